Context: an optimization exercise on an open-source flow, tuned for a short achievable clock period and few clock cycles. The choices shown serve that exercise and are no tape-out recipe.
Where RTL was checked, it was by simulation tests only, not by an equivalence proof against the original.
The runs stand in the order in which they began. Some may have run side by side, so a run need not build on the results above it, and the first need not be the original design.
Not every run is shown, and edits may drop behaviour that the tests do not exercise.
For run 3, only the layout was checked, not whether the RTL still works.
Power is estimated from default activity; no workload was simulated.

**flow/design.v**
```verilog
`default_nettype none
package core_pkg;
    typedef enum logic [6:0] {
        OPC_OP     = 7'b0110011,
        OPC_OP_IMM = 7'b0010011,
        OPC_LOAD   = 7'b0000011,
        OPC_STORE  = 7'b0100011,
        OPC_BRANCH = 7'b1100011,
        OPC_JAL    = 7'b1101111,
        OPC_LUI    = 7'b0110111
    } opcode_e;
    typedef enum logic [2:0] {
        ALU_ADD = 3'b000,
        ALU_SUB = 3'b001,
        ALU_AND = 3'b010,
        ALU_OR  = 3'b011,
        ALU_XOR = 3'b100,
        ALU_SLT = 3'b101
    } alu_op_e;
    typedef enum logic [2:0] {
        IMM_I = 3'b000,
        IMM_S = 3'b001,
        IMM_B = 3'b010,
        IMM_J = 3'b011,
        IMM_U = 3'b100
    } imm_sel_e;
    typedef enum logic [1:0] {
        RES_ALU = 2'b00,
        RES_MEM = 2'b01,
        RES_PC4 = 2'b10,
        RES_IMM = 2'b11
    } result_sel_e;
    typedef struct packed {
        logic zero;
        logic negative;
        logic carry;
        logic overflow;
    } alu_flags_t;
endpackage
`default_nettype wire
`default_nettype none
module control_decoder (
    input  wire logic [32-1:0] instr_i,
    input  core_pkg::alu_flags_t        flags_i,
    output core_pkg::alu_op_e        alu_op_o,
    output logic                  alu_src_o,
    output core_pkg::imm_sel_e        imm_sel_o,
    output core_pkg::result_sel_e        result_sel_o,
    output logic                  reg_write_o,
    output logic                  mem_write_o,
    output logic                  pc_src_o
);
    logic [6:0] opcode;
    logic [2:0] funct3;
    logic       funct7_b5;
    logic       fn_ok;
    core_pkg::alu_op_e    fn_op;
    logic       br_take;
    assign opcode    = instr_i[6:0];
    assign funct3    = instr_i[14:12];
    assign funct7_b5 = instr_i[30];
    always_comb begin
        fn_ok = 1'b1;
        case (funct3)
            3'b000:  fn_op = core_pkg::ALU_ADD;
            3'b010:  fn_op = core_pkg::ALU_SLT;
            3'b100:  fn_op = core_pkg::ALU_XOR;
            3'b110:  fn_op = core_pkg::ALU_OR;
            3'b111:  fn_op = core_pkg::ALU_AND;
            default: begin
                fn_op = core_pkg::ALU_ADD;
                fn_ok = 1'b0;
            end
        endcase
    end
    always_comb begin
        alu_op_o     = core_pkg::ALU_ADD;
        alu_src_o    = 1'b0;
        imm_sel_o    = core_pkg::IMM_I;
        result_sel_o = core_pkg::RES_ALU;
        reg_write_o  = 1'b0;
        mem_write_o  = 1'b0;
        case (opcode)
            core_pkg::OPC_OP: begin
                alu_op_o    = (funct3 == 3'b000 && funct7_b5) ? core_pkg::ALU_SUB : fn_op;
                reg_write_o = fn_ok;
            end
            core_pkg::OPC_OP_IMM: begin
                alu_op_o    = fn_op;
                alu_src_o   = 1'b1;
                reg_write_o = fn_ok;
            end
            core_pkg::OPC_LOAD: begin
                alu_src_o    = 1'b1;
                result_sel_o = core_pkg::RES_MEM;
                reg_write_o  = (funct3 == 3'b010);
            end
            core_pkg::OPC_STORE: begin
                alu_src_o   = 1'b1;
                imm_sel_o   = core_pkg::IMM_S;
                mem_write_o = (funct3 == 3'b010);
            end
            core_pkg::OPC_BRANCH: begin
                alu_op_o  = core_pkg::ALU_SUB;
                imm_sel_o = core_pkg::IMM_B;
            end
            core_pkg::OPC_JAL: begin
                imm_sel_o    = core_pkg::IMM_J;
                result_sel_o = core_pkg::RES_PC4;
                reg_write_o  = 1'b1;
            end
            core_pkg::OPC_LUI: begin
                imm_sel_o    = core_pkg::IMM_U;
                result_sel_o = core_pkg::RES_IMM;
                reg_write_o  = 1'b1;
            end
            default: ;
        endcase
    end
    always_comb begin
        case (funct3)
            3'b000:  br_take = flags_i.zero;
            3'b001:  br_take = !flags_i.zero;
            3'b100:  br_take = flags_i.negative ^ flags_i.overflow;
            default: br_take = 1'b0;
        endcase
        pc_src_o = (opcode == core_pkg::OPC_JAL) || ((opcode == core_pkg::OPC_BRANCH) && br_take);
    end
endmodule
`default_nettype wire
`default_nettype none
module imm_extend (
    input  wire logic [32-1:0] instr_i,
    input  core_pkg::imm_sel_e        imm_sel_i,
    output logic [32-1:0]      imm_o
);
    logic sgn;
    assign sgn = instr_i[31];
    always_comb begin
        case (imm_sel_i)
            core_pkg::IMM_I: begin
                imm_o = {{(32-12){sgn}}, instr_i[31:20]};
            end
            core_pkg::IMM_S: begin
                imm_o = {{(32-12){sgn}}, instr_i[31:25], instr_i[11:7]};
            end
            core_pkg::IMM_B: begin
                imm_o = {{(32-12){sgn}}, instr_i[7], instr_i[30:25],
                         instr_i[11:8], 1'b0};
            end
            core_pkg::IMM_J: begin
                imm_o = {{(32-20){sgn}}, instr_i[19:12], instr_i[20],
                         instr_i[30:21], 1'b0};
            end
            core_pkg::IMM_U: begin
                imm_o = {instr_i[31:12], 12'h000};
            end
            default: begin
                imm_o = '0;
            end
        endcase
    end
endmodule
`default_nettype wire
`default_nettype none
module alu (
    input  wire logic [32-1:0] a_i,
    input  wire logic [32-1:0] b_i,
    input  core_pkg::alu_op_e        op_i,
    output logic [32-1:0]      result_o,
    output core_pkg::alu_flags_t  flags_o
);
    logic             do_sub;
    logic [32-1:0] b_eff;
    logic [32-1:0] sum;
    logic             carry;
    logic             ovf;
    assign do_sub = (op_i == core_pkg::ALU_SUB) || (op_i == core_pkg::ALU_SLT);
    assign b_eff  = do_sub ? ~b_i : b_i;
    assign {carry, sum} = {1'b0, a_i} + {1'b0, b_eff} + {{32{1'b0}}, do_sub};
    assign ovf = (a_i[32-1] == b_eff[32-1]) && (sum[32-1] != a_i[32-1]);
    always_comb begin
        case (op_i)
            core_pkg::ALU_ADD, core_pkg::ALU_SUB: result_o = sum;
            core_pkg::ALU_AND:          result_o = a_i & b_i;
            core_pkg::ALU_OR:           result_o = a_i | b_i;
            core_pkg::ALU_XOR:          result_o = a_i ^ b_i;
            core_pkg::ALU_SLT:          result_o = {{(32-1){1'b0}}, sum[32-1] ^ ovf};
            default:          result_o = sum;
        endcase
    end
    assign flags_o.zero     = (result_o == '0);
    assign flags_o.negative = sum[32-1];
    assign flags_o.carry    = carry;
    assign flags_o.overflow = ovf;
endmodule
`default_nettype wire
`default_nettype none
module register_file (
    input  wire logic             clk,
    input  wire logic             arst_n_i,
    input  wire logic [4:0]       rs1_addr_i,
    input  wire logic [4:0]       rs2_addr_i,
    input  wire logic [4:0]       rd_addr_i,
    input  wire logic             rd_we_i,
    input  wire logic [32-1:0] rd_data_i,
    output logic [32-1:0]      rs1_data_o,
    output logic [32-1:0]      rs2_data_o
);
    logic [32-1:0] regs [32];
    always_ff @(posedge clk or negedge arst_n_i) begin
        if (!arst_n_i) begin
            for (int i = 0; i < 32; i++) begin
                regs[i] <= '0;
            end
        end else if (rd_we_i && (rd_addr_i != 5'd0)) begin
            regs[rd_addr_i] <= rd_data_i;
        end
    end
    assign rs1_data_o = regs[rs1_addr_i];
    assign rs2_data_o = regs[rs2_addr_i];
endmodule
`default_nettype wire
`default_nettype none
module pc_unit (
    input  wire logic             clk,
    input  wire logic             arst_n_i,
    input  wire logic [32-1:0] imm_i,
    input  wire logic             pc_src_i,
    output logic [32-1:0]      pc_o,
    output logic [32-1:0]      pc_plus4_o
);
    logic [32-1:0] pc_target;
    logic [32-1:0] pc_next;
    assign pc_plus4_o = pc_o + 32'd4;
    assign pc_target  = pc_o + imm_i;
    assign pc_next    = pc_src_i ? pc_target : pc_plus4_o;
    always_ff @(posedge clk or negedge arst_n_i) begin
        if (!arst_n_i) begin
            pc_o <= 32'h0000_0000;
        end else begin
            pc_o <= pc_next;
        end
    end
endmodule
`default_nettype wire
`default_nettype none
module risc_core (
    input  wire logic             clk,
    input  wire logic             arst_n_i,
    output logic [32-1:0]      pc_o,
    input  wire logic [32-1:0] instr_i,
    output logic [32-1:0]      dmem_addr_o,
    output logic [32-1:0]      dmem_wdata_o,
    output logic                  dmem_we_o,
    input  wire logic [32-1:0] dmem_rdata_i,
    output logic                  rf_we_o,
    output logic [4:0]            rf_waddr_o,
    output logic [32-1:0]      rf_wdata_o
);
    logic [32-1:0] rs1_data;
    logic [32-1:0] rs2_data;
    logic [32-1:0] imm;
    logic [32-1:0] alu_b;
    logic [32-1:0] alu_result;
    core_pkg::alu_flags_t       alu_flags;
    logic [32-1:0] pc_plus4;
    logic [32-1:0] wb_data;
    core_pkg::alu_op_e          ctrl_alu_op;
    logic             ctrl_alu_src;
    core_pkg::imm_sel_e         ctrl_imm_sel;
    core_pkg::result_sel_e      ctrl_result_sel;
    logic             ctrl_reg_write;
    logic             ctrl_mem_write;
    logic             ctrl_pc_src;
    pc_unit i_pc_unit (
        .clk        (clk),
        .arst_n_i   (arst_n_i),
        .imm_i      (imm),
        .pc_src_i   (ctrl_pc_src),
        .pc_o       (pc_o),
        .pc_plus4_o (pc_plus4)
    );
    control_decoder i_control_decoder (
        .instr_i (instr_i),
        .flags_i (alu_flags),
        .alu_op_o     (ctrl_alu_op),
        .alu_src_o    (ctrl_alu_src),
        .imm_sel_o    (ctrl_imm_sel),
        .result_sel_o (ctrl_result_sel),
        .reg_write_o  (ctrl_reg_write),
        .mem_write_o  (ctrl_mem_write),
        .pc_src_o     (ctrl_pc_src)
    );
    imm_extend i_imm_extend (
        .instr_i (instr_i),
        .imm_sel_i (ctrl_imm_sel),
        .imm_o   (imm)
    );
    register_file i_register_file (
        .clk        (clk),
        .arst_n_i   (arst_n_i),
        .rs1_addr_i (instr_i[19:15]),
        .rs2_addr_i (instr_i[24:20]),
        .rd_addr_i  (instr_i[11:7]),
        .rd_we_i    (ctrl_reg_write),
        .rd_data_i  (wb_data),
        .rs1_data_o (rs1_data),
        .rs2_data_o (rs2_data)
    );
    assign alu_b = ctrl_alu_src ? imm : rs2_data;
    alu i_alu (
        .a_i      (rs1_data),
        .b_i      (alu_b),
        .op_i     (ctrl_alu_op),
        .result_o (alu_result),
        .flags_o  (alu_flags)
    );
    assign dmem_addr_o  = alu_result;
    assign dmem_wdata_o = rs2_data;
    assign dmem_we_o    = ctrl_mem_write;
    always_comb begin
        case (ctrl_result_sel)
            core_pkg::RES_ALU: wb_data = alu_result;
            core_pkg::RES_MEM: wb_data = dmem_rdata_i;
            core_pkg::RES_PC4: wb_data = pc_plus4;
            core_pkg::RES_IMM: wb_data = imm;
            default: wb_data = alu_result;
        endcase
    end
    assign rf_we_o    = ctrl_reg_write;
    assign rf_waddr_o = instr_i[11:7];
    assign rf_wdata_o = wb_data;
endmodule
`default_nettype wire
```
**flow/run.sh**
```bash
#!/bin/bash
# synth_recipe.tcl (not shown) runs the flow's synth.tcl, then flattens the netlist and writes it again
# the make line also repeats each setting of config.mk as NAME=value (left out here)
make -C /OpenROAD-flow-scripts/flow DESIGN_CONFIG=/design/flow/config.mk WORK_HOME=/design/flow/orfs CLKGATE_MAP_FILE= SYNTH_SCRIPT=/design/flow/synth_recipe.tcl finish
```
**flow/config.mk**
```make
export PLATFORM = sky130hd
export DESIGN_NAME = risc_core
export DESIGN_NICKNAME = risc_core
export VERILOG_FILES = /design/flow/design.v
export SDC_FILE = /design/flow/constraint.sdc
export NUM_CORES = 4
export LEC_CHECK = 0
export CAP_MARGIN = 20
export CORE_MARGIN = 2
export CORE_UTILIZATION = 40
export SETUP_SLACK_MARGIN = 0.3
export SLEW_MARGIN = 20
```
**flow/constraint.sdc**
```tcl
create_clock -name core_clock -period 11.0 [get_ports {clk}]
set_input_delay 2.2000 -clock core_clock [delete_from_list [all_inputs] [get_ports {clk}]]
set_output_delay 2.2000 -clock core_clock [all_outputs]
set_load 0.01 [all_outputs]
```
==> results.tsv, run 1 <==
metric	value	unit
routed len/inst	37.6	um
post-route insts no fill	9030	
mapped cell area	57800	sq um
pin count of the biggest net entering global routing	173	
worst vdd ir	0.000163	V
vias in the first global route	56195	
Req. time, crit path	8.80	ns
Die X	384	um
MaxCap Viol Count	0	
Area growth, synth to finish	22.8	%
RSZ-0062 raised after global routing	true	
cell mode on critical path	buf_4	
TritonCTS Buffers	115	
Routed Antenna Nets	0	
placed insts	8731	
Crit path max-delay family	buffers and inverters	
layout cell share with drive strength beyond 1	14.6	%
crit path launch type	input pin	
die height	384	um
root buffer cell	clkbuf_16	
critical path class	input pin to primary output	
total negative slack	0	ns
PD cells	136	nW/um^2
Core ar.	143000	sq um
grt ovf	0	
I/O pin count	201	
f_max	94.2	MHz
worst path bufs/invs	12	
drt first pass iters	6	
Max Slew Vio Count	0	
average via count per standard cell	6.74	
outcome	finished clean	
Setup crit end kind	primary output	
Worst Tran Pin Value	1.26	ns
HPWL after DPL	223000	um
setup violators final	0	
CP arrival	8.42	ns
H-tree depth	3	
Crit-path slowest cell	nor2_4	
Synth area leaders	dfrtp_1 46%, o21ai_0 9.6%, nand2_1 9.1%	
top-area cell type share of the netlist area	45.7	%
Total GRT Usage	45.1	%
IO buf count	200	
clk buf depth	3	
Seq cells post-synth	1056	
routability cong.	1.03	
first-pass GRT wire length	465000	um
Starting Density	40.3	%
Max stage delay on crit path	0.54	ns
Clock Sinks	1056	
Pleak	31.7	nW
Final Util	49.4	%
via count	60862	
CTS tree	done	
clock latency on the worst-skew pair	0.82	ns
Tmin final	10.62	ns
sequential-to-total area share from yosys stat	45.7	%
Hold Vio Cnt, Final	0	
Hold Path Class	flip-flop to flip-flop	
DRC viols	0	
EDFF count, synth	0	
clock-pin slew on the worst setup and hold paths	0.05	ns
Syn Inst Count	6710	
Syn Area/Cell	8.61	sq um
Slew headroom	16.3	%
Final nets	7212	
CP Max Fanout	14	
routed wire length	340000	um
Die ar.	148000	sq um
pre-CTS setup slack	-0.248	ns
post-route cell area	70900	sq um
initial DRC count	8631	
fin worst setup slack	0.380	ns
antenna violations before repair	15	
dpl cell area	65800	sq um
Final Cycle Share	96.5	%
Async S/R FF share, synth	100	%
Fill cells	13667	
synth warn	7	
clock skew	0.0995	ns
num rows	139	
predominant post-synthesis flop cell	dfrtp_1	
area leader, netlist	dfrtp_1	
Synth cell types	77	
-- layout make-up --
class,instances,area [sq um],share of cell area (%)
sequential,1056,26400,37.2
antenna,14,35.0,0.0494
tap,1903,2380,3.36
clock inverter,51,661,0.931
multi-input combinational,4883,29600,41.8
inverter,139,522,0.735
clock buffer,161,3290,4.64
timing repair buffer,823,7980,11.3
-- metal layers --
metal,track usage (%),routed length [um],up-vias
met5,0,92,-
met4,29.2,28200,14
met3,12.0,40600,1296
met2,64.7,140000,4649
met1,60.1,130000,29871
li1,-,-,25032
-- cells by family after synthesis --
family | synth area share (%)
xor+xnor | 1.51
compound gates | 28.3
flops | 45.7
fa+ha+maj | 2.80
simple gates | 15.7
buf+inv | 5.09
mux | 0.806
-- cells in the mapped netlist (9+ instances only) --
cell / instances
nor2b_1: 16
and2_1: 20
o21a_1: 39
o2111ai_1: 10
nand4_1: 97
nor4_1: 36
xor2_1: 31
o21ai_0: 1104
nor4b_1: 25
a21oi_1: 180
a22o_1: 200
o31ai_1: 9
nor2_1: 173
a211oi_1: 16
o32a_1: 31
ha_1: 126
and3_1: 30
or3_1: 14
xnor2_1: 66
a221oi_1: 197
o21bai_1: 11
dfrtp_1: 1056
a21o_1: 33
nand2_1: 1407
mux2i_1: 33
buf_2: 13
inv_1: 139
nand3_1: 115
a31oi_1: 23
nor3_1: 73
clkbuf_1: 579
nand3b_1: 14
a22oi_1: 574
o211ai_1: 12
a211o_1: 27
buf_1: 33
nand2b_1: 24
-- per-stage QoR --
stage | hold slack (ns) | total power (W)
floorplan | 0.451 | 0.00481
global placement | 0.388 | 0.00553
detailed placement | 0.391 | 0.00555
CTS | 0.406 | 0.00963
global route | 0.418 | 0.00991
finish | 0.406 | 0.00966
-- state kept, by name, indices dropped and copies added (netlist names) --
signal,count
i_register_file.regs,1024
i_pc_unit.pc_o,32
-- worst paths after layout --
path                                             start                      endpoint  slack (ns)  cells past startpoint
hold reg to reg            i_register_file.regs[0][27]   i_register_file.regs[0][27]        0.41                      0
min in group asynchronous                     arst_n_i             i_pc_unit.pc_o[4]        1.37                      1
hold / removal             i_register_file.regs[0][27]   i_register_file.regs[0][27]        0.41                      0
max in group asynchronous                     arst_n_i  i_register_file.regs[31][21]        7.29                      3
setup reg to reg           i_register_file.regs[21][4]            i_pc_unit.pc_o[23]        3.46                     25
setup / recovery                           instr_i[18]                rf_wdata_o[23]        0.38                     29
-- worst reg2reg max path, stage by stage (launching register included) --
cell	delay (ns)
dfrtp_1	0.47
a22o_1	0.24
a221oi_1	0.36
nand3_1	0.12
o32a_1	0.47
mux2i_2	0.28
xnor2_1	0.11
ha_1	0.36
a21o_1	0.21
a21o_1	0.20
buf_4	0.15
a211o_1	0.32
a221oi_2	0.35
mux2i_1	0.16
a211o_1	0.44
a221o_1	0.34
or4_1	0.42
or4_1	0.40
nor4_1	0.43
and4_1	0.32
and4_1	0.19
buf_4	0.17
buf_4	0.14
o22a_1	0.29
nor2_1	0.09
or3_1	0.39
-- report_power, final --
part	internal (W)	switching [W]
logic	0.000524	0.000927
registers	0.00396	0.000128
clock network	0.00233	0.00179
-- placed cells by master, fill, tap and decap left out, types with 25 or more instances in the layout --
| cell type | count |
|---|---|
| nor3_1 | 73 |
| buf_4 | 519 |
| nor4b_1 | 25 |
| clkbuf_16 | 116 |
| a21o_1 | 32 |
| a221oi_1 | 185 |
| clkdlybuf4s50_1 | 188 |
| a22oi_1 | 573 |
| nor4_1 | 36 |
| xnor2_1 | 65 |
| a22o_1 | 200 |
| nor2_4 | 64 |
| xor2_1 | 31 |
| o21a_1 | 37 |
| o32a_1 | 29 |
| buf_12 | 97 |
| inv_1 | 139 |
| and3_1 | 30 |
| nand4_1 | 97 |
| dfrtp_1 | 1056 |
| ha_1 | 126 |
| nand3_1 | 107 |
| nor2_1 | 105 |
| o21ai_0 | 1074 |
| nand2_1 | 1382 |
| a211o_1 | 27 |
| o21ai_2 | 25 |
| a21oi_1 | 164 |
| mux2i_1 | 27 |
-- timing repair --
item,in CTS,in global routing
endpoints found under the setup margin,26,32
resized for setup,29,56
setup buffers,63,8
pin swaps,26,7
hold buffers,0,0
gates cloned,0,0
Testbench counts, summed over its fixed seeds: cycles 51,352.
==> run 2: changes to the inputs <==
==> flow/design.v (replaced) <==
`default_nettype none
package core_pkg;
    typedef enum logic [6:0] {
        OPC_OP     = 7'b0110011,
        OPC_OP_IMM = 7'b0010011,
        OPC_LOAD   = 7'b0000011,
        OPC_STORE  = 7'b0100011,
        OPC_BRANCH = 7'b1100011,
        OPC_JAL    = 7'b1101111,
        OPC_LUI    = 7'b0110111
    } opcode_e;
    typedef enum logic [2:0] {
        ALU_ADD = 3'b000,
        ALU_SUB = 3'b001,
        ALU_AND = 3'b010,
        ALU_OR  = 3'b011,
        ALU_XOR = 3'b100,
        ALU_SLT = 3'b101
    } alu_op_e;
    typedef enum logic [2:0] {
        IMM_I = 3'b000,
        IMM_S = 3'b001,
        IMM_B = 3'b010,
        IMM_J = 3'b011,
        IMM_U = 3'b100
    } imm_sel_e;
    typedef enum logic [1:0] {
        RES_ALU = 2'b00,
        RES_MEM = 2'b01,
        RES_PC4 = 2'b10,
        RES_IMM = 2'b11
    } result_sel_e;
    typedef struct packed {
        logic zero;
        logic negative;
        logic carry;
        logic overflow;
    } alu_flags_t;
endpackage
`default_nettype wire
`default_nettype none
module alu (
    input  wire logic [32-1:0] a_i,
    input  wire logic [32-1:0] b_i,
    input  wire logic             sub_i,     
    input  wire logic [1:0]       lsel_i,    
    input  wire logic             arith_i,   
    input  wire logic             slt_i,     
    output logic [32-1:0]      result_o,
    output logic                  eq_o,
    output logic                  lt_o
);
    logic [32-1:0] b_eff;
    logic [32-1:0] sum;
    logic [32-1:0] lres;
    assign b_eff = sub_i ? ~b_i : b_i;
    assign sum   = a_i + b_eff + {{(32-1){1'b0}}, sub_i};
    assign lt_o = (a_i[32-1] ^ b_i[32-1]) ? a_i[32-1] : sum[32-1];
    assign eq_o = (a_i == b_i);
    always_comb begin
        case (lsel_i)
            2'd0:    lres = a_i ^ b_i;
            2'd1:    lres = a_i | b_i;
            default: lres = a_i & b_i;
        endcase
    end
    always_comb begin
        if (slt_i)        result_o = {{(32-1){1'b0}}, lt_o};
        else if (arith_i) result_o = sum;
        else              result_o = lres;
    end
endmodule
`default_nettype wire
`default_nettype none
module register_file (
    input  wire logic             clk,
    input  wire logic             arst_n_i,
    input  wire logic [4:0]       rs1_addr_i,
    input  wire logic [4:0]       rs2_addr_i,
    input  wire logic [4:0]       rd_addr_i,
    input  wire logic             rd_we_i,
    input  wire logic [32-1:0] rd_data_i,
    output logic [32-1:0]      rs1_data_o,
    output logic [32-1:0]      rs2_data_o
);
    logic [32-1:0] regs [32];
    always_ff @(posedge clk or negedge arst_n_i) begin
        if (!arst_n_i) begin
            for (int i = 0; i < 32; i++) begin
                regs[i] <= '0;
            end
        end else if (rd_we_i && (rd_addr_i != 5'd0)) begin
            regs[rd_addr_i] <= rd_data_i;
        end
    end
    assign rs1_data_o = regs[rs1_addr_i];
    assign rs2_data_o = regs[rs2_addr_i];
endmodule
`default_nettype wire
`default_nettype none
module risc_core (
    input  wire logic             clk,
    input  wire logic             arst_n_i,
    output logic [32-1:0]      pc_o,
    input  wire logic [32-1:0] instr_i,
    output logic [32-1:0]      dmem_addr_o,
    output logic [32-1:0]      dmem_wdata_o,
    output logic                  dmem_we_o,
    input  wire logic [32-1:0] dmem_rdata_i,
    output logic                  rf_we_o,
    output logic [4:0]            rf_waddr_o,
    output logic [32-1:0]      rf_wdata_o
);
    localparam int BTB_N  = 16;
    localparam int BTB_IW = 4;      
    localparam int BTB_TW = 10;     
    logic [32-1:0] pc_q;
    logic             id_valid;
    logic [31:0]      id_ir;
    logic [32-1:0] id_pc;
    logic [32-1:0] id_pnext;     
    logic             id_hit;
    logic             id_ptaken;
    logic [1:0]       id_ctr;
    logic             ex_valid;
    logic [32-1:0] ex_a, ex_b, ex_sd;
    logic             ex_fa1, ex_fa2, ex_fb1, ex_fb2, ex_fs1, ex_fs2;
    logic             ex_sub, ex_arith, ex_slt;
    logic [1:0]       ex_lsel;
    logic [4:0]       ex_rd;
    logic             ex_wr, ex_ld, ex_st;
    logic             ex_jal, ex_beq, ex_bne, ex_blt, ex_isbr;
    logic [32-1:0] ex_tgt, ex_pc4, ex_pnext, ex_pc;
    logic             ex_hit;
    logic [1:0]       ex_ctr;
    logic             mem_valid;
    logic [32-1:0] mem_res, mem_sd;
    logic [4:0]       mem_rd;
    logic             mem_wr, mem_ld, mem_st;
    logic             wb_we;
    logic [4:0]       wb_rd;
    logic [32-1:0] wb_data;
    logic               btb_v   [BTB_N];
    logic [BTB_TW-1:0]  btb_tag [BTB_N];
    logic [32-1:2]   btb_tgt [BTB_N];
    logic [1:0]         btb_ctr [BTB_N];
    logic [BTB_IW-1:0] f_idx;
    logic              f_hit;
    logic              f_ptaken;
    logic [32-1:0]  f_pc4;
    logic [32-1:0]  f_pnext;
    assign pc_o     = pc_q;
    assign f_idx    = pc_q[BTB_IW+1:2];
    assign f_hit    = btb_v[f_idx] && (btb_tag[f_idx] == pc_q[BTB_TW+BTB_IW+1:BTB_IW+2]);
    assign f_ptaken = f_hit && btb_ctr[f_idx][1];
    assign f_pc4    = pc_q + 32'd4;
    assign f_pnext  = f_ptaken ? {btb_tgt[f_idx], 2'b00} : f_pc4;
    logic [6:0]  d_opc;
    logic [2:0]  d_f3;
    logic [4:0]  d_rd, d_rs1, d_rs2;
    logic        d_op, d_opi, d_ld, d_st, d_br, d_jal, d_lui;
    logic        d_fn_ok;
    logic        d_use1, d_use2, d_wr;
    logic [32-1:0] d_imm_i, d_imm_s, d_imm_b, d_imm_j, d_imm_u;
    logic [32-1:0] d_imm, d_boff;
    logic [32-1:0] d_tgt, d_pc4;
    logic [32-1:0] rf_rs1, rf_rs2;
    logic [32-1:0] d_rs1v, d_rs2v;
    logic [32-1:0] d_a, d_b;
    logic        d_stall;
    logic        d_redirect;
    logic        d_sub, d_arith, d_slt;
    logic [1:0]  d_lsel;
    assign d_opc = id_ir[6:0];
    assign d_f3  = id_ir[14:12];
    assign d_rd  = id_ir[11:7];
    assign d_rs1 = id_ir[19:15];
    assign d_rs2 = id_ir[24:20];
    assign d_op  = (d_opc == 7'b0110011);
    assign d_opi = (d_opc == 7'b0010011);
    assign d_ld  = (d_opc == 7'b0000011) && (d_f3 == 3'b010);
    assign d_st  = (d_opc == 7'b0100011) && (d_f3 == 3'b010);
    assign d_br  = (d_opc == 7'b1100011);
    assign d_jal = (d_opc == 7'b1101111);
    assign d_lui = (d_opc == 7'b0110111);
    assign d_fn_ok = (d_f3 == 3'b000) || (d_f3 == 3'b010) || (d_f3 == 3'b100) ||
                     (d_f3 == 3'b110) || (d_f3 == 3'b111);
    assign d_use1 = (d_op || d_opi || d_ld || d_st || d_br) && (d_rs1 != 5'd0);
    assign d_use2 = (d_op || d_st || d_br) && (d_rs2 != 5'd0);
    assign d_wr   = (((d_op || d_opi) && d_fn_ok) || d_ld || d_jal || d_lui) && (d_rd != 5'd0);
    assign d_imm_i = {{20{id_ir[31]}}, id_ir[31:20]};
    assign d_imm_s = {{20{id_ir[31]}}, id_ir[31:25], id_ir[11:7]};
    assign d_imm_b = {{20{id_ir[31]}}, id_ir[7], id_ir[30:25], id_ir[11:8], 1'b0};
    assign d_imm_j = {{12{id_ir[31]}}, id_ir[19:12], id_ir[20], id_ir[30:21], 1'b0};
    assign d_imm_u = {id_ir[31:12], 12'h000};
    assign d_imm  = d_lui ? d_imm_u : (d_st ? d_imm_s : d_imm_i);
    assign d_boff = d_jal ? d_imm_j : d_imm_b;
    assign d_tgt  = id_pc + d_boff;
    assign d_pc4  = id_pc + 32'd4;
    register_file i_register_file (
        .clk        (clk),
        .arst_n_i   (arst_n_i),
        .rs1_addr_i (d_rs1),
        .rs2_addr_i (d_rs2),
        .rd_addr_i  (wb_rd),
        .rd_we_i    (wb_we),
        .rd_data_i  (wb_data),
        .rs1_data_o (rf_rs1),
        .rs2_data_o (rf_rs2)
    );
    assign d_rs1v = (wb_we && (wb_rd == d_rs1)) ? wb_data : rf_rs1;
    assign d_rs2v = (wb_we && (wb_rd == d_rs2)) ? wb_data : rf_rs2;
    assign d_a = d_use1 ? d_rs1v : '0;
    always_comb begin
        if (d_op || d_br)  d_b = d_use2 ? d_rs2v : '0;
        else if (d_jal)    d_b = d_pc4;
        else               d_b = d_imm;
    end
    assign d_sub   = (d_op && d_f3 == 3'b000 && id_ir[30]) || ((d_op || d_opi) && d_f3 == 3'b010) || d_br;
    assign d_slt   = (d_op || d_opi) && (d_f3 == 3'b010);
    assign d_arith = !(d_op || d_opi) || (d_f3 == 3'b000);
    always_comb begin
        case (d_f3)
            3'b100:  d_lsel = 2'd0;
            3'b110:  d_lsel = 2'd1;
            default: d_lsel = 2'd2;
        endcase
    end
    assign d_stall = id_valid && ex_valid && ex_ld && ex_wr &&
                     ((d_use1 && d_rs1 == ex_rd) || (d_use2 && d_rs2 == ex_rd));
    assign d_redirect = id_valid && !id_ptaken && (d_jal || (d_br && id_ir[31]));
    logic [32-1:0] e_a, e_b, e_sd;
    logic [32-1:0] e_res;
    logic             e_eq, e_lt;
    logic             e_taken;
    logic             e_mispred;
    logic [32-1:0] e_next;
    always_comb begin
        if (ex_fa1)      e_a = mem_res;
        else if (ex_fa2) e_a = wb_data;
        else             e_a = ex_a;
        if (ex_fb1)      e_b = mem_res;
        else if (ex_fb2) e_b = wb_data;
        else             e_b = ex_b;
        if (ex_fs1)      e_sd = mem_res;
        else if (ex_fs2) e_sd = wb_data;
        else             e_sd = ex_sd;
    end
    alu i_alu (
        .a_i      (e_a),
        .b_i      (e_b),
        .sub_i    (ex_sub),
        .lsel_i   (ex_lsel),
        .arith_i  (ex_arith),
        .slt_i    (ex_slt),
        .result_o (e_res),
        .eq_o     (e_eq),
        .lt_o     (e_lt)
    );
    assign e_taken   = ex_jal || (ex_beq && e_eq) || (ex_bne && !e_eq) || (ex_blt && e_lt);
    assign e_mispred = ex_valid && (e_taken ? (ex_pnext != ex_tgt) : (ex_pnext != ex_pc4));
    assign e_next    = e_taken ? ex_tgt : ex_pc4;
    assign dmem_addr_o  = mem_res;
    assign dmem_wdata_o = mem_sd;
    assign dmem_we_o    = mem_valid && mem_st;
    assign rf_we_o    = wb_we;
    assign rf_waddr_o = wb_rd;
    assign rf_wdata_o = wb_data;
    always_ff @(posedge clk or negedge arst_n_i) begin
        if (!arst_n_i) begin
            pc_q      <= 32'h0000_0000;
            id_valid  <= 1'b0;
            ex_valid  <= 1'b0;
            mem_valid <= 1'b0;
            wb_we     <= 1'b0;
        end else begin
            if (e_mispred) begin
                pc_q     <= e_next;
                id_valid <= 1'b0;
            end else if (d_stall) begin
                pc_q     <= pc_q;
            end else if (d_redirect) begin
                pc_q     <= d_tgt;
                id_valid <= 1'b0;
            end else begin
                pc_q     <= f_pnext;
                id_valid <= 1'b1;
            end
            ex_valid  <= id_valid && !d_stall && !e_mispred;
            mem_valid <= ex_valid;
            wb_we     <= mem_valid && mem_wr;
        end
    end
    always_ff @(posedge clk) begin
        if (!d_stall || e_mispred) begin
            id_ir    <= instr_i;
            id_pc    <= pc_q;
            id_pnext <= f_pnext;
            id_hit   <= f_hit;
            id_ptaken <= f_ptaken;
            id_ctr   <= btb_ctr[f_idx];
        end
        ex_a    <= d_a;
        ex_b    <= d_b;
        ex_sd   <= d_use2 ? d_rs2v : '0;
        ex_fa1  <= d_use1 && ex_valid && ex_wr && (ex_rd == d_rs1);
        ex_fa2  <= d_use1 && mem_valid && mem_wr && (mem_rd == d_rs1);
        ex_fb1  <= (d_op || d_br) && d_use2 && ex_valid && ex_wr && (ex_rd == d_rs2);
        ex_fb2  <= (d_op || d_br) && d_use2 && mem_valid && mem_wr && (mem_rd == d_rs2);
        ex_fs1  <= d_use2 && ex_valid && ex_wr && (ex_rd == d_rs2);
        ex_fs2  <= d_use2 && mem_valid && mem_wr && (mem_rd == d_rs2);
        ex_sub   <= d_sub;
        ex_arith <= d_arith;
        ex_slt   <= d_slt;
        ex_lsel  <= d_lsel;
        ex_rd    <= d_rd;
        ex_wr    <= d_wr;
        ex_ld    <= d_ld;
        ex_st    <= d_st;
        ex_jal   <= d_jal;
        ex_isbr  <= d_br;
        ex_beq   <= d_br && (d_f3 == 3'b000);
        ex_bne   <= d_br && (d_f3 == 3'b001);
        ex_blt   <= d_br && (d_f3 == 3'b100);
        ex_tgt   <= d_tgt;
        ex_pc4   <= d_pc4;
        ex_pnext <= d_redirect ? d_tgt : id_pnext;
        ex_pc    <= id_pc;
        ex_hit   <= id_hit;
        ex_ctr   <= id_ctr;
        mem_res <= e_res;
        mem_sd  <= e_sd;
        mem_rd  <= ex_rd;
        mem_wr  <= ex_wr;
        mem_ld  <= ex_ld;
        mem_st  <= ex_st;
        wb_rd   <= mem_rd;
        wb_data <= mem_ld ? dmem_rdata_i : mem_res;
    end
    logic [BTB_IW-1:0] u_idx;
    assign u_idx = ex_pc[BTB_IW+1:2];
    always_ff @(posedge clk or negedge arst_n_i) begin
        if (!arst_n_i) begin
            for (int i = 0; i < BTB_N; i++) begin
                btb_v[i] <= 1'b0;
            end
        end else if (ex_valid) begin
            if (ex_jal || ex_isbr) begin
                if (e_taken) btb_v[u_idx] <= 1'b1;
            end else if (ex_hit) begin
                btb_v[u_idx] <= 1'b0;
            end
        end
    end
    always_ff @(posedge clk) begin
        if (ex_valid && (ex_jal || ex_isbr)) begin
            if (e_taken) begin
                btb_tag[u_idx] <= ex_pc[BTB_TW+BTB_IW+1:BTB_IW+2];
                btb_tgt[u_idx] <= ex_tgt[32-1:2];
                btb_ctr[u_idx] <= !ex_hit ? 2'd3 : (ex_ctr == 2'd3 ? 2'd3 : ex_ctr + 2'd1);
            end else if (ex_hit) begin
                btb_ctr[u_idx] <= (ex_ctr == 2'd0) ? 2'd0 : ex_ctr - 2'd1;
            end
        end
    end
endmodule
`default_nettype wire
--- a/flow/config.mk
+++ b/flow/config.mk
@@ -7,2 +7,3 @@
 export LEC_CHECK = 0
+export ABC_CLOCK_PERIOD_IN_PS = 3000
 export CAP_MARGIN = 20
@@ -10,3 +11,3 @@
 export CORE_UTILIZATION = 40
-export SETUP_SLACK_MARGIN = 0.3
+export SETUP_SLACK_MARGIN = 5
 export SLEW_MARGIN = 20
==> run 2 against run 1 <==
  * Still clean on timing, DRC and antenna
  * Sequential cell count increased by 1101
  * Worst hold slack lost 0.079 ns
  * Non-clock buffer count down 397
  * Critical path type is now flip-flop to flip-flop
  * Largest cell class is now registers
  * Highest routed layer unchanged
==> results.tsv, run 2 <==
metric	value	unit	change
Top Registers	i_register_file.regs (992), btb_tgt (480), btb_tag (160)		
outcome	finished clean		
PD cells	190	nW/um^2	+39%
Syn Inst Count	7584		+13%
P_sw	0.00643	W	+130%
grt ovf	0		unchanged
routed len/inst	37.4	um	-0.58%
CTS tree	done		
Final Util	45.9	%	-3.6 points
root buffer cell	clkbuf_16		
Setup crit end kind	flip-flop		
share of power burned in registers	46.9	%	+4.6 points
die height	501	um	+30%
Hold Path Class	flip-flop to flip-flop		
worst vdd ir	0.000203	V	+25%
CP arrival	6.32	ns	-2.10 ns
M2 GR Usage	45.4	%	-19 points
fin worst setup slack	5.25	ns	+4.87 ns
Final nets	7804		+8.2%
clock skew	0.0912	ns	-0.00822 ns
first-pass GRT wire length	573000	um	+23%
RSZ-0062 raised after global routing	false		
clock power share	36.1	%	-6.5 points
Total GRT Usage	32.2	%	-13 points
H-tree depth	4		+1
Syn Area/Cell	13.0	sq um	+51%
crit path launch type	flip-flop		
via count	75147		+23%
clock latency on the worst-skew pair	0.92	ns	+0.10 ns
Die X	501	um	+30%
Max Slew Vio Count	0		unchanged
DRC viols	0		unchanged
sw frac	30.0	%	+0.57 points
MaxCap Viol Count	0		unchanged
Worst Tran Pin Value	1.38	ns	+0.127 ns
IO buf count	200		unchanged
setup violators final	0		unchanged
Largest Register	i_register_file.regs		
pre-CTS setup slack	4.18	ns	+4.43 ns
routability cong.	0.963		-6.1%
quantity of hold-fixing buffers added after cts	0		unchanged
internal cell power	0.0150	W	+120%
critical path class	flip-flop to flip-flop		
Core ar.	246000	sq um	+71%
Starting Density	40.2	%	-0.075 points
met3 Use GR	12.7	%	+0.70 points
Area growth, synth to finish	14.1	%	
clock-pin slew on the worst setup and hold paths	0.06	ns	about the same
Async S/R FF share, synth	48.4	%	-52 points
predominant post-synthesis flop cell	dfrtp_1		
synth warn	5		-2
HPWL after DPL	238000	um	+6.8%
pin count of the biggest net entering global routing	167		-3.5%
Hold Vio Cnt, Final	0		unchanged
routed wire length	414000	um	+22%
area leader, netlist	dfrtp_1		
average via count per standard cell	6.79		+0.76%
TritonCTS Buffers	219		+90%
initial DRC count	12894		+49%
Synth cell types	85		+10%
vias in the first global route	72516		+29%
Routed Antenna Nets	0		unchanged
f_max	174	MHz	+85%
cell with the most instances after synthesis	dfrtp_1		
Req. time, crit path	11.57	ns	+2.77 ns
num rows	182		+31%
sequential-to-total area share from yosys stat	56.8	%	+11 points
clk buf depth	3		unchanged
I/O pin count	201		unchanged
drt first pass iters	10		+4
mapped cell area	98900	sq um	+71%
Pleak	45.7	nW	+44%
total negative slack	0	ns	unchanged
Commonest cells post-synth	1044 x dfrtp_1, 1040 x mux2_2, 772 x edfxtp_1, 484 x clkbuf_1, 416 x a22oi_1		
Slew headroom	7.78	%	-8.5 points
Final Cycle Share	52.3	%	-44 points
CP Max Fanout	75		+61
GRT met1 Usage	40.1	%	-20 points
top-area cell type share of the netlist area	26.4	%	-19 points
GRT Max-Usage Layer	met2		
Seq cells post-synth	2157		+100%
commonest non-fill, non-tap cells in the layout	1040 x mux2_2, 1040 x dfrtp_1, 772 x edfxtp_1		
Synth area leaders	dfrtp_1 26%, edfxtp_1 23%, mux2_2 12%		
max reg flops	992		-3.1%
combinational power share	17.0	%	+2.0 points
antenna violations before repair	34		+19
layout cell share with drive strength beyond 1	25.6	%	+11 points
EDFF count, synth	772		+772
Die ar.	251000	sq um	+70%
Tmin final	5.75	ns	-4.87 ns
Clock Sinks	2157		+100%
## run 2: cell types whose count changed after synthesis, sizes merged, moves of 85 or more
| cell | previous run | this run |
|---|---|---|
| o21ai | 1105 | 200 |
| clkbuf | 579 | 485 |
| a22oi | 574 | 416 |
| edfxtp | 0 | 772 |
| buf | 53 | 140 |
| mux2i | 33 | 175 |
| dfxtp | 0 | 341 |
| nor2 | 173 | 378 |
| mux4 | 2 | 208 |
| nand3 | 115 | 212 |
| mux2 | 8 | 1045 |
| xnor2 | 66 | 151 |
| nand2 | 1407 | 300 |
## run 2: timing repair
item                                    4_1_cts  5_1_grt
endpoints found under the setup margin      740      643
setup buffers                                 0        1
gates resized for setup                      10        8
pin swaps                                     0        1
gates cloned                                  0        1
## run 2: power by group through the flow
stage                     Combinational (W)  Sequential, W  Clock (W)
after floorplan                     0.00231        0.00966          0
after global placement              0.00356         0.0101          0
after detailed placement            0.00358         0.0102          0
after CTS                           0.00361         0.0100    0.00779
after global routing                0.00384         0.0101    0.00810
final                               0.00364         0.0100    0.00774
## run 2: worst max-delay path, stage by stage, from the launching register on
cell	delay, ns
dfxtp_2	0.31
buf_4	0.57
o21ai_0	0.37
ha_1	0.44
a21oi_1	0.18
o21bai_1	0.08
a21oi_1	0.19
o21ai_0	0.12
a221o_1	0.35
a31oi_4	0.32
or3_4	0.22
nand4_4	0.17
mux2_4	0.35
or4_4	0.46
o21ai_4	0.16
buf_6	0.40
nand2b_4	0.25
buf_16	0.29
## run 2: cell type report
type / instances / area [sq um]
Multi-Input combinational cell: 4661 / 40600
Inverter: 142 / 533
Timing Repair Buffer: 426 / 3850
Tap cell: 3220 / 4030
Clock inverter: 92 / 1110
Clock buffer: 317 / 6320
Sequential cell: 2157 / 56200
Antenna cell: 50 / 125
Fill cell: 21900 / 133000
## run 2: worst paths after layout
path	from	end	slack, ns	depth (start not counted)
worst max-delay path	ex_fa1	id_ir[16]	5.25	17
worst min-delay path	ex_st	mem_st	0.33	0
worst max register to register	ex_fa1	id_ir[16]	5.25	17
worst min register to register	ex_st	mem_st	0.33	0
max in group asynchronous	arst_n_i	i_register_file.regs[26][20]	7.43	3
min in group asynchronous	arst_n_i	i_register_file.regs[25][5]	1.30	1
## run 2: routing by layer
metal  up-vias  routed length (um)
li1      29210                   -
met1     38086              150000
met2      5900              169000
met3      1933               57400
met4        18               37000
met5         -                 360
## run 2: cell families (layout without fill, tap and decap cells)
| logic type | Yosys count | in the layout | share of synthesized area [%] |
|---|---|---|---|
| mux | 1428 | 1428 | 18.4 |
| fa+ha+maj | 132 | 132 | 1.68 |
| compound gates | 1646 | 1646 | 12.3 |
| simple gates | 1228 | 1229 | 5.79 |
| xor+xnor | 226 | 226 | 2.00 |
| buf+inv | 767 | 977 | 3.00 |
| flops | 2157 | 2157 | 56.8 |
| other cells | 0 | 50 | 0 |
## run 2: stage by stage
step / total power (W) / cells / area, sq um / hold WS, ns
6_report: 0.0214 / 11065 / 113000 / 0.327
3_3_place_gp: 0.0137 / 10601 / 105000 / 0.310
2_1_floorplan: 0.0120 / 7584 / 98900 / 0.310
3_5_place_dp: 0.0138 / 10601 / 105000 / 0.312
5_1_grt: 0.0220 / 11052 / 113000 / 0.348
4_1_cts: 0.0214 / 11010 / 113000 / 0.327
Testbench counts for the RTL of run 2, summed over its fixed seeds: cycles 55,939.
==> run 3: changes to the inputs <==
==> flow/design.v (replaced) <==
`default_nettype none
package core_pkg;
    typedef enum logic [6:0] {
        OPC_OP     = 7'b0110011,
        OPC_OP_IMM = 7'b0010011,
        OPC_LOAD   = 7'b0000011,
        OPC_STORE  = 7'b0100011,
        OPC_BRANCH = 7'b1100011,
        OPC_JAL    = 7'b1101111,
        OPC_LUI    = 7'b0110111
    } opcode_e;
    typedef enum logic [2:0] {
        ALU_ADD = 3'b000,
        ALU_SUB = 3'b001,
        ALU_AND = 3'b010,
        ALU_OR  = 3'b011,
        ALU_XOR = 3'b100,
        ALU_SLT = 3'b101
    } alu_op_e;
    typedef enum logic [2:0] {
        IMM_I = 3'b000,
        IMM_S = 3'b001,
        IMM_B = 3'b010,
        IMM_J = 3'b011,
        IMM_U = 3'b100
    } imm_sel_e;
    typedef enum logic [1:0] {
        RES_ALU = 2'b00,
        RES_MEM = 2'b01,
        RES_PC4 = 2'b10,
        RES_IMM = 2'b11
    } result_sel_e;
    typedef struct packed {
        logic zero;
        logic negative;
        logic carry;
        logic overflow;
    } alu_flags_t;
endpackage
`default_nettype wire
`default_nettype none
module alu (
    input  wire logic [32-1:0] a_i,
    input  wire logic [32-1:0] b_i,
    input  wire logic             sub_i,     
    input  wire logic [1:0]       lsel_i,    
    input  wire logic             arith_i,   
    input  wire logic             slt_i,     
    output logic [32-1:0]      result_o,
    output logic [32-1:0]      sum_o,     
    output logic                  lt_o
);
    logic [32-1:0] b_eff;
    logic [32-1:0] sum;
    logic [32-1:0] lres;
    assign b_eff = sub_i ? ~b_i : b_i;
    assign sum   = a_i + b_eff + {{(32-1){1'b0}}, sub_i};
    assign lt_o = (a_i[32-1] ^ b_i[32-1]) ? a_i[32-1] : sum[32-1];
    assign sum_o = sum;
    always_comb begin
        case (lsel_i)
            2'd0:    lres = a_i ^ b_i;
            2'd1:    lres = a_i | b_i;
            2'd2:    lres = a_i & b_i;
            default: lres = b_i;
        endcase
    end
    always_comb begin
        if (slt_i)        result_o = {{(32-1){1'b0}}, lt_o};
        else if (arith_i) result_o = sum;
        else              result_o = lres;
    end
endmodule
`default_nettype wire
`default_nettype none
module register_file (
    input  wire logic             clk,
    input  wire logic             arst_n_i,
    input  wire logic [4:0]       rs1_addr_i,
    input  wire logic [4:0]       rs2_addr_i,
    input  wire logic [4:0]       rd_addr_i,
    input  wire logic             rd_we_i,
    input  wire logic [32-1:0] rd_data_i,
    output logic [32-1:0]      rs1_data_o,
    output logic [32-1:0]      rs2_data_o
);
    logic [32-1:0] regs [32];
    logic             vld  [32];
    always_ff @(posedge clk or negedge arst_n_i) begin
        if (!arst_n_i) begin
            for (int i = 0; i < 32; i++) begin
                vld[i] <= 1'b0;
            end
        end else if (rd_we_i && (rd_addr_i != 5'd0)) begin
            vld[rd_addr_i] <= 1'b1;
        end
    end
    always_ff @(posedge clk) begin
        if (rd_we_i && (rd_addr_i != 5'd0)) begin
            regs[rd_addr_i] <= rd_data_i;
        end
    end
    assign rs1_data_o = vld[rs1_addr_i] ? regs[rs1_addr_i] : '0;
    assign rs2_data_o = vld[rs2_addr_i] ? regs[rs2_addr_i] : '0;
endmodule
`default_nettype wire
`default_nettype none
module risc_core (
    input  wire logic             clk,
    input  wire logic             arst_n_i,
    output logic [32-1:0]      pc_o,
    input  wire logic [32-1:0] instr_i,
    output logic [32-1:0]      dmem_addr_o,
    output logic [32-1:0]      dmem_wdata_o,
    output logic                  dmem_we_o,
    input  wire logic [32-1:0] dmem_rdata_i,
    output logic                  rf_we_o,
    output logic [4:0]            rf_waddr_o,
    output logic [32-1:0]      rf_wdata_o
);
    localparam int BTB_N  = 16;
    localparam int BTB_IW = 4;
    localparam int BTB_TL = BTB_IW + 2;     
    localparam int BTB_AW = 18;             
    logic [32-1:0] pc_q;
    logic             ex_valid;
    logic [32-1:0] ex_a, ex_b, ex_sd;
    logic             ex_fa, ex_fb, ex_fs;
    logic             ex_sub, ex_arith, ex_slt;
    logic [1:0]       ex_lsel;
    logic [4:0]       ex_rd;
    logic             ex_wr, ex_ld, ex_st;
    logic             ex_ldw;       
    logic             ex_wrv;       
    logic             ex_jal, ex_beq, ex_bne, ex_blt, ex_ctl;
    logic [32-1:0] ex_pc, ex_pc4, ex_boff;
    logic             ex_ptaken;    
    logic             ex_t4;        
    logic             ex_hit;
    logic [1:0]       ex_ctr;
    logic             mem_valid;
    logic [32-1:0] mem_res, mem_addr, mem_sd;
    logic [4:0]       mem_rd;
    logic             mem_wr, mem_ld, mem_we;
    logic             wb_we;
    logic [4:0]       wb_rd;
    logic [32-1:0] wb_data;
    logic                   btb_v   [BTB_N];
    logic [BTB_AW-1:BTB_TL] btb_tag [BTB_N];
    logic [BTB_AW-1:2]      btb_tgt [BTB_N];
    logic [1:0]             btb_ctr [BTB_N];
    logic             w_en;
    logic [4:0]       w_rd;
    logic [32-1:0] w_data;
    logic [BTB_IW-1:0] f_idx;
    logic              f_hit;
    logic              f_ptaken;
    logic [32-1:0]  f_pc4;
    logic [32-1:0]  f_pnext;
    assign pc_o     = pc_q;
    assign f_idx    = pc_q[BTB_TL-1:2];
    assign f_hit    = btb_v[f_idx] && (btb_tag[f_idx] == pc_q[BTB_AW-1:BTB_TL]) &&
                      (pc_q[32-1:BTB_AW] == '0);
    assign f_ptaken = f_hit && btb_ctr[f_idx][1];
    assign f_pc4    = pc_q + 32'd4;
    assign f_pnext  = f_ptaken ? {{(32-BTB_AW){1'b0}}, btb_tgt[f_idx], 2'b00} : f_pc4;
    logic [31:0] ir;
    logic [6:0]  d_opc;
    logic [2:0]  d_f3;
    logic [4:0]  d_rd, d_rs1, d_rs2;
    logic        d_op, d_opi, d_ld, d_st, d_br, d_jal, d_lui;
    logic        d_fn_ok;
    logic        d_wr;
    logic [32-1:0] d_imm_i, d_imm_s, d_imm_b, d_imm_j, d_imm_u;
    logic [32-1:0] d_imm, d_boff;
    logic [32-1:0] rf_rs1, rf_rs2;
    logic [32-1:0] d_rs1v, d_rs2v;
    logic [32-1:0] d_a, d_b;
    logic        d_stall;
    logic        d_sub, d_arith, d_slt;
    logic        d_bsel_rs2, d_bsel_pc4;
    logic [1:0]  d_lsel;
    assign ir    = instr_i;
    assign d_opc = ir[6:0];
    assign d_f3  = ir[14:12];
    assign d_rd  = ir[11:7];
    assign d_rs1 = ir[19:15];
    assign d_rs2 = ir[24:20];
    assign d_op  = (d_opc == 7'b0110011);
    assign d_opi = (d_opc == 7'b0010011);
    assign d_ld  = (d_opc == 7'b0000011) && (d_f3 == 3'b010);
    assign d_st  = (d_opc == 7'b0100011) && (d_f3 == 3'b010);
    assign d_br  = (d_opc == 7'b1100011);
    assign d_jal = (d_opc == 7'b1101111);
    assign d_lui = (d_opc == 7'b0110111);
    assign d_fn_ok = (d_f3 == 3'b000) || (d_f3 == 3'b010) || (d_f3 == 3'b100) ||
                     (d_f3 == 3'b110) || (d_f3 == 3'b111);
    assign d_wr   = (((d_op || d_opi) && d_fn_ok) || d_ld || d_jal || d_lui) && (d_rd != 5'd0);
    assign d_imm_i = {{20{ir[31]}}, ir[31:20]};
    assign d_imm_s = {{20{ir[31]}}, ir[31:25], ir[11:7]};
    assign d_imm_b = {{20{ir[31]}}, ir[7], ir[30:25], ir[11:8], 1'b0};
    assign d_imm_j = {{12{ir[31]}}, ir[19:12], ir[20], ir[30:21], 1'b0};
    assign d_imm_u = {ir[31:12], 12'h000};
    assign d_bsel_rs2 = d_opc[5] && !d_opc[2] && (d_opc[6] || d_opc[4]);    
    assign d_bsel_pc4 = d_opc[3];                                           
    assign d_imm  = d_opc[2] ? d_imm_u : ((d_opc[5] && !d_opc[2]) ? d_imm_s : d_imm_i);
    assign d_boff = d_jal ? d_imm_j : d_imm_b;
    register_file i_register_file (
        .clk        (clk),
        .arst_n_i   (arst_n_i),
        .rs1_addr_i (d_rs1),
        .rs2_addr_i (d_rs2),
        .rd_addr_i  (w_rd),
        .rd_we_i    (w_en),
        .rd_data_i  (w_data),
        .rs1_data_o (rf_rs1),
        .rs2_data_o (rf_rs2)
    );
    assign d_rs1v = (w_en && (w_rd == d_rs1)) ? w_data : rf_rs1;
    assign d_rs2v = (w_en && (w_rd == d_rs2)) ? w_data : rf_rs2;
    assign d_a = d_rs1v;
    always_comb begin
        if (d_bsel_rs2)      d_b = d_rs2v;
        else if (d_bsel_pc4) d_b = f_pc4;
        else                 d_b = d_imm;
    end
    assign d_sub   = (d_op && d_f3 == 3'b000 && ir[30]) || ((d_op || d_opi) && d_f3 == 3'b010) || d_br;
    assign d_slt   = (d_op || d_opi) && (d_f3 == 3'b010);
    assign d_arith = !(d_op || d_opi || d_lui || d_jal) || ((d_op || d_opi) && d_f3 == 3'b000);
    always_comb begin
        if (d_lui || d_jal)       d_lsel = 2'd3;
        else if (d_f3 == 3'b100)  d_lsel = 2'd0;
        else if (d_f3 == 3'b110)  d_lsel = 2'd1;
        else                      d_lsel = 2'd2;
    end
    assign d_stall = ex_ldw && ((d_rs1 == ex_rd) || (d_rs2 == ex_rd));
    logic [32-1:0] e_a, e_b, e_sd;
    logic [32-1:0] e_res, e_sum;
    logic             e_lt;
    logic             e_beq, e_blt;
    logic             e_taken;
    logic             e_mis_t, e_mis_nt, e_mispred;
    logic [32-1:0] e_tgt;
    logic [32-1:0] f_cont, pc_if_t, pc_if_nt, pc_d;
    assign e_a  = ex_fa ? mem_res : ex_a;
    assign e_b  = ex_fb ? mem_res : ex_b;
    assign e_sd = ex_fs ? mem_res : ex_sd;
    alu i_alu (
        .a_i      (e_a),
        .b_i      (e_b),
        .sub_i    (ex_sub),
        .lsel_i   (ex_lsel),
        .arith_i  (ex_arith),
        .slt_i    (ex_slt),
        .result_o (e_res),
        .sum_o    (e_sum),
        .lt_o     (e_lt)
    );
    logic e_eq00, e_eq10, e_eq01, e_lt00, e_lt10, e_lt01;
    assign e_eq00 = (ex_a == ex_b);
    assign e_eq10 = (mem_res == ex_b);
    assign e_eq01 = (ex_a == mem_res);
    assign e_lt00 = ($signed(ex_a) < $signed(ex_b));
    assign e_lt10 = ($signed(mem_res) < $signed(ex_b));
    assign e_lt01 = ($signed(ex_a) < $signed(mem_res));
    always_comb begin
        case ({ex_fa, ex_fb})
            2'b00:   begin e_beq = e_eq00; e_blt = e_lt00; end
            2'b10:   begin e_beq = e_eq10; e_blt = e_lt10; end
            2'b01:   begin e_beq = e_eq01; e_blt = e_lt01; end
            default: begin e_beq = 1'b1;   e_blt = 1'b0;   end
        endcase
    end
    assign e_tgt     = ex_pc + ex_boff;
    assign e_taken   = ex_jal || (ex_beq && e_beq) || (ex_bne && !e_beq) || (ex_blt && e_blt);
    assign e_mis_t   = ex_valid && !(ex_ptaken || ex_t4);
    assign e_mis_nt  = ex_valid && ex_ptaken;
    assign e_mispred = e_taken ? e_mis_t : e_mis_nt;
    assign f_cont    = d_stall ? pc_q : f_pnext;
    assign pc_if_t   = e_mis_t ? e_tgt : f_cont;
    assign pc_if_nt  = e_mis_nt ? ex_pc4 : f_cont;
    assign pc_d      = e_taken ? pc_if_t : pc_if_nt;
    assign dmem_addr_o  = mem_addr;
    assign dmem_wdata_o = mem_sd;
    assign dmem_we_o    = mem_we;
    assign w_en   = mem_valid && mem_wr;
    assign w_rd   = mem_rd;
    assign w_data = mem_ld ? dmem_rdata_i : mem_res;
    assign rf_we_o    = wb_we;
    assign rf_waddr_o = wb_rd;
    assign rf_wdata_o = wb_data;
    always_ff @(posedge clk or negedge arst_n_i) begin
        if (!arst_n_i) begin
            pc_q      <= 32'h0000_0000;
            ex_valid  <= 1'b0;
            ex_ldw    <= 1'b0;
            ex_wrv    <= 1'b0;
            mem_valid <= 1'b0;
            mem_we    <= 1'b0;
            wb_we     <= 1'b0;
        end else begin
            pc_q      <= pc_d;
            ex_valid  <= !e_mispred && !d_stall;
            ex_ldw    <= !e_mispred && !d_stall && d_ld && d_wr;
            ex_wrv    <= !e_mispred && !d_stall && d_wr;
            mem_valid <= ex_valid;
            mem_we    <= ex_valid && ex_st;
            wb_we     <= w_en;
        end
    end
    always_ff @(posedge clk) begin
        ex_a      <= d_a;
        ex_b      <= d_b;
        ex_sd     <= d_rs2v;
        ex_fa     <= ex_wrv && (ex_rd == d_rs1);
        ex_fb     <= ex_wrv && (ex_rd == d_rs2) && d_bsel_rs2;
        ex_fs     <= ex_wrv && (ex_rd == d_rs2);
        ex_sub    <= d_sub;
        ex_arith  <= d_arith;
        ex_slt    <= d_slt;
        ex_lsel   <= d_lsel;
        ex_rd     <= d_rd;
        ex_wr     <= d_wr;
        ex_ld     <= d_ld;
        ex_st     <= d_st;
        ex_jal    <= d_jal;
        ex_ctl    <= d_jal || d_br;
        ex_beq    <= d_br && (d_f3 == 3'b000);
        ex_bne    <= d_br && (d_f3 == 3'b001);
        ex_blt    <= d_br && (d_f3 == 3'b100);
        ex_pc     <= pc_q;
        ex_pc4    <= f_pc4;
        ex_boff   <= d_boff;
        ex_ptaken <= f_ptaken;
        ex_t4     <= (d_boff == 32'd4);
        ex_hit    <= f_hit;
        ex_ctr    <= btb_ctr[f_idx];
        mem_res  <= e_res;
        mem_addr <= e_sum;
        mem_sd   <= e_sd;
        mem_rd   <= ex_rd;
        mem_wr   <= ex_wr;
        mem_ld   <= ex_ld;
        wb_rd    <= w_rd;
        wb_data  <= w_data;
    end
    logic                   u_valid, u_taken, u_hit;
    logic [BTB_IW-1:0]      u_idx;
    logic [BTB_AW-1:BTB_TL] u_tag;
    logic [BTB_AW-1:2]      u_tgt;
    logic [1:0]             u_ctr;
    always_ff @(posedge clk or negedge arst_n_i) begin
        if (!arst_n_i) begin
            u_valid <= 1'b0;
        end else begin
            u_valid <= ex_valid && ex_ctl;
        end
    end
    always_ff @(posedge clk) begin
        u_taken <= e_taken && !ex_t4 && (e_tgt[32-1:BTB_AW] == '0) &&
                   (ex_pc[32-1:BTB_AW] == '0);
        u_hit   <= ex_hit;
        u_idx   <= ex_pc[BTB_TL-1:2];
        u_tag   <= ex_pc[BTB_AW-1:BTB_TL];
        u_tgt   <= e_tgt[BTB_AW-1:2];
        u_ctr   <= ex_ctr;
    end
    always_ff @(posedge clk or negedge arst_n_i) begin
        if (!arst_n_i) begin
            for (int i = 0; i < BTB_N; i++) begin
                btb_v[i] <= 1'b0;
            end
        end else if (u_valid && u_taken) begin
            btb_v[u_idx] <= 1'b1;
        end
    end
    always_ff @(posedge clk) begin
        if (u_valid) begin
            if (u_taken) begin
                btb_tag[u_idx] <= u_tag;
                btb_tgt[u_idx] <= u_tgt;
                btb_ctr[u_idx] <= !u_hit ? 2'd3 : (u_ctr == 2'd3 ? 2'd3 : u_ctr + 2'd1);
            end else if (u_hit) begin
                btb_ctr[u_idx] <= (u_ctr == 2'd0) ? 2'd0 : u_ctr - 2'd1;
            end
        end
    end
endmodule
`default_nettype wire
==> flow/flow/run.sh (new file) <==
#!/bin/bash
# Standard ORFS layout, with repair aiming well below the clock period:
# the setup margin makes the resizer work on every path longer than
# (period - margin). The constraints themselves are unchanged.
set -euo pipefail
MARGIN=${MARGIN:-7.5}
bash standard.sh SETUP_SLACK_MARGIN=$MARGIN finish > standard_flow.log 2>&1
==> flow/standard.sh (new file) <==
#!/bin/bash
# synth_recipe.tcl (not shown) runs the flow's synth.tcl, then flattens the netlist and writes it again
# the make line also repeats each setting of config.mk as NAME=value (left out here)
make -C /OpenROAD-flow-scripts/flow DESIGN_CONFIG=/design/flow/config.mk WORK_HOME=/design/flow/orfs CLKGATE_MAP_FILE= SYNTH_SCRIPT=/design/flow/synth_recipe.tcl "${@:-finish}"
--- a/flow/config.mk
+++ b/flow/config.mk
@@ -7,7 +7,6 @@
 export LEC_CHECK = 0
-export ABC_CLOCK_PERIOD_IN_PS = 3000
+export ABC_CLOCK_PERIOD_IN_PS = 3500
 export CAP_MARGIN = 20
 export CORE_MARGIN = 2
-export CORE_UTILIZATION = 40
-export SETUP_SLACK_MARGIN = 5
+export CORE_UTILIZATION = 55
 export SLEW_MARGIN = 20
removed: flow/run.sh
==> run 3 against run 2 <==
  * Still clean on timing, DRC and antenna
  * Die area down 34%
  * Maximum frequency up 48%
  * Register-to-register slack better by 1.9 ns
  * Utilization up 22 points
  * Largest power group unchanged
==> results.tsv, run 3 <==
metric	value	unit	change
Syn Area/Cell	16.7	sq um	+28%
Final nets	6268		-20%
H-tree depth	4		unchanged
Die ar.	167000	sq um	-34%
average via count per standard cell	6.81		+0.25%
commonest non-fill, non-tap cell in the layout	edfxtp_1		
clk buf depth	3		unchanged
crit path launch type	flip-flop		
post-route cell area	110000	sq um	-2.1%
vias in the first global route	54398		-25%
routability cong.	0.917		-4.8%
Routed Antenna Nets	0		unchanged
RSZ-0062 raised after global routing	true		
total negative slack	0	ns	unchanged
commonest non-fill, non-tap cells in the layout	1504 x edfxtp_1, 772 x mux4_2, 251 x buf_4		
Seq cells post-synth	1971		-8.6%
hold endpoint	mem_ld		
Max Slew Vio Count	0		unchanged
fin worst setup slack	7.11	ns	+1.86 ns
Clock Sinks	1971		-8.6%
Hold Vio Cnt, Final	0		unchanged
predominant post-synthesis flop cell	edfxtp_1		
area leader, netlist	edfxtp_1		
r2r startpoint	pc_q[3]		
pin count of the biggest net entering global routing	103		-38%
outcome	finished clean		
Setup crit end kind	primary output		
initial DRC count	7554		-41%
Hold Path Class	flip-flop to flip-flop		
first-pass GRT wire length	418000	um	-27%
mapped cell area	89800	sq um	-9.1%
sequential-to-total area share from yosys stat	61.2	%	+4.4 points
Die X	408	um	-19%
Final Cycle Share	35.4	%	-17 points
Top Registers	i_register_file.regs (1024), btb_tgt (256), btb_tag (192)		
Slew headroom	25.1	%	+17 points
DRC viols	0		unchanged
routed len/inst	36.6	um	-2.0%
minimum hold slack	0.329	ns	+0.00151 ns
HPWL after DPL	164000	um	-31%
clock latency on the worst-skew pair	0.87	ns	-0.05 ns
Area growth, synth to finish	22.9	%	
critical hold path startpoint	ex_ld		
reg-to-reg endpoint	pc_q[5]		
pre-CTS setup slack	4.79	ns	+0.607 ns
Worst Tran Pin Value	1.12	ns	-0.260 ns
setup violators final	0		unchanged
CP Max Fanout	2		-97%
PD cells	197	nW/um^2	+4.0%
Req. time, crit path	8.80	ns	-2.77 ns
TritonCTS Buffers	201		-8.2%
via count	56750		-24%
Syn Inst Count	5390		-29%
die height	408	um	-19%
Tmin final	3.89	ns	-1.86 ns
cell count of the worst hold path	0		unchanged
Pleak	38.7	nW	-15%
CTS tree	done		
quantity of hold-fixing buffers added after cts	0		unchanged
Largest Register	i_register_file.regs		
top-area cell type share of the netlist area	50.3	%	+24 points
dpl cell area	94800	sq um	-9.8%
clock skew	0.0462	ns	-0.0451 ns
routed wire length	305000	um	-26%
IO buf count	200		unchanged
root buffer cell	clkbuf_16		
layout cell share with drive strength beyond 1	38.7	%	+13 points
critical path class	flip-flop to primary output		
Fill cells	10876		-50%
f_max	257	MHz	+48%
num rows	148		-19%
Reg2Reg Depth	13		-4
CP arrival	1.69	ns	-4.63 ns
I/O pin count	201		unchanged
Core ar.	162000	sq um	-34%
antenna violations before repair	14		-59%
R2R Setup Slk	7.19	ns	+1.94 ns
drt first pass iters	8		-2
worst vdd ir	0.000191	V	-5.9%
MaxCap Viol Count	0		unchanged
synth warn	5		unchanged
cell with the most instances after synthesis	edfxtp_1		
Synth cell types	95		+12%
clock-pin slew on the worst setup and hold paths	0.07	ns	about the same
grt ovf	0		unchanged
Async S/R FF share, synth	4.41	%	-44 points
max reg flops	1024		+3.2%
Total GRT Usage	35.9	%	+3.6 points
Commonest cells post-synth	1504 x edfxtp_1, 771 x mux4_2, 380 x dfxtp_1, 296 x nor2_1		
EDFF count, synth	1504		+95%
Synth area leaders	edfxtp_1 50%, mux4_2 19%, dfxtp_1 8.5%		
Starting Density	55.3	%	+15 points
==> run 3: changes by cell type after synthesis, sizes merged, moves of 172 or more <==
| cell | delta |
|---|---|
| mux4 | +570 |
| a22oi | -382 |
| a22o | -241 |
| edfxtp | +732 |
| mux2 | -989 |
| a221oi | -273 |
| dfrtp | -957 |
| clkbuf | -261 |
| nand2 | -172 |
==> run 3: per-layer routing <==
layer	share of wire, %	track usage, %	vias up
li1	-	-	22917
met1	38	49.9	29693
met5	0.0085	0	-
met2	46	55.0	3421
met3	11	7.76	715
met4	5.5	15.9	4
==> run 3: what timing repair did <==
| action | CTS | global route |
|---|---|---|
| setup buffers | 148 | 105 |
| pin swaps | 65 | 102 |
| endpoints found under the setup margin | 557 | 584 |
| hold endpoints to repair | 0 | 0 |
| cloned | 77 | 36 |
| resized for setup | 1227 | 339 |
==> run 3: how the worst max path moves through the flow <==
| stage | startpoint | slack, ns | cells past startpoint | endpoint |
|---|---|---|---|---|
| 2_1_floorplan | instr_i[20] | 6.89 | 8 | ex_b[2] |
| 3_3_place_gp | instr_i[20] | 4.73 | 9 | ex_b[15] |
| 3_5_place_dp | instr_i[20] | 4.79 | 8 | ex_b[31] |
| 4_1_cts | pc_q[3] | 7.07 | 2 | pc_o[3] |
| 5_1_grt | pc_q[3] | 7.09 | 2 | pc_o[3] |
| 6_report | pc_q[3] | 7.11 | 2 | pc_o[3] |
==> run 3: worst max-delay path: stages (launching register included) <==
cell and delay (ns):
dfrtp_4 0.54, buf_16 0.16, buf_6 0.11
==> run 3: area by class of cell <==
cell class                      instances  area, sq um  share of cell area (%)
Tap cell                             2175         2720                    2.47
Inverter                              211          830                   0.752
Antenna cell                            5         12.5                  0.0113
Timing Repair Buffer                  672         8970                    8.13
Sequential cell                      1971        55300                    50.1
Clock buffer                          275         5610                    5.09
Clock inverter                        107         1130                    1.02
Multi-Input combinational cell       2911        35800                    32.4
Timing Repair inverter                  8         52.6                  0.0476
==> run 3: power breakdown <==
group / switching [W] / total (W) / leakage (nW) / internal, W
sequential: 0.000604 / 0.00966 / 18.0 / 0.00906
combinational: 0.00300 / 0.00515 / 17.5 / 0.00216
clock: 0.00296 / 0.00697 / 3.29 / 0.00401
total: 0.00656 / 0.0218 / 38.7 / 0.0152
==> run 3: kinds of logic (layout without fill, tap and decap cells) <==
family | Yosys count | count (layout) | synth area share (%)
flops | 1971 | 1971 | 61.2
mux | 1041 | 1042 | 22.5
simple gates | 796 | 798 | 4.39
compound gates | 654 | 656 | 4.77
buf+inv | 544 | 1273 | 2.42
fa+ha+maj | 227 | 227 | 3.18
xor+xnor | 156 | 156 | 1.52
other cells | 1 | 37 | 0.00417
==> run 3: metrics by stage <==
stage,cells,util [%],power [W]
floorplan,5421,-,0.0121
global placement,7581,58.3,0.0138
detailed placement,7581,58.3,0.0138
CTS,8188,66.0,0.0214
global route,8332,68.0,0.0225
finish,8335,68.0,0.0218
==> run 4: changes to the inputs <==
--- a/flow/design.v
+++ b/flow/design.v
@@ -43,3 +43,3 @@
     input  wire logic [32-1:0] a_i,
-    input  wire logic [32-1:0] b_i,
+    input  wire logic [32-1:0] b_i,       
     input  wire logic             sub_i,     
@@ -52,8 +52,6 @@
 );
-    logic [32-1:0] b_eff;
     logic [32-1:0] sum;
     logic [32-1:0] lres;
-    assign b_eff = sub_i ? ~b_i : b_i;
-    assign sum   = a_i + b_eff + {{(32-1){1'b0}}, sub_i};
-    assign lt_o = (a_i[32-1] ^ b_i[32-1]) ? a_i[32-1] : sum[32-1];
+    assign sum   = a_i + b_i + {{(32-1){1'b0}}, sub_i};
+    assign lt_o = (a_i[32-1] == b_i[32-1]) ? a_i[32-1] : sum[32-1];
     assign sum_o = sum;
@@ -124,6 +122,9 @@
     localparam int BTB_AW = 18;             
+    localparam int BTB_FT = 6;              
     logic [32-1:0] pc_q;
+    logic [32-1:0] pc_out_q;     
     logic             ex_valid;
-    logic [32-1:0] ex_a, ex_b, ex_sd;
-    logic             ex_fa, ex_fb, ex_fs;
+    logic [32-1:0] ex_a, ex_rs2, ex_imm;
+    logic             ex_fa, ex_fs;
+    logic             ex_fbp, ex_fbn, ex_brsp, ex_brsn, ex_bimm;    
     logic             ex_sub, ex_arith, ex_slt;
@@ -137,5 +138,4 @@
     logic             ex_ptaken;    
+    logic             ex_pok;       
     logic             ex_t4;        
-    logic             ex_hit;
-    logic [1:0]       ex_ctr;
     logic             mem_valid;
@@ -151,2 +151,6 @@
     logic [1:0]             btb_ctr [BTB_N];
+    logic [3:0]             btb_cnt [BTB_N];
+    logic [3:0]             btb_trip[BTB_N];
+    logic                   btb_conf[BTB_N];
+    logic                   btb_exit[BTB_N];
     logic             w_en;
@@ -155,3 +159,3 @@
     logic [BTB_IW-1:0] f_idx;
-    logic              f_hit;
+    logic              f_fhit, f_hit;
     logic              f_ptaken;
@@ -159,7 +163,8 @@
     logic [32-1:0]  f_pnext;
-    assign pc_o     = pc_q;
+    assign pc_o     = pc_out_q;
     assign f_idx    = pc_q[BTB_TL-1:2];
-    assign f_hit    = btb_v[f_idx] && (btb_tag[f_idx] == pc_q[BTB_AW-1:BTB_TL]) &&
+    assign f_fhit   = btb_v[f_idx] && (btb_tag[f_idx][BTB_TL+BTB_FT-1:BTB_TL] == pc_q[BTB_TL+BTB_FT-1:BTB_TL]);
+    assign f_hit    = f_fhit && (btb_tag[f_idx] == pc_q[BTB_AW-1:BTB_TL]) &&
                       (pc_q[32-1:BTB_AW] == '0);
-    assign f_ptaken = f_hit && btb_ctr[f_idx][1];
+    assign f_ptaken = f_fhit && btb_ctr[f_idx][1] && !btb_exit[f_idx];
     assign f_pc4    = pc_q + 32'd4;
@@ -177,3 +182,3 @@
     logic [32-1:0] d_rs1v, d_rs2v;
-    logic [32-1:0] d_a, d_b;
+    logic [32-1:0] d_a, d_bimm;
     logic        d_stall;
@@ -181,2 +186,3 @@
     logic        d_bsel_rs2, d_bsel_pc4;
+    logic        d_fwd2;       
     logic [1:0]  d_lsel;
@@ -222,5 +228,4 @@
     always_comb begin
-        if (d_bsel_rs2)      d_b = d_rs2v;
-        else if (d_bsel_pc4) d_b = f_pc4;
-        else                 d_b = d_imm;
+        if (d_bsel_pc4) d_bimm = f_pc4;
+        else            d_bimm = d_imm;
     end
@@ -235,2 +240,3 @@
     end
+    assign d_fwd2 = ex_wrv && (ex_rd == d_rs2);
     assign d_stall = ex_ldw && ((d_rs1 == ex_rd) || (d_rs2 == ex_rd));
@@ -243,6 +249,8 @@
     logic [32-1:0] e_tgt;
-    logic [32-1:0] f_cont, pc_if_t, pc_if_nt, pc_d;
+    logic [32-1:0] f_cont, pc_if_t, pc_if_nt, pc_d, pc_out_d;
     assign e_a  = ex_fa ? mem_res : ex_a;
-    assign e_b  = ex_fb ? mem_res : ex_b;
-    assign e_sd = ex_fs ? mem_res : ex_sd;
+    assign e_b  = ({32{ex_fbp}} & mem_res) | ({32{ex_fbn}} & ~mem_res) |
+                  ({32{ex_brsp}} & ex_rs2) | ({32{ex_brsn}} & ~ex_rs2) |
+                  ({32{ex_bimm}} & ex_imm);
+    assign e_sd = ex_fs ? mem_res : ex_rs2;
     alu i_alu (
@@ -259,10 +267,13 @@
     logic e_eq00, e_eq10, e_eq01, e_lt00, e_lt10, e_lt01;
-    assign e_eq00 = (ex_a == ex_b);
-    assign e_eq10 = (mem_res == ex_b);
+    assign e_eq00 = (ex_a == ex_rs2);
+    assign e_eq10 = (mem_res == ex_rs2);
     assign e_eq01 = (ex_a == mem_res);
-    assign e_lt00 = ($signed(ex_a) < $signed(ex_b));
-    assign e_lt10 = ($signed(mem_res) < $signed(ex_b));
-    assign e_lt01 = ($signed(ex_a) < $signed(mem_res));
+    assign e_lt00 = (ex_a[32-1] != ex_rs2[32-1]) ? ex_a[32-1] :
+                    (ex_a[32-2:0] < ex_rs2[32-2:0]);
+    assign e_lt10 = (mem_res[32-1] != ex_rs2[32-1]) ? mem_res[32-1] :
+                    (mem_res[32-2:0] < ex_rs2[32-2:0]);
+    assign e_lt01 = (ex_a[32-1] != mem_res[32-1]) ? ex_a[32-1] :
+                    (ex_a[32-2:0] < mem_res[32-2:0]);
     always_comb begin
-        case ({ex_fa, ex_fb})
+        case ({ex_fa, ex_fs})
             2'b00:   begin e_beq = e_eq00; e_blt = e_lt00; end
@@ -275,3 +286,3 @@
     assign e_taken   = ex_jal || (ex_beq && e_beq) || (ex_bne && !e_beq) || (ex_blt && e_blt);
-    assign e_mis_t   = ex_valid && !(ex_ptaken || ex_t4);
+    assign e_mis_t   = ex_valid && !(ex_ptaken ? ex_pok : ex_t4);
     assign e_mis_nt  = ex_valid && ex_ptaken;
@@ -282,2 +293,6 @@
     assign pc_d      = e_taken ? pc_if_t : pc_if_nt;
+    assign pc_out_d  = e_taken ? (pc_if_t & {32{arst_n_i}}) : (pc_if_nt & {32{arst_n_i}});
+    always_ff @(posedge clk) begin
+        pc_out_q <= pc_out_d;
+    end
     assign dmem_addr_o  = mem_addr;
@@ -312,6 +327,10 @@
         ex_a      <= d_a;
-        ex_b      <= d_b;
-        ex_sd     <= d_rs2v;
+        ex_rs2    <= d_rs2v;
+        ex_imm    <= d_sub ? ~d_bimm : d_bimm;
+        ex_fbp    <= d_bsel_rs2 && d_fwd2 && !d_sub;
+        ex_fbn    <= d_bsel_rs2 && d_fwd2 && d_sub;
+        ex_brsp   <= d_bsel_rs2 && !d_fwd2 && !d_sub;
+        ex_brsn   <= d_bsel_rs2 && !d_fwd2 && d_sub;
+        ex_bimm   <= !d_bsel_rs2;
         ex_fa     <= ex_wrv && (ex_rd == d_rs1);
-        ex_fb     <= ex_wrv && (ex_rd == d_rs2) && d_bsel_rs2;
         ex_fs     <= ex_wrv && (ex_rd == d_rs2);
@@ -334,5 +353,5 @@
         ex_ptaken <= f_ptaken;
-        ex_t4     <= (d_boff == 32'd4);
-        ex_hit    <= f_hit;
-        ex_ctr    <= btb_ctr[f_idx];
+        ex_pok    <= f_hit;
+        ex_t4     <= d_jal ? (ir[31:12] == 20'h00400) :
+                             ({ir[31:25], ir[11:7]} == 12'h004);
         mem_res  <= e_res;
@@ -346,3 +365,5 @@
     end
-    logic                   u_valid, u_taken, u_hit;
+    logic                   u_valid, u_tkn, u_tgt_ok, u_taken;
+    logic                   u_own;
+    logic [BTB_IW-1:0]      x_idx;
     logic [BTB_IW-1:0]      u_idx;
@@ -350,3 +371,2 @@
     logic [BTB_AW-1:2]      u_tgt;
-    logic [1:0]             u_ctr;
     always_ff @(posedge clk or negedge arst_n_i) begin
@@ -359,5 +379,4 @@
     always_ff @(posedge clk) begin
-        u_taken <= e_taken && !ex_t4 && (e_tgt[32-1:BTB_AW] == '0) &&
-                   (ex_pc[32-1:BTB_AW] == '0);
-        u_hit   <= ex_hit;
+        u_tkn   <= e_taken && !ex_t4 && (ex_pc[32-1:BTB_AW] == '0);
+        u_tgt_ok <= (e_tgt[32-1:BTB_AW] == '0);
         u_idx   <= ex_pc[BTB_TL-1:2];
@@ -365,3 +384,26 @@
         u_tgt   <= e_tgt[BTB_AW-1:2];
-        u_ctr   <= ex_ctr;
+        u_own   <= btb_v[x_idx] && (btb_tag[x_idx] == ex_pc[BTB_AW-1:BTB_TL]);
+    end
+    assign u_taken = u_tkn && u_tgt_ok;
+    logic [1:0] x_ctr;
+    logic [3:0] x_cnt, x_trip, x_cnt1;
+    logic       x_conf, x_conf_nt;
+    logic [1:0] u_ctr_inc, u_ctr_dec;
+    logic [3:0] u_cnt, u_cnt1;
+    logic       u_exit_t, u_conf_nt, u_exit_nt;
+    assign x_idx     = ex_pc[BTB_TL-1:2];
+    assign x_ctr     = btb_ctr[x_idx];
+    assign x_cnt     = btb_cnt[x_idx];
+    assign x_trip    = btb_trip[x_idx];
+    assign x_conf    = btb_conf[x_idx];
+    assign x_cnt1    = (x_cnt == 4'hf) ? 4'hf : x_cnt + 4'd1;
+    assign x_conf_nt = (x_cnt == x_trip) && (x_cnt != 4'hf);
+    always_ff @(posedge clk) begin
+        u_ctr_inc <= (x_ctr == 2'd3) ? 2'd3 : x_ctr + 2'd1;
+        u_ctr_dec <= (x_ctr == 2'd0) ? 2'd0 : x_ctr - 2'd1;
+        u_cnt     <= x_cnt;
+        u_cnt1    <= x_cnt1;
+        u_exit_t  <= x_conf && (x_cnt1 == x_trip);
+        u_conf_nt <= x_conf_nt;
+        u_exit_nt <= x_conf_nt && (x_cnt == 4'd0);
     end
@@ -379,7 +421,21 @@
             if (u_taken) begin
-                btb_tag[u_idx] <= u_tag;
-                btb_tgt[u_idx] <= u_tgt;
-                btb_ctr[u_idx] <= !u_hit ? 2'd3 : (u_ctr == 2'd3 ? 2'd3 : u_ctr + 2'd1);
-            end else if (u_hit) begin
-                btb_ctr[u_idx] <= (u_ctr == 2'd0) ? 2'd0 : u_ctr - 2'd1;
+                if (u_own) begin
+                    btb_ctr[u_idx]  <= u_ctr_inc;
+                    btb_cnt[u_idx]  <= u_cnt1;
+                    btb_exit[u_idx] <= u_exit_t;
+                end else begin
+                    btb_tag[u_idx]  <= u_tag;
+                    btb_tgt[u_idx]  <= u_tgt;
+                    btb_ctr[u_idx]  <= 2'd3;
+                    btb_cnt[u_idx]  <= 4'd1;
+                    btb_trip[u_idx] <= 4'd0;
+                    btb_conf[u_idx] <= 1'b0;
+                    btb_exit[u_idx] <= 1'b0;
+                end
+            end else if (u_own) begin
+                btb_ctr[u_idx]  <= u_ctr_dec;
+                btb_cnt[u_idx]  <= 4'd0;
+                btb_trip[u_idx] <= u_cnt;
+                btb_conf[u_idx] <= u_conf_nt;
+                btb_exit[u_idx] <= u_exit_nt;
             end
==> run 4 against run 3 <==
  * Still clean on timing, DRC and antenna
  * Routed wire length rose by 8.9%
  * Final cell count rose by 10%
  * First-iteration DRC count up 11%
  * Clock skew shrank 0.015 ns
  * Final area up 8.5%
  * Non-clock buffer count is 57 lower
  * Synthesized area up 12%
  * Global-route usage shrank 0.46 points
  * Worst hold slack improved by 0.0041 ns
  * Register-to-register slack worse by 0.30 ns
  * Combinational power increased by 35%
  * Clock power rose by 4.3%
  * Critical endpoint is now pc_out_q[22]
  * Largest cell class unchanged
  * Largest power group unchanged
==> results.tsv, run 4 <==
metric	value	unit	change
outcome	finished clean		
Sequential Area	61000	sq um	+10%
routability cong.	0.948		+3.4%
Synth cell types	103		+8.4%
Worst Tran Pin Value	1.15	ns	+0.0308 ns
cell with the most instances after synthesis	edfxtp_1		
Routed Antenna Nets	0		unchanged
synth warn	5		unchanged
clk buf depth	3		unchanged
placed insts	8453		+12%
average via count per standard cell	6.89		+1.2%
Final Cycle Share	37.4	%	+2.0 points
Async S/R FF share, synth	3.99	%	-0.42 points
root buffer cell	clkbuf_16		
num rows	156		+5.4%
CP Max Fanout	6		+4
mapped cell area	100000	sq um	+12%
Clock Sinks	2179		+11%
total negative slack	0	ns	unchanged
post-layout power	0.0254	W	+16%
internal cell power	0.0172	W	+13%
area leader, netlist	edfxtp_1		
setup violators final	0		unchanged
Slew headroom	23.1	%	-2.1 points
clock skew	0.0312	ns	-0.0150 ns
sw frac	32.2	%	+2.0 points
antenna violations before repair	18		+4
Top Registers	i_register_file.regs (1024), btb_tgt (256), btb_tag (192)		
Seq cells post-synth	2179		+11%
pin count of the biggest net entering global routing	109		+5.8%
Crit path max-delay family	compound AO/OA/AOI/OAI gates		
cell mode on critical path	mux2_4		
Max Slew Vio Count	0		unchanged
Total GRT Usage	35.4	%	-0.46 points
via count	63220		+11%
clock power share	28.7	%	-3.3 points
Setup crit end kind	flip-flop		
crit path launch type	flip-flop		
worst path bufs/invs	2		unchanged
Area growth, synth to finish	19.5	%	
predominant post-synthesis flop cell	edfxtp_1		
Final Util	66.2	%	-1.8 points
critical path class	flip-flop to flip-flop		
cell chain of the critical path	nor2b_1, a2111oi_0, o21ai_0, a21oi_1, nor2_1, o41ai_4, mux2_4, or4_4, buf_16, buf_12, mux2_4, and2_1		
commonest non-fill, non-tap cells in the layout	1664 x edfxtp_1, 889 x mux4_2, 311 x dfxtp_1		
Tmin final	4.11	ns	+0.220 ns
CP arrival	4.87	ns	+3.18 ns
I/O pin count	201		unchanged
P_sw	0.00816	W	+24%
fin worst setup slack	6.89	ns	-0.220 ns
EDFF count, synth	1664		+11%
PD cells	212	nW/um^2	+7.3%
first-pass GRT wire length	462000	um	+11%
Final nets	6869		+9.6%
worst vdd ir	0.000158	V	-17%
clock-pin slew on the worst setup and hold paths	0.06	ns	about the same
Die ar.	186000	sq um	+11%
routed wire length	333000	um	+8.9%
Core ar.	181000	sq um	+11%
IO buf count	200		unchanged
Syn Inst Count	6117		+13%
clock latency on the worst-skew pair	0.88	ns	about the same
routed len/inst	36.3	um	-1.0%
CTS tree	done		
commonest non-fill, non-tap cell in the layout	edfxtp_1		
Starting Density	55.4	%	+0.064 points
top-area cell type share of the netlist area	49.9	%	-0.41 points
Crit-path slowest cell	dfxtp_1		
Hold Path Class	flip-flop to flip-flop		
TritonCTS Buffers	220		+9.5%
H-tree depth	4		unchanged
grt ovf	0		unchanged
Fill cells	12477		+15%
Hold Vio Cnt, Final	0		unchanged
Syn Area/Cell	16.4	sq um	-1.7%
DRC viols	0		unchanged
die height	431	um	+5.6%
layout cell share with drive strength beyond 1	35.8	%	-3.0 points
vias in the first global route	61600		+13%
f_max	243	MHz	-5.4%
share of power burned in registers	44.0	%	-0.3 points
RSZ-0062 raised after global routing	true		
Max stage delay on crit path	0.58	ns	+0.04 ns
HPWL after DPL	187000	um	+15%
initial DRC count	8404		+11%
sequential-to-total area share from yosys stat	60.6	%	-0.58 points
area of the multi-input gates	40000	sq um	+12%
Commonest cells post-synth	1664 x edfxtp_1, 889 x mux4_2, 428 x dfxtp_1, 311 x nor2_1, 248 x nand2_1		
combinational power share	27.3	%	+3.6 points
MaxCap Viol Count	0		unchanged
Req. time, crit path	11.76	ns	+2.96 ns
Die X	431	um	+5.6%
pre-CTS setup slack	4.55	ns	-0.236 ns
Synth area leaders	edfxtp_1 50%, mux4_2 20%, dfxtp_1 8.6%		
drt first pass iters	6		-2
max reg flops	1024		unchanged
post-route insts no fill	9172		+10%
Pleak	41.3	nW	+6.7%
Largest Register	i_register_file.regs		
-- run 4: cell count changes after synthesis, moves of 31 or more --
cell	previous run	this run
edfxtp_1	1504	1664
nand2_1	128	248
mux4_2	771	889
o21ai_0	77	144
dfxtp_1	380	428
mux2i_1	207	161
ha_1	224	193
-- run 4: cell families after synthesis --
family                   synth area share, %
buffers and inverters                   2.54
other                                0.00374
flip-flops                              60.6
adder cells (fa/ha/maj)                 2.49
AND/OR/NAND/NOR                         4.57
AO/OA/AOI/OAI                           5.49
multiplexers                            22.9
XOR/XNOR                                1.46
-- run 4: power by group through the flow --
stage	Clock, W	Sequential (W)	Combinational [W]
3_5_place_dp	0	0.0113	0.00592
3_3_place_gp	0	0.0113	0.00586
6_report	0.00727	0.0112	0.00693
5_1_grt	0.00764	0.0112	0.00734
4_1_cts	0.00733	0.0111	0.00658
2_1_floorplan	0	0.0108	0.00403
-- run 4: timing repair --
| item | CTS | global route |
|---|---|---|
| hold buffers | 0 | 0 |
| gates cloned | 69 | 29 |
| gates resized for setup | 1209 | 242 |
| pin swaps | 78 | 87 |
| setup endpoints to repair | 709 | 757 |
| endpoints found under the hold margin | 0 | 0 |
| setup buffers | 135 | 69 |
-- run 4: layout make-up --
cell class / instances / area share (%)
Tap cell: 2370 / 2.48
Timing Repair inverter: 9 / 0.0543
Inverter: 236 / 0.779
Timing Repair Buffer: 615 / 6.60
Sequential cell: 2179 / 50.9
Antenna cell: 7 / 0.0146
Clock inverter: 85 / 0.559
Clock buffer: 325 / 5.22
Multi-Input combinational cell: 3346 / 33.4
-- run 4: metal layers --
metal | share of wire, % | wire length (um) | vias up | GRT usage (%)
li1 | - | - | 25629 | -
met1 | 39 | 130000 | 33209 | 50.7
met2 | 45 | 150000 | 3708 | 52.9
met3 | 11 | 37000 | 668 | 8.40
met4 | 4.5 | 15000 | 6 | 14.4
met5 | 0.014 | 46 | - | 0
-- run 4: per-stage QoR --
step | cell area [sq um] | hold slack [ns]
2_1_floorplan | 102000 | 0.310
3_3_place_gp | 105000 | 0.316
3_5_place_dp | 105000 | 0.312
4_1_cts | 117000 | 0.336
5_1_grt | 120000 | 0.347
6_report | 120000 | 0.333
-- run 4: final timing paths --
path	startpoint	endpoint	slack, ns	depth (start not counted)
max	ex_a[0]	pc_out_q[22]	6.89	12
min	ex_ld	mem_ld	0.33	0
max reg2reg	ex_a[0]	pc_out_q[22]	6.89	12
min reg2reg	ex_ld	mem_ld	0.33	0
max in group asynchronous	arst_n_i	pc_q[2]	8.26	3
min in group asynchronous	arst_n_i	btb_v[0]	1.21	1
Testbench counts for the RTL of run 4, summed over its fixed seeds: cycles 53,807.
==> run 5: changes to the inputs <==
--- a/flow/design.v
+++ b/flow/design.v
@@ -43,3 +43,3 @@
     input  wire logic [32-1:0] a_i,
-    input  wire logic [32-1:0] b_i,       
+    input  wire logic [32-1:0] b_i,
     input  wire logic             sub_i,     
@@ -52,6 +52,8 @@
 );
+    logic [32-1:0] b_eff;
     logic [32-1:0] sum;
     logic [32-1:0] lres;
-    assign sum   = a_i + b_i + {{(32-1){1'b0}}, sub_i};
-    assign lt_o = (a_i[32-1] == b_i[32-1]) ? a_i[32-1] : sum[32-1];
+    assign b_eff = sub_i ? ~b_i : b_i;
+    assign sum   = a_i + b_eff + {{(32-1){1'b0}}, sub_i};
+    assign lt_o = (a_i[32-1] ^ b_i[32-1]) ? a_i[32-1] : sum[32-1];
     assign sum_o = sum;
@@ -122,9 +124,6 @@
     localparam int BTB_AW = 18;             
-    localparam int BTB_FT = 6;              
     logic [32-1:0] pc_q;
-    logic [32-1:0] pc_out_q;     
     logic             ex_valid;
-    logic [32-1:0] ex_a, ex_rs2, ex_imm;
-    logic             ex_fa, ex_fs;
-    logic             ex_fbp, ex_fbn, ex_brsp, ex_brsn, ex_bimm;    
+    logic [32-1:0] ex_a, ex_b, ex_sd;
+    logic             ex_fa, ex_fb, ex_fs;
     logic             ex_sub, ex_arith, ex_slt;
@@ -138,4 +137,5 @@
     logic             ex_ptaken;    
-    logic             ex_pok;       
     logic             ex_t4;        
+    logic             ex_hit;
+    logic [1:0]       ex_ctr;
     logic             mem_valid;
@@ -151,6 +151,2 @@
     logic [1:0]             btb_ctr [BTB_N];
-    logic [3:0]             btb_cnt [BTB_N];
-    logic [3:0]             btb_trip[BTB_N];
-    logic                   btb_conf[BTB_N];
-    logic                   btb_exit[BTB_N];
     logic             w_en;
@@ -159,3 +155,3 @@
     logic [BTB_IW-1:0] f_idx;
-    logic              f_fhit, f_hit;
+    logic              f_hit;
     logic              f_ptaken;
@@ -163,8 +159,7 @@
     logic [32-1:0]  f_pnext;
-    assign pc_o     = pc_out_q;
+    assign pc_o     = pc_q;
     assign f_idx    = pc_q[BTB_TL-1:2];
-    assign f_fhit   = btb_v[f_idx] && (btb_tag[f_idx][BTB_TL+BTB_FT-1:BTB_TL] == pc_q[BTB_TL+BTB_FT-1:BTB_TL]);
-    assign f_hit    = f_fhit && (btb_tag[f_idx] == pc_q[BTB_AW-1:BTB_TL]) &&
+    assign f_hit    = btb_v[f_idx] && (btb_tag[f_idx] == pc_q[BTB_AW-1:BTB_TL]) &&
                       (pc_q[32-1:BTB_AW] == '0);
-    assign f_ptaken = f_fhit && btb_ctr[f_idx][1] && !btb_exit[f_idx];
+    assign f_ptaken = f_hit && btb_ctr[f_idx][1];
     assign f_pc4    = pc_q + 32'd4;
@@ -182,3 +177,3 @@
     logic [32-1:0] d_rs1v, d_rs2v;
-    logic [32-1:0] d_a, d_bimm;
+    logic [32-1:0] d_a, d_b;
     logic        d_stall;
@@ -186,3 +181,2 @@
     logic        d_bsel_rs2, d_bsel_pc4;
-    logic        d_fwd2;       
     logic [1:0]  d_lsel;
@@ -228,4 +222,5 @@
     always_comb begin
-        if (d_bsel_pc4) d_bimm = f_pc4;
-        else            d_bimm = d_imm;
+        if (d_bsel_rs2)      d_b = d_rs2v;
+        else if (d_bsel_pc4) d_b = f_pc4;
+        else                 d_b = d_imm;
     end
@@ -240,3 +235,2 @@
     end
-    assign d_fwd2 = ex_wrv && (ex_rd == d_rs2);
     assign d_stall = ex_ldw && ((d_rs1 == ex_rd) || (d_rs2 == ex_rd));
@@ -249,8 +243,6 @@
     logic [32-1:0] e_tgt;
-    logic [32-1:0] f_cont, pc_if_t, pc_if_nt, pc_d, pc_out_d;
+    logic [32-1:0] f_cont, pc_if_t, pc_if_nt, pc_d;
     assign e_a  = ex_fa ? mem_res : ex_a;
-    assign e_b  = ({32{ex_fbp}} & mem_res) | ({32{ex_fbn}} & ~mem_res) |
-                  ({32{ex_brsp}} & ex_rs2) | ({32{ex_brsn}} & ~ex_rs2) |
-                  ({32{ex_bimm}} & ex_imm);
-    assign e_sd = ex_fs ? mem_res : ex_rs2;
+    assign e_b  = ex_fb ? mem_res : ex_b;
+    assign e_sd = ex_fs ? mem_res : ex_sd;
     alu i_alu (
@@ -267,9 +259,9 @@
     logic e_eq00, e_eq10, e_eq01, e_lt00, e_lt10, e_lt01;
-    assign e_eq00 = (ex_a == ex_rs2);
-    assign e_eq10 = (mem_res == ex_rs2);
+    assign e_eq00 = (ex_a == ex_b);
+    assign e_eq10 = (mem_res == ex_b);
     assign e_eq01 = (ex_a == mem_res);
-    assign e_lt00 = (ex_a[32-1] != ex_rs2[32-1]) ? ex_a[32-1] :
-                    (ex_a[32-2:0] < ex_rs2[32-2:0]);
-    assign e_lt10 = (mem_res[32-1] != ex_rs2[32-1]) ? mem_res[32-1] :
-                    (mem_res[32-2:0] < ex_rs2[32-2:0]);
+    assign e_lt00 = (ex_a[32-1] != ex_b[32-1]) ? ex_a[32-1] :
+                    (ex_a[32-2:0] < ex_b[32-2:0]);
+    assign e_lt10 = (mem_res[32-1] != ex_b[32-1]) ? mem_res[32-1] :
+                    (mem_res[32-2:0] < ex_b[32-2:0]);
     assign e_lt01 = (ex_a[32-1] != mem_res[32-1]) ? ex_a[32-1] :
@@ -277,3 +269,3 @@
     always_comb begin
-        case ({ex_fa, ex_fs})
+        case ({ex_fa, ex_fb})
             2'b00:   begin e_beq = e_eq00; e_blt = e_lt00; end
@@ -286,3 +278,3 @@
     assign e_taken   = ex_jal || (ex_beq && e_beq) || (ex_bne && !e_beq) || (ex_blt && e_blt);
-    assign e_mis_t   = ex_valid && !(ex_ptaken ? ex_pok : ex_t4);
+    assign e_mis_t   = ex_valid && !(ex_ptaken || ex_t4);
     assign e_mis_nt  = ex_valid && ex_ptaken;
@@ -293,6 +285,2 @@
     assign pc_d      = e_taken ? pc_if_t : pc_if_nt;
-    assign pc_out_d  = e_taken ? (pc_if_t & {32{arst_n_i}}) : (pc_if_nt & {32{arst_n_i}});
-    always_ff @(posedge clk) begin
-        pc_out_q <= pc_out_d;
-    end
     assign dmem_addr_o  = mem_addr;
@@ -327,10 +315,6 @@
         ex_a      <= d_a;
-        ex_rs2    <= d_rs2v;
-        ex_imm    <= d_sub ? ~d_bimm : d_bimm;
-        ex_fbp    <= d_bsel_rs2 && d_fwd2 && !d_sub;
-        ex_fbn    <= d_bsel_rs2 && d_fwd2 && d_sub;
-        ex_brsp   <= d_bsel_rs2 && !d_fwd2 && !d_sub;
-        ex_brsn   <= d_bsel_rs2 && !d_fwd2 && d_sub;
-        ex_bimm   <= !d_bsel_rs2;
+        ex_b      <= d_b;
+        ex_sd     <= d_rs2v;
         ex_fa     <= ex_wrv && (ex_rd == d_rs1);
+        ex_fb     <= ex_wrv && (ex_rd == d_rs2) && d_bsel_rs2;
         ex_fs     <= ex_wrv && (ex_rd == d_rs2);
@@ -353,5 +337,5 @@
         ex_ptaken <= f_ptaken;
-        ex_pok    <= f_hit;
-        ex_t4     <= d_jal ? (ir[31:12] == 20'h00400) :
-                             ({ir[31:25], ir[11:7]} == 12'h004);
+        ex_t4     <= (d_boff == 32'd4);
+        ex_hit    <= f_hit;
+        ex_ctr    <= btb_ctr[f_idx];
         mem_res  <= e_res;
@@ -365,5 +349,3 @@
     end
-    logic                   u_valid, u_tkn, u_tgt_ok, u_taken;
-    logic                   u_own;
-    logic [BTB_IW-1:0]      x_idx;
+    logic                   u_valid, u_taken, u_hit;
     logic [BTB_IW-1:0]      u_idx;
@@ -371,2 +353,3 @@
     logic [BTB_AW-1:2]      u_tgt;
+    logic [1:0]             u_ctr;
     always_ff @(posedge clk or negedge arst_n_i) begin
@@ -379,4 +362,5 @@
     always_ff @(posedge clk) begin
-        u_tkn   <= e_taken && !ex_t4 && (ex_pc[32-1:BTB_AW] == '0);
-        u_tgt_ok <= (e_tgt[32-1:BTB_AW] == '0);
+        u_taken <= e_taken && !ex_t4 && (e_tgt[32-1:BTB_AW] == '0) &&
+                   (ex_pc[32-1:BTB_AW] == '0);
+        u_hit   <= ex_hit;
         u_idx   <= ex_pc[BTB_TL-1:2];
@@ -384,26 +368,3 @@
         u_tgt   <= e_tgt[BTB_AW-1:2];
-        u_own   <= btb_v[x_idx] && (btb_tag[x_idx] == ex_pc[BTB_AW-1:BTB_TL]);
-    end
-    assign u_taken = u_tkn && u_tgt_ok;
-    logic [1:0] x_ctr;
-    logic [3:0] x_cnt, x_trip, x_cnt1;
-    logic       x_conf, x_conf_nt;
-    logic [1:0] u_ctr_inc, u_ctr_dec;
-    logic [3:0] u_cnt, u_cnt1;
-    logic       u_exit_t, u_conf_nt, u_exit_nt;
-    assign x_idx     = ex_pc[BTB_TL-1:2];
-    assign x_ctr     = btb_ctr[x_idx];
-    assign x_cnt     = btb_cnt[x_idx];
-    assign x_trip    = btb_trip[x_idx];
-    assign x_conf    = btb_conf[x_idx];
-    assign x_cnt1    = (x_cnt == 4'hf) ? 4'hf : x_cnt + 4'd1;
-    assign x_conf_nt = (x_cnt == x_trip) && (x_cnt != 4'hf);
-    always_ff @(posedge clk) begin
-        u_ctr_inc <= (x_ctr == 2'd3) ? 2'd3 : x_ctr + 2'd1;
-        u_ctr_dec <= (x_ctr == 2'd0) ? 2'd0 : x_ctr - 2'd1;
-        u_cnt     <= x_cnt;
-        u_cnt1    <= x_cnt1;
-        u_exit_t  <= x_conf && (x_cnt1 == x_trip);
-        u_conf_nt <= x_conf_nt;
-        u_exit_nt <= x_conf_nt && (x_cnt == 4'd0);
+        u_ctr   <= ex_ctr;
     end
@@ -421,21 +382,7 @@
             if (u_taken) begin
-                if (u_own) begin
-                    btb_ctr[u_idx]  <= u_ctr_inc;
-                    btb_cnt[u_idx]  <= u_cnt1;
-                    btb_exit[u_idx] <= u_exit_t;
-                end else begin
-                    btb_tag[u_idx]  <= u_tag;
-                    btb_tgt[u_idx]  <= u_tgt;
-                    btb_ctr[u_idx]  <= 2'd3;
-                    btb_cnt[u_idx]  <= 4'd1;
-                    btb_trip[u_idx] <= 4'd0;
-                    btb_conf[u_idx] <= 1'b0;
-                    btb_exit[u_idx] <= 1'b0;
-                end
-            end else if (u_own) begin
-                btb_ctr[u_idx]  <= u_ctr_dec;
-                btb_cnt[u_idx]  <= 4'd0;
-                btb_trip[u_idx] <= u_cnt;
-                btb_conf[u_idx] <= u_conf_nt;
-                btb_exit[u_idx] <= u_exit_nt;
+                btb_tag[u_idx] <= u_tag;
+                btb_tgt[u_idx] <= u_tgt;
+                btb_ctr[u_idx] <= !u_hit ? 2'd3 : (u_ctr == 2'd3 ? 2'd3 : u_ctr + 2'd1);
+            end else if (u_hit) begin
+                btb_ctr[u_idx] <= (u_ctr == 2'd0) ? 2'd0 : u_ctr - 2'd1;
             end
==> run 5 against run 4 <==
  * Still clean
  * Synthesized area down 9.8%
  * Utilization rose by 2.7 points
  * Non-clock buffer count is 121 higher
  * First-iteration DRC count shrank 4.9%
  * Count of clock-buffer cells in the layout down 50
  * Critical path type is now flip-flop to primary output
==> results.tsv, run 5 <==
metric	value	unit	change
outcome	finished clean		
Crit-path slowest cell	dfrtp_4		
crit path launch type	flip-flop		
r2r startpoint	ex_fa		
Largest Register	i_register_file.regs		
Routed Antenna Nets	0		unchanged
Final Cycle Share	35.0	%	-2.4 points
CTS tree	done		
Clock Sinks	1971		-9.5%
num rows	148		-5.1%
mapped cell area	90400	sq um	-9.8%
Pleak	39.8	nW	-3.8%
layout cell share with drive strength beyond 1	39.4	%	+3.6 points
routability cong.	0.955		+0.69%
Synth cell types	107		+3.9%
H-tree depth	4		unchanged
clock latency on the worst-skew pair	0.88	ns	about the same
Slew headroom	28.6	%	+5.5 points
pin count of the biggest net entering global routing	92		-16%
Final nets	6403		-6.8%
critical hold path startpoint	ex_hit		
Syn Area/Cell	16.5	sq um	+0.90%
root buffer cell	clkbuf_16		
worst path bufs/invs	2		unchanged
vias in the first global route	55699		-9.6%
CP Max Fanout	2		-4
antenna violations before repair	14		-4
worst vdd ir	0.000182	V	+15%
clk buf depth	3		unchanged
Seq cells post-synth	1971		-9.5%
PD cells	200	nW/um^2	-5.6%
Crit path max-delay family	flip-flops		
Core ar.	163000	sq um	-9.9%
synth warn	5		unchanged
Max Slew Vio Count	0		unchanged
clock-pin slew on the worst setup and hold paths	0.06	ns	about the same
routed len/inst	37.5	um	+3.4%
Top Registers	i_register_file.regs (1024), btb_tgt (256), btb_tag (192)		
placed insts	7655		-9.4%
area leader, netlist	edfxtp_1		
RSZ-0062 raised after global routing	true		
MaxCap Viol Count	0		unchanged
Die ar.	168000	sq um	-9.7%
Setup crit end kind	primary output		
max reg flops	1024		unchanged
drt first pass iters	8		+2
cell with the most instances after synthesis	edfxtp_1		
Synth area leaders	edfxtp_1 50%, mux4_2 19%, dfxtp_1 8.4%		
first-pass GRT wire length	433000	um	-6.2%
Commonest cells post-synth	1504 x edfxtp_1, 772 x mux4_2, 380 x dfxtp_1, 250 x nor2_1, 224 x inv_1		
Area growth, synth to finish	24.1	%	
TritonCTS Buffers	202		-8.2%
Starting Density	55.5	%	+0.11 points
die height	409	um	-5.0%
routed wire length	318000	um	-4.5%
commonest non-fill, non-tap cells in the layout	1504 x edfxtp_1, 772 x mux4_2, 286 x buf_4		
CP arrival	1.65	ns	-3.22 ns
sequential-to-total area share from yosys stat	60.8	%	+0.17 points
quantity of hold-fixing buffers added after cts	0		unchanged
grt ovf	0		unchanged
I/O pin count	201		unchanged
cell chain of the critical path	buf_16, buf_6		
Die X	409	um	-5.0%
Hold Vio Cnt, Final	0		unchanged
Fill cells	10762		-14%
commonest non-fill, non-tap cell in the layout	edfxtp_1		
Max stage delay on crit path	0.51	ns	-0.07 ns
Hold Path Class	flip-flop to flip-flop		
DRC viols	0		unchanged
setup violators final	0		unchanged
Worst Tran Pin Value	1.07	ns	-0.0840 ns
Req. time, crit path	8.80	ns	-2.96 ns
Syn Inst Count	5471		-11%
Async S/R FF share, synth	4.41	%	+0.42 points
EDFF count, synth	1504		-9.6%
average via count per standard cell	6.87		-0.30%
Total GRT Usage	37.1	%	+1.6 points
f_max	260	MHz	+6.8%
total negative slack	0	ns	unchanged
via count	58225		-7.9%
post-route insts no fill	8473		-7.6%
top-area cell type share of the netlist area	49.9	%	+0.076 points
HPWL after DPL	176000	um	-6.0%
predominant post-synthesis flop cell	edfxtp_1		
Critical path origin	pc_q[5]		
clock skew	0.0456	ns	+0.0144 ns
critical path class	flip-flop to primary output		
IO buf count	200		unchanged
initial DRC count	7991		-4.9%
Tmin final	3.85	ns	-0.262 ns
[run 5: cell count changes after synthesis, moves of 21 or more]
cell | previous run | this run
clkbuf_1 | 240 | 217
a221o_1 | 32 | 11
a21oi_1 | 214 | 177
dfxtp_1 | 428 | 380
nor2_1 | 311 | 250
o21ai_0 | 144 | 65
nand2_1 | 248 | 154
ha_1 | 193 | 219
edfxtp_1 | 1664 | 1504
mux4_2 | 889 | 772
and2_1 | 40 | 17
[run 5: cell type report]
class | instances | area (sq um) | share of cell area [%]
Clock inverter | 107 | 1270 | 1.14
Antenna cell | 4 | 10.0 | 0.00892
Timing Repair Buffer | 736 | 9750 | 8.69
Sequential cell | 1971 | 55200 | 49.2
Clock buffer | 275 | 5620 | 5.01
Multi-Input combinational cell | 2962 | 36600 | 32.6
Inverter | 229 | 958 | 0.854
Tap cell | 2175 | 2720 | 2.42
Timing Repair inverter | 14 | 131 | 0.117
[run 5: worst paths after layout]
kind / endpoint / cells after the start / slack, ns
min: u_hit / 0 / 0.32
max in group asynchronous: pc_q[3] / 2 / 8.37
min in group asynchronous: btb_v[0] / 1 / 1.32
min reg2reg: u_hit / 0 / 0.32
max reg2reg: pc_q[4] / 17 / 7.26
max: pc_o[5] / 2 / 7.15
[run 5: worst reg2reg max path: cells and delay by family (launching register included)]
kind / cells / cell delay, ns
simple gates: 3 / 0.80
xor+xnor: 1 / 0.24
flops: 1 / 0.38
mux: 2 / 0.53
buf+inv: 7 / 1.01
compound gates: 4 / 0.70
[run 5: cell families (layout without fill, tap and decap cells)]
family	after synthesis	in the layout	synth area share [%]
DFF	1971	1971	60.8
muxes	1030	1030	22.2
and+or+nand+nor	780	786	4.29
AOI/OAI and AO/OA	699	699	5.26
buffers and inverters	575	1361	2.53
adders and majority gates	223	223	3.10
xor gates and xnor gates	192	192	1.86
other	1	36	0.00415
[run 5: power breakdown]
group / internal, W / switching, W
Clock: 0.00412 / 0.00300
Sequential: 0.00908 / 0.000693
Combinational: 0.00232 / 0.00323
Total: 0.0155 / 0.00692
[run 5: per-layer routing]
metal | vias up | GRT usage [%] | part of all wire [%]
met5 | - | 0 | 0.013
met4 | 6 | 16.8 | 5.3
met3 | 780 | 9.34 | 11
met2 | 3667 | 56.1 | 46
met1 | 30434 | 51.1 | 38
li1 | 23338 | - | -
[run 5: through the flow]
| stage | utilization (%) | instance area (sq um) | hold slack [ns] | power (W) | setup WS [ns] |
|---|---|---|---|---|---|
| detailed placement | 58.6 | 95500 | 0.313 | 0.0142 | 5.01 |
| CTS | 66.7 | 109000 | 0.324 | 0.0219 | 7.10 |
| global route | 68.9 | 112000 | 0.332 | 0.0231 | 7.13 |
| global placement | 58.6 | 95400 | 0.312 | 0.0141 | 4.62 |
| floorplan | - | 91700 | 0.310 | 0.0123 | 6.86 |
| finish | 68.9 | 112000 | 0.325 | 0.0224 | 7.15 |
[run 5: timing repair]
action / 4_1_cts / 5_1_grt
pin swaps: 95 / 157
resized for setup: 1225 / 367
setup buffers: 180 / 125
setup endpoints to repair: 508 / 725
gates cloned: 89 / 37
Testbench counts for the RTL of run 5, summed over its fixed seeds: cycles 54,163.
==> run 6: changes to the inputs <==
--- a/flow/design.v
+++ b/flow/design.v
@@ -124,3 +124,5 @@
     localparam int BTB_AW = 18;             
+    localparam int BTB_FT = 6;              
     logic [32-1:0] pc_q;
+    logic [32-1:0] pc_out_q;     
     logic             ex_valid;
@@ -137,2 +139,3 @@
     logic             ex_ptaken;    
+    logic             ex_pok;       
     logic             ex_t4;        
@@ -155,3 +158,3 @@
     logic [BTB_IW-1:0] f_idx;
-    logic              f_hit;
+    logic              f_fhit, f_hit;
     logic              f_ptaken;
@@ -159,7 +162,8 @@
     logic [32-1:0]  f_pnext;
-    assign pc_o     = pc_q;
+    assign pc_o     = pc_out_q;
     assign f_idx    = pc_q[BTB_TL-1:2];
+    assign f_fhit   = btb_v[f_idx] && (btb_tag[f_idx][BTB_TL+BTB_FT-1:BTB_TL] == pc_q[BTB_TL+BTB_FT-1:BTB_TL]);
     assign f_hit    = btb_v[f_idx] && (btb_tag[f_idx] == pc_q[BTB_AW-1:BTB_TL]) &&
                       (pc_q[32-1:BTB_AW] == '0);
-    assign f_ptaken = f_hit && btb_ctr[f_idx][1];
+    assign f_ptaken = f_fhit && btb_ctr[f_idx][1];
     assign f_pc4    = pc_q + 32'd4;
@@ -278,6 +282,6 @@
     assign e_taken   = ex_jal || (ex_beq && e_beq) || (ex_bne && !e_beq) || (ex_blt && e_blt);
-    assign e_mis_t   = ex_valid && !(ex_ptaken || ex_t4);
+    assign e_mis_t   = ex_valid && !(ex_ptaken ? ex_pok : ex_t4);
     assign e_mis_nt  = ex_valid && ex_ptaken;
     assign e_mispred = e_taken ? e_mis_t : e_mis_nt;
-    assign f_cont    = d_stall ? pc_q : f_pnext;
+    assign f_cont    = (d_stall || !arst_n_i) ? pc_q : f_pnext;
     assign pc_if_t   = e_mis_t ? e_tgt : f_cont;
@@ -301,4 +305,2 @@
             mem_valid <= 1'b0;
-            mem_we    <= 1'b0;
-            wb_we     <= 1'b0;
         end else begin
@@ -309,4 +311,2 @@
             mem_valid <= ex_valid;
-            mem_we    <= ex_valid && ex_st;
-            wb_we     <= w_en;
         end
@@ -314,2 +314,9 @@
     always_ff @(posedge clk) begin
+        pc_out_q <= pc_d;
+    end
+    always_ff @(posedge clk) begin
+        mem_we <= ex_valid && ex_st;
+        wb_we  <= w_en;
+    end
+    always_ff @(posedge clk) begin
         ex_a      <= d_a;
@@ -337,2 +344,3 @@
         ex_ptaken <= f_ptaken;
+        ex_pok    <= f_hit;
         ex_t4     <= (d_boff == 32'd4);
==> run 6 against run 5 <==
  * Still clean on timing, DRC and antenna
  * Sequential power barely moved
  * Via count fell by 2.7%
  * Synthesized cell count fell by 1.4%
  * First-iteration DRC count fell by 5.5%
  * Utilization fell by 1.2 points
  * Final cell count fell by 2.1%
  * Setup slack improved by 0.15 ns
  * Critical endpoint is now ex_b[28]
  * Highest routed layer unchanged
==> results.tsv, run 6 <==
metric	value	unit	change
outcome	finished clean		
pin count of the biggest net entering global routing	78		-15%
routed len/inst	37.3	um	-0.58%
layout cell share with drive strength beyond 1	38.7	%	-0.61 points
via count	56638		-2.7%
Final nets	6212		-3.0%
Syn Area/Cell	16.8	sq um	+1.6%
sequential-to-total area share from yosys stat	61.3	%	+0.56 points
Worst Tran Pin Value	1.38	ns	+0.309 ns
Setup crit end kind	flip-flop		
clock skew	0.0589	ns	+0.0133 ns
synth warn	5		unchanged
Syn Inst Count	5395		-1.4%
MaxCap Viol Count	0		unchanged
worst path bufs/invs	3		+1
DRC viols	0		unchanged
Req. time, crit path	11.72	ns	+2.92 ns
dpl cell area	95600	sq um	about the same
Max stage delay on crit path	0.54	ns	+0.03 ns
Reg2Reg Depth	14		-3
top-area cell type share of the netlist area	49.8	%	-0.11 points
Slew headroom	8.03	%	-21 points
Clock Sinks	2003		+1.6%
Total GRT Usage	36.5	%	-0.57 points
H-tree depth	4		unchanged
f_max	270	MHz	+4.0%
cell chain of the critical path	buf_16, buf_12, buf_16, mux4_2, mux4_2, mux2i_2, o22ai_1, nor2_1, a21oi_1		
Hold Path Class	flip-flop to flip-flop		
cell with the most instances after synthesis	edfxtp_1		
critical path class	input pin to flip-flop		
Synth cell types	96		-10%
max reg flops	1024		unchanged
Top Registers	i_register_file.regs (1024), btb_tgt (256), btb_tag (192)		
crit path launch type	input pin		
hold endpoint	mem_wr		
critical hold path startpoint	ex_wr		
Pleak	38.7	nW	-2.5%
clk buf depth	3		unchanged
Area growth, synth to finish	21.9	%	
Critical path origin	instr_i[20]		
R2R Setup Slk	7.35	ns	+0.09 ns
Commonest cells post-synth	1504 x edfxtp_1, 790 x mux4_2, 414 x dfxtp_1, 246 x nor2_1, 219 x ha_1		
routed wire length	309000	um	-2.7%
CP Max Fanout	10		+8
Final Cycle Share	33.7	%	-1.3 points
stages on the worst setup path	9		+7
Max Slew Vio Count	0		unchanged
r2r startpoint	ex_fb		
RSZ-0062 raised after global routing	true		
Die X	410	um	+0.11%
routability cong.	0.980		+2.6%
TritonCTS Buffers	205		+1.5%
setup violators final	0		unchanged
clock-pin slew on the worst setup and hold paths	0.06	ns	about the same
first-pass GRT wire length	426000	um	-1.7%
predominant post-synthesis flop cell	edfxtp_1		
CP arrival	4.42	ns	+2.77 ns
drt first pass iters	6		-2
total negative slack	0	ns	unchanged
grt ovf	0		unchanged
reg-to-reg endpoint	pc_q[24]		
commonest non-fill, non-tap cells in the layout	1504 x edfxtp_1, 790 x mux4_2, 258 x dfxtp_1		
cell count of the worst hold path	0		unchanged
Synth area leaders	edfxtp_1 50%, mux4_2 20%, dfxtp_1 9.1%		
Tmin final	3.70	ns	-0.147 ns
IO buf count	200		unchanged
worst vdd ir	0.000181	V	-0.74%
vias in the first global route	54708		-1.8%
HPWL after DPL	175000	um	-0.70%
average via count per standard cell	6.83		-0.63%
Starting Density	55.6	%	+0.064 points
Core ar.	163000	sq um	+0.11%
clock latency on the worst-skew pair	0.87	ns	about the same
antenna violations before repair	16		+2
Largest Register	i_register_file.regs		
post-route cell area	110000	sq um	-1.6%
initial DRC count	7554		-5.5%
area leader, netlist	edfxtp_1		
post-layout power	0.0219	W	-2.6%
Hold Vio Cnt, Final	0		unchanged
Crit path max-delay family	multiplexers		
EDFF count, synth	1504		unchanged
die height	410	um	+0.11%
placed insts	7593		-0.81%
num rows	148		unchanged
Routed Antenna Nets	0		unchanged
post-route insts no fill	8294		-2.1%
CTS tree	done		
I/O pin count	201		unchanged
Seq cells post-synth	2003		+1.6%
Async S/R FF share, synth	4.24	%	-0.17 points
root buffer cell	clkbuf_16		
Die ar.	168000	sq um	+0.23%
PD cells	198	nW/um^2	-1.0%
Crit-path slowest cell	mux4_2		
commonest non-fill, non-tap cell in the layout	edfxtp_1		
mapped cell area	90600	sq um	+0.23%
-- run 6: cell count changes in the layout (fill, tap and decap cells not counted), moves of 22 or more --
cell,delta
buf_4,-80
dfxtp_2,+34
buf_6,-30
dfrtp_1,+26
o22ai_1,+26
buf_12,-25
dfrtp_2,-23
dfxtp_1,-22
dfxtp_4,+22
-- run 6: layout make-up --
| cell class | count | area, sq um |
|---|---|---|
| Sequential cell | 2003 | 55900 |
| Fill cell | 11006 | 52700 |
| Multi-Input combinational cell | 2899 | 36000 |
| Timing Repair Buffer | 604 | 8060 |
| Clock buffer | 275 | 5650 |
| Tap cell | 2175 | 2720 |
| Clock inverter | 113 | 1290 |
| Inverter | 203 | 806 |
| Timing Repair inverter | 9 | 65.1 |
| Antenna cell | 13 | 32.5 |
-- run 6: kinds of logic after synthesis --
logic type / synth area share, %
flip-flops: 61.3
multiplexers: 22.5
AND/OR/NAND/NOR: 4.03
AO/OA/AOI/OAI: 4.86
buffers and inverters: 2.39
adder cells (fa/ha/maj): 3.09
XOR/XNOR: 1.79
other: 0.00414
-- run 6: metal layers --
metal  vias to the layer above  routed length (um)  share of wire, %  track usage (%)
met5                         -                  29            0.0094                0
met4                         6               17600               5.7             17.7
met3                       701               32700                11             7.88
met2                      3330              142000                46             55.1
met1                     29772              117000                38             50.9
li1                      22829                   -                 -                -
-- run 6: report_power, final --
part / total [W] / internal (W) / switching [W] / leakage (nW)
Clock: 0.00714 / 0.00412 / 0.00302 / 3.40
Sequential: 0.0100 / 0.00925 / 0.000766 / 18.2
Combinational: 0.00470 / 0.00192 / 0.00278 / 17.1
Total: 0.0219 / 0.0153 / 0.00657 / 38.7
-- run 6: per-stage QoR --
step | hold WS, ns | worst slack, ns | util, %
after floorplan | 0.310 | 6.92 | -
after global placement | 0.314 | 3.25 | 58.6
after detailed placement | 0.315 | 4.91 | 58.6
after CTS | 0.329 | 7.35 | 66.0
after global routing | 0.331 | 7.34 | 67.7
final | 0.328 | 7.30 | 67.7
-- run 6: repair_timing --
item	in CTS	in global routing
setup buffers	114	83
gates cloned	79	24
gates resized for setup	1199	346
hold buffers	0	0
pin swaps	72	109
setup endpoints to repair	699	530
-- run 6: how the worst max path moves through the flow --
stage / end / slack, ns
after floorplan: ex_b[4] / 6.92
after global placement: ex_a[8] / 3.25
after detailed placement: ex_a[2] / 4.91
after CTS: ex_b[27] / 7.35
after global routing: pc_q[4] / 7.34
final: ex_b[28] / 7.30
Testbench counts for the RTL of run 6, summed over its fixed seeds: cycles 54,163.
==> run 7: changes to the inputs <==
--- a/flow/design.v
+++ b/flow/design.v
@@ -141,4 +141,2 @@
     logic             ex_t4;        
-    logic             ex_hit;
-    logic [1:0]       ex_ctr;
     logic             mem_valid;
@@ -154,2 +152,6 @@
     logic [1:0]             btb_ctr [BTB_N];
+    logic [3:0]             btb_cnt [BTB_N];
+    logic [3:0]             btb_trip[BTB_N];
+    logic                   btb_conf[BTB_N];
+    logic                   btb_exit[BTB_N];
     logic             w_en;
@@ -346,4 +348,2 @@
         ex_t4     <= (d_boff == 32'd4);
-        ex_hit    <= f_hit;
-        ex_ctr    <= btb_ctr[f_idx];
         mem_res  <= e_res;
@@ -357,3 +357,5 @@
     end
-    logic                   u_valid, u_taken, u_hit;
+    logic                   u_valid, u_tkn, u_tgt_ok, u_taken;
+    logic                   u_own;
+    logic [BTB_IW-1:0]      x_idx;
     logic [BTB_IW-1:0]      u_idx;
@@ -361,3 +363,2 @@
     logic [BTB_AW-1:2]      u_tgt;
-    logic [1:0]             u_ctr;
     always_ff @(posedge clk or negedge arst_n_i) begin
@@ -370,5 +371,4 @@
     always_ff @(posedge clk) begin
-        u_taken <= e_taken && !ex_t4 && (e_tgt[32-1:BTB_AW] == '0) &&
-                   (ex_pc[32-1:BTB_AW] == '0);
-        u_hit   <= ex_hit;
+        u_tkn   <= e_taken && !ex_t4 && (ex_pc[32-1:BTB_AW] == '0);
+        u_tgt_ok <= (e_tgt[32-1:BTB_AW] == '0);
         u_idx   <= ex_pc[BTB_TL-1:2];
@@ -376,3 +376,26 @@
         u_tgt   <= e_tgt[BTB_AW-1:2];
-        u_ctr   <= ex_ctr;
+        u_own   <= btb_v[x_idx] && (btb_tag[x_idx] == ex_pc[BTB_AW-1:BTB_TL]);
+    end
+    assign u_taken = u_tkn && u_tgt_ok;
+    logic [1:0] x_ctr;
+    logic [3:0] x_cnt, x_trip, x_cnt1;
+    logic       x_conf, x_conf_nt;
+    logic [1:0] u_ctr_inc, u_ctr_dec;
+    logic [3:0] u_cnt, u_cnt1;
+    logic       u_exit_t, u_conf_nt, u_exit;
+    assign x_idx     = ex_pc[BTB_TL-1:2];
+    assign x_ctr     = btb_ctr[x_idx];
+    assign x_cnt     = btb_cnt[x_idx];
+    assign x_trip    = btb_trip[x_idx];
+    assign x_conf    = btb_conf[x_idx];
+    assign x_cnt1    = (x_cnt == 4'hf) ? 4'hf : x_cnt + 4'd1;
+    assign x_conf_nt = (x_cnt == x_trip) && (x_cnt != 4'hf);
+    always_ff @(posedge clk) begin
+        u_ctr_inc <= (x_ctr == 2'd3) ? 2'd3 : x_ctr + 2'd1;
+        u_ctr_dec <= (x_ctr == 2'd0) ? 2'd0 : x_ctr - 2'd1;
+        u_cnt     <= x_cnt;
+        u_cnt1    <= x_cnt1;
+        u_exit_t  <= x_conf && (x_cnt1 == x_trip);
+        u_conf_nt <= x_conf_nt;
+        u_exit    <= btb_exit[x_idx];
     end
@@ -390,7 +413,21 @@
             if (u_taken) begin
-                btb_tag[u_idx] <= u_tag;
-                btb_tgt[u_idx] <= u_tgt;
-                btb_ctr[u_idx] <= !u_hit ? 2'd3 : (u_ctr == 2'd3 ? 2'd3 : u_ctr + 2'd1);
-            end else if (u_hit) begin
-                btb_ctr[u_idx] <= (u_ctr == 2'd0) ? 2'd0 : u_ctr - 2'd1;
+                if (u_own) begin
+                    btb_ctr[u_idx]  <= u_exit_t ? 2'd1 : u_ctr_inc;
+                    btb_cnt[u_idx]  <= u_cnt1;
+                    btb_exit[u_idx] <= u_exit_t;
+                end else begin
+                    btb_tag[u_idx]  <= u_tag;
+                    btb_tgt[u_idx]  <= u_tgt;
+                    btb_ctr[u_idx]  <= 2'd3;
+                    btb_cnt[u_idx]  <= 4'd1;
+                    btb_trip[u_idx] <= 4'd0;
+                    btb_conf[u_idx] <= 1'b0;
+                    btb_exit[u_idx] <= 1'b0;
+                end
+            end else if (u_own) begin
+                btb_ctr[u_idx]  <= u_exit ? 2'd3 : u_ctr_dec;
+                btb_cnt[u_idx]  <= 4'd0;
+                btb_trip[u_idx] <= u_cnt;
+                btb_conf[u_idx] <= u_conf_nt;
+                btb_exit[u_idx] <= 1'b0;
             end
==> run 7 against run 6 <==
  * Still clean
  * Maximum frequency is 5.0% lower
  * Critical endpoint is now ex_b[12]
  * Highest routed layer unchanged
  * Power is 16% higher
  * Sequential share of layout area is 0.19 points lower
  * Critical path type unchanged
  * Via count is 10% higher
  * Sequential cell count is 172 higher
  * First-iteration DRC count is 12% higher
  * Routed wire length is 7.6% higher
  * Largest power group unchanged
  * Global-route usage is 0.84 points lower
==> results.tsv, run 7 <==
metric	value	unit	change
sw frac	31.3	%	+1.3 points
clock skew	0.0662	ns	+0.00735 ns
Clock Sinks	2175		+8.6%
critical hold path startpoint	ex_wr		
I/O pin count	201		unchanged
average via count per standard cell	6.90		+1.0%
combinational power share	25.2	%	+3.7 points
internal cell power	0.0174	W	+14%
Top Registers	i_register_file.regs (1024), btb_tgt (256), btb_tag (192)		
P_sw	0.00794	W	+21%
TritonCTS Buffers	221		+7.8%
commonest non-fill, non-tap cells in the layout	1664 x edfxtp_1, 908 x mux4_2, 293 x dfxtp_1		
R2R Setup Slk	7.23	ns	-0.12 ns
Syn Inst Count	5942		+10%
Max stage delay on crit path	0.54	ns	about the same
num rows	156		+5.4%
Hold Vio Cnt, Final	0		unchanged
mapped cell area	99900	sq um	+10%
IO buf count	200		unchanged
Req. time, crit path	11.79	ns	+0.07 ns
Worst Tran Pin Value	1.16	ns	-0.223 ns
commonest non-fill, non-tap cell in the layout	edfxtp_1		
post-route insts no fill	9040		+9.0%
Final Util	66.8	%	-0.87 points
Routed Antenna Nets	0		unchanged
synth warn	5		unchanged
routed wire length	333000	um	+7.6%
worst vdd ir	0.000164	V	-9.0%
antenna violations before repair	15		-1
placed insts	8282		+9.1%
first-pass GRT wire length	462000	um	+8.4%
outcome	finished clean		
r2r startpoint	pc_q[3]		
f_max	257	MHz	-5.0%
share of power burned in registers	44.0	%	-1.8 points
Synth cell types	93		-3.1%
grt ovf	0		unchanged
MaxCap Viol Count	0		unchanged
routed len/inst	36.8	um	-1.3%
Final Cycle Share	35.4	%	+1.8 points
Async S/R FF share, synth	3.91	%	-0.34 points
Pleak	41.9	nW	+8.2%
Tmin final	3.90	ns	+0.195 ns
CP Max Fanout	8		-2
Total GRT Usage	35.7	%	-0.84 points
die height	430	um	+5.0%
Setup crit end kind	flip-flop		
pin count of the biggest net entering global routing	104		+33%
initial DRC count	8466		+12%
Max Slew Vio Count	0		unchanged
H-tree depth	4		unchanged
via count	62361		+10%
Die X	430	um	+5.0%
Starting Density	55.3	%	-0.26 points
sequential-to-total area share from yosys stat	60.7	%	-0.66 points
top-area cell type share of the netlist area	50.0	%	+0.17 points
drt first pass iters	6		unchanged
predominant post-synthesis flop cell	edfxtp_1		
DRC viols	0		unchanged
hold endpoint	mem_wr		
setup violators final	0		unchanged
RSZ-0062 raised after global routing	true		
root buffer cell	clkbuf_16		
Largest Register	i_register_file.regs		
Crit-path slowest cell	mux4_2		
Commonest cells post-synth	1664 x edfxtp_1, 908 x mux4_2, 426 x dfxtp_1, 255 x nor2_1, 226 x clkbuf_1		
Reg2Reg Depth	12		-2
clock-pin slew on the worst setup and hold paths	0.06	ns	about the same
EDFF count, synth	1664		+11%
PD cells	210	nW/um^2	+6.0%
Syn Area/Cell	16.8	sq um	+0.12%
CTS tree	done		
Synth area leaders	edfxtp_1 50%, mux4_2 20%, dfxtp_1 8.5%		
clk buf depth	3		unchanged
Seq cells post-synth	2175		+8.6%
total negative slack	0	ns	unchanged
max reg flops	1024		unchanged
clock latency on the worst-skew pair	0.91	ns	+0.04 ns
CP arrival	4.68	ns	+0.26 ns
post-layout power	0.0253	W	+16%
Die ar.	185000	sq um	+10%
Area growth, synth to finish	20.9	%	
Hold Path Class	flip-flop to flip-flop		
routability cong.	0.949		-3.2%
cell with the most instances after synthesis	edfxtp_1		
crit path launch type	input pin		
area leader, netlist	edfxtp_1		
Core ar.	181000	sq um	+11%
layout cell share with drive strength beyond 1	38.0	%	-0.73 points
Slew headroom	22.6	%	+15 points
critical path class	input pin to flip-flop		
Final nets	6755		+8.7%
vias in the first global route	60651		+11%
reg-to-reg endpoint	ex_b[26]		
dpl cell area	105000	sq um	+10%
cell chain of the critical path	buf_16, buf_4, buf_12, buf_16, mux4_2, mux4_2, mux2i_4, o22ai_4, o41a_1		
quantity of hold-fixing buffers added after cts	0		unchanged
clock power share	30.8	%	-1.9 points
post-route cell area	121000	sq um	+9.4%
HPWL after DPL	188000	um	+7.5%
cell count of the worst hold path	0		unchanged
-- run 7: cell count changes in the layout (fill, tap and decap cells not counted), sizes merged, moves of 14 or more --
cell / before / now
a21o: 47 / 67
clkinv: 74 / 88
o211ai: 17 / 57
o41a: 0 / 17
nand2: 155 / 202
edfxtp: 1504 / 1664
or2: 54 / 36
buf: 508 / 541
mux4: 790 / 908
and2: 16 / 33
-- run 7: routing by layer --
layer / vias up / track usage [%] / routed length [um]
met3: 731 / 7.91 / 34700
met2: 3633 / 53.2 / 150000
met5: - / 0 / 46
met4: 6 / 15.3 / 16700
li1: 25140 / - / -
met1: 32851 / 51.1 / 131000
-- run 7: per-stage QoR --
stage                     setup WS, ns  hold WS (ns)
final                             7.10         0.331
after global routing              7.12         0.344
after CTS                         7.21         0.332
after detailed placement          4.65         0.318
after global placement            4.78         0.311
after floorplan                   6.77         0.310
-- run 7: area by class of cell --
type                            count  area, sq um
Antenna cell                        8         20.0
Clock buffer                      295         6160
Clock inverter                    125         1430
Fill cell                       12220        59900
Inverter                          210          828
Multi-Input combinational cell   3215        40300
Sequential cell                  2175        60900
Tap cell                         2370         2970
Timing Repair Buffer              635         8200
Timing Repair inverter              7         52.6
-- run 7: worst max path at each step --
stage	start	to	slack, ns
3_3_place_gp	instr_i[20]	ex_b[12]	4.78
3_5_place_dp	instr_i[22]	ex_b[15]	4.65
5_1_grt	instr_i[23]	ex_b[13]	7.12
4_1_cts	instr_i[20]	ex_b[2]	7.21
2_1_floorplan	instr_i[20]	ex_b[20]	6.77
6_report	instr_i[20]	ex_b[12]	7.10
-- run 7: critical path, delay by kind of cell --
family                 cells  cell delay [ns]
multiplexers               3             1.47
AO/OA/AOI/OAI              2             0.44
buffers and inverters      4             0.53
-- run 7: timing repair --
item | CTS | global route
cloned | 84 | 13
pin swaps | 123 | 107
resized for setup | 1218 | 274
setup endpoints to repair | 616 | 718
setup buffers | 164 | 69
-- run 7: cells by family after synthesis --
kind of cell	count (synthesis)	synth area share, %
other cells	1	0.00375
fa+ha+maj	224	2.82
xor+xnor	186	1.63
flops	2175	60.7
mux	1175	23.3
simple gates	816	3.94
buf+inv	591	2.35
compound gates	774	5.33
-- run 7: power by group through the flow --
| stage | Combinational (W) | Clock [W] | Sequential, W |
|---|---|---|---|
| floorplan | 0.00352 | 0 | 0.0108 |
| global placement | 0.00536 | 0 | 0.0112 |
| detailed placement | 0.00541 | 0 | 0.0113 |
| CTS | 0.00601 | 0.00788 | 0.0111 |
| global route | 0.00674 | 0.00821 | 0.0112 |
| finish | 0.00638 | 0.00781 | 0.0112 |
Testbench counts for the RTL of run 7, summed over its fixed seeds: cycles 53,807.
==> run 8: changes to the inputs <==
==> flow/design.v: back to that of run 6 <==
--- a/flow/config.mk
+++ b/flow/config.mk
@@ -11,2 +11,4 @@
 export CORE_UTILIZATION = 55
+export CTS_CLUSTER_DIAMETER = 80
+export CTS_CLUSTER_SIZE = 30
 export SLEW_MARGIN = 20
==> run 8 against run 7 <==
  * Power is 22% lower
  * Critical path depth is 6 higher
  * Critical path type is now flip-flop to flip-flop
  * Clock power is 36% lower
  * First-iteration DRC count is 11% lower
  * Routed wire length is 7.5% lower
  * Sequential share of layout area is 1.3 points higher
  * Sequential power is 11% lower
  * Final cell count is 10% lower
  * Worst hold slack better by 0.0042 ns
  * Synthesized area is 9.3% lower
  * Critical endpoint is now pc_out_q[24]
==> results.tsv, run 8 <==
metric	value	unit	change
num rows	148		-5.1%
Die ar.	168000	sq um	-9.2%
Top Registers	i_register_file.regs (1024), btb_tgt (256), btb_tag (192)		
clock-pin slew on the worst setup and hold paths	0.11	ns	+0.05 ns
WL met2	141000	um	-6.2%
routed wire length	308000	um	-7.5%
EDFF count, synth	1504		-9.6%
met3 wire length	31900	um	-8.2%
Die X	410	um	-4.7%
worst vdd ir	0.000171	V	+3.8%
CP Max Fanout	6		-2
RSZ-0062 raised after global routing	true		
outcome	finished clean		
P_sw	0.00645	W	-19%
Syn Area/Cell	16.8	sq um	-0.12%
crit path launch type	flip-flop		
quantity of hold-fixing buffers added after cts	0		unchanged
xor/xnor cell area share of the yosys netlist	1.79	%	+0.16 points
met1 wire length	118000	um	-9.8%
Tmin final	3.75	ns	-0.149 ns
area leader, netlist	edfxtp_1		
f_max	267	MHz	+4.0%
pin count of the biggest net entering global routing	78		-25%
Hold Path Class	flip-flop to flip-flop		
R2R Setup Slk	7.25	ns	+0.02 ns
clk buf depth	3		unchanged
CP arrival	4.41	ns	-0.27 ns
max reg flops	1024		unchanged
Final Cycle Share	34.1	%	-1.4 points
total negative slack	0	ns	unchanged
post-route insts no fill	8134		-10%
routed len/inst	37.9	um	+2.8%
combinational family with the most area after synthesis	multiplexers		
Routed Antenna Nets	0		unchanged
antenna violations before repair	16		+1
simple-gate share of the synthesized area	4.03	%	+0.089 points
IO buf count	200		unchanged
Setup crit end kind	flip-flop		
combinational power share	23.9	%	-1.3 points
cell with the most instances after synthesis	edfxtp_1		
internal cell power	0.0132	W	-24%
Fill cells	11282		-7.7%
Req. time, crit path	11.66	ns	-0.13 ns
commonest non-fill, non-tap cell in the layout	edfxtp_1		
Slew headroom	12.6	%	-10 points
PD cells	182	nW/um^2	-13%
drt first pass iters	6		unchanged
top-area cell type share of the netlist area	49.8	%	-0.17 points
Syn Inst Count	5395		-9.2%
HPWL after DPL	175000	um	-7.0%
Final nets	6145		-9.0%
layout cell share with drive strength beyond 1	37.8	%	-0.23 points
fin worst setup slack	7.25	ns	+0.149 ns
Pleak	37.3	nW	-11%
critical path class	flip-flop to flip-flop		
post-layout power	0.0197	W	-22%
grt ovf	0		unchanged
clock power share	25.4	%	-5.4 points
Total GRT Usage	36.2	%	+0.51 points
Core ar.	163000	sq um	-9.7%
sw frac	32.8	%	+1.4 points
sequential-to-total area share from yosys stat	61.3	%	+0.66 points
average via count per standard cell	6.87		-0.37%
DRC viols	0		unchanged
Worst Tran Pin Value	1.31	ns	+0.156 ns
clock latency on the worst-skew pair	0.81	ns	-0.10 ns
vias in the first global route	53247		-12%
Async S/R FF share, synth	4.24	%	+0.34 points
synth warn	5		unchanged
Compound-Gate Fraction of Synth Area	4.86	%	-0.47 points
MaxCap Viol Count	0		unchanged
share of power burned in registers	50.7	%	+6.7 points
mux share of post-synthesis cell area	22.5	%	-0.74 points
Starting Density	55.6	%	+0.26 points
Synth area leaders	edfxtp_1 50%, mux4_2 20%, dfxtp_1 9.1%		
Commonest cells post-synth	1504 x edfxtp_1, 790 x mux4_2, 414 x dfxtp_1, 246 x nor2_1, 219 x ha_1		
Seq cells post-synth	2003		-7.9%
Area growth, synth to finish	19.1	%	
Clock Sinks	2003		-7.9%
predominant post-synthesis flop cell	edfxtp_1		
initial DRC count	7560		-11%
CTS tree	done		
clock skew	0.0442	ns	-0.0220 ns
I/O pin count	201		unchanged
commonest non-fill, non-tap cells in the layout	1504 x edfxtp_1, 790 x mux4_2, 310 x dfxtp_1		
via count	55903		-10%
Hold Vio Cnt, Final	0		unchanged
first-pass GRT wire length	421000	um	-8.7%
adder-cell share of the synthesized area	3.09	%	+0.27 points
mapped cell area	90600	sq um	-9.3%
Synth cell types	96		+3.2%
Max Slew Vio Count	0		unchanged
TritonCTS Buffers	109		-51%
routability cong.	0.980		+3.3%
placed insts	7593		-8.3%
Largest Register	i_register_file.regs		
root buffer cell	clkbuf_16		
H-tree depth	3		-1
setup violators final	0		unchanged
highest routed layer	met5		
pre-CTS setup slack	4.91	ns	+0.255 ns
die height	410	um	-4.7%
-- run 8: cell count changes after synthesis, moves of 20 or more --
cell	delta
buf_2	-22
edfxtp_1	-160
o21ai_1	+36
clkbuf_1	-20
a21o_1	-20
o211ai_1	-40
mux4_2	-118
o21ai_0	-29
nand2_1	-51
-- run 8: repair_timing --
action	4_1_cts	5_1_grt
endpoints found under the setup margin	721	637
setup buffers	108	103
pin swaps	94	130
cloned	84	34
gates resized for setup	1192	306
-- run 8: kinds of logic (layout without fill, tap and decap cells) --
logic type	after synthesis	count (layout)
AOI/OAI and AO/OA	673	673
xor gates and xnor gates	185	185
adders and majority gates	223	223
buffers and inverters	531	1051
DFF	2003	2003
muxes	1041	1041
other	1	38
and+or+nand+nor	738	745
-- run 8: stage by stage --
| step | instance area [sq um] | util, % | hold slack (ns) |
|---|---|---|---|
| 6_report | 108000 | 66.2 | 0.335 |
| 5_1_grt | 108000 | 66.2 | 0.341 |
| 4_1_cts | 105000 | 64.4 | 0.336 |
| 3_5_place_dp | 95600 | 58.6 | 0.315 |
| 3_3_place_gp | 95500 | 58.6 | 0.314 |
| 2_1_floorplan | 92200 | - | 0.310 |
-- run 8: final cells by class --
class | count | area (sq um) | area share (%)
tap | 2175 | 2720 | 2.52
antenna | 6 | 15.0 | 0.0139
clock buffer | 124 | 2830 | 2.62
multi-input combinational | 2899 | 36200 | 33.6
sequential | 2003 | 55800 | 51.7
timing repair inverter | 16 | 110 | 0.102
inverter | 203 | 833 | 0.772
clock inverter | 82 | 1190 | 1.10
timing repair buffer | 626 | 8200 | 7.60
-- run 8: final timing paths --
check	from	cells after the start	to
setup / recovery	ex_fb	15	pc_out_q[24]
hold reg to reg	ex_ld	0	mem_ld
hold / removal	ex_ld	0	mem_ld
min in group asynchronous	arst_n_i	1	pc_q[2]
max in group asynchronous	arst_n_i	2	i_register_file.vld[9]
setup reg to reg	ex_fb	15	pc_out_q[24]
-- run 8: routing by layer --
layer | track usage (%) | up-vias
met5 | 0 | -
met4 | 15.4 | 8
met3 | 6.63 | 619
met2 | 55.4 | 3181
met1 | 51.5 | 29518
li1 | - | 22577
-- run 8: power by group through the flow --
| stage | combinational [W] | sequential (W) | clock, W |
|---|---|---|---|
| after floorplan | 0.00246 | 0.00972 | 0 |
| after global placement | 0.00394 | 0.0100 | 0 |
| after detailed placement | 0.00398 | 0.0101 | 0 |
| after CTS | 0.00439 | 0.00993 | 0.00504 |
| after global routing | 0.00499 | 0.0100 | 0.00530 |
| final | 0.00471 | 0.00997 | 0.00500 |
-- run 8: worst max-delay path: stages, from the launching register on --
cell and delay [ns]:
dfxtp_4 0.38, buf_12 0.13, buf_12 0.14, mux2i_4 0.21, buf_4 0.21, a21oi_4 0.19, o21ai_2 0.07, a211o_1 0.32
nor4_4 0.33, a31oi_2 0.16, nor4_4 0.41, buf_6 0.19, mux2i_4 0.30, buf_6 0.20, a31oi_4 0.04, a221o_1 0.31
Testbench counts for the RTL of run 8, summed over its fixed seeds: cycles 54,163.

what the ideal ports hide:
Ports are ideal in the flow. The routed layouts listed here were re-timed in OpenROAD.
Step 1, drivers: a clkbuf_16 drives clk and a buf_2 each remaining input, both assumed.
Step 2 times the ports against the registers' clock, not the clock port: input delays grow and output delays shrink by t, the midpoint of the rising clock arrivals with the driver on.
a / b / c = ideal / step 1 / step 2; a / b = the first two.
| run | shift t [ns] | setup WS [ns] | worst data-port slew with drivers (ns) |
|---|---|---|---|
| run 1 | 0.863 | 0.380 / 0.255 / 0.255 | 0.12 |
| run 2 | 0.964 | 5.249 / 5.249 / 5.249 | 0.08 |
| run 3 | 0.946 | 7.109 / 6.791 / 5.845 | 0.52 |
| run 4 | 0.960 | 6.888 / 6.888 / 6.075 | 0.46 |
| run 5 | 0.954 | 7.151 / 6.971 / 6.017 | 0.42 |
| run 6 | 0.936 | 7.298 / 6.691 / 5.755 | 0.86 |
| run 7 | 0.958 | 7.103 / 6.652 / 5.694 | 0.61 |
| run 8 | 0.865 | 7.252 / 6.615 / 5.750 | 0.92 |
After both steps every run listed still meets setup and hold. The setup slack of run 6, which loses most, moves by -0.607 ns with the drivers and by -1.543 ns with both steps.
